Source: an optimization exercise on an open RTL-to-GDS flow (aim: small area and a short achievable clock period). Production flows keep margins and buffers that such runs may drop. Only simulation tests tie the RTL to the original design; equivalence was not proved. Runs are listed by start time; runs that overlapped did not see each other's results, and the first one shown may already differ from the original design. Not every run is shown, and edits may drop behaviour that the tests do not exercise.

==> flow/design.v <==
package slc3_pkg;
    typedef logic [15:0] word_t;
    localparam word_t IO_ADDR_DEFAULT = 16'hFFFF;
endpackage
module slc3_sram_array
#(
    parameter int unsigned Depth = 256
) (
    input  logic        clk_i,
    input  logic [1:0]  phase_i,
    input  logic        ins_v_i,
    input  logic [7:0]  ins_addr_i,
    input  logic [15:0] ins_data_i,
    output logic        ins_done_o,
    input  logic [7:0]  rd_addr_i,
    output logic        rd_hit_o,
    output logic [15:0] rd_data_o
);
    localparam int unsigned NR = Depth / 4;
    logic [NR*16-1:0] s0_q, s1_q, s2_q, s3_q;
    logic [1:0]       ins_pos, rd_pos;
    logic [NR-1:0]    ins_r;
    assign ins_pos    = ins_addr_i[1:0] + phase_i;
    assign ins_done_o = ins_v_i && (ins_pos == 2'd3);
    assign rd_pos     = rd_addr_i[1:0] + phase_i;
    assign rd_hit_o   = rd_pos[0];
    for (genvar r = 0; r < NR; r++) begin : g_ring
        assign ins_r[r] = ins_done_o && (ins_addr_i[7:2] == 6'(r));
        always_ff @(posedge clk_i) begin
            s0_q[r*16 +: 16] <= ins_r[r] ? ins_data_i : s3_q[r*16 +: 16];
            s1_q[r*16 +: 16] <= s0_q[r*16 +: 16];
            s2_q[r*16 +: 16] <= s1_q[r*16 +: 16];
            s3_q[r*16 +: 16] <= s2_q[r*16 +: 16];
        end
    end
    always_comb begin
        rd_data_o = '0;
        for (int r = 0; r < NR; r++) begin
            if (rd_addr_i[7:2] == 6'(r)) begin
                rd_data_o = rd_data_o | (rd_pos[1] ? s3_q[r*16 +: 16] : s1_q[r*16 +: 16]);
            end
        end
    end
endmodule
module slc3_mem_responder
#(
    parameter int unsigned DEPTH       = 256,
    parameter logic [15:0] IO_ADDR     = slc3_pkg::IO_ADDR_DEFAULT
) (
    input  logic        Clk,
    input  logic        Reset,
    input  logic [15:0] MAR,
    input  logic [15:0] MDR,
    input  logic        MEM_OE,
    input  logic        MEM_WE,
    input  logic [15:0] SW,
    output logic [15:0] MDR_in,
    output logic        R,
    output logic [15:0] HEX_OUT,
    output logic        ERR
);
    logic        idle_q, w1_q, w2_q, done_q;
    logic        req, accept, hold_q;
    logic [7:0]  addr_q;
    logic        ram_q, io_q, we_q;
    logic [15:0] wdata_q;
    logic        pw_v_q;
    logic [7:0]  pw_addr_q;
    logic [15:0] pw_data_q;
    logic        pw_ins;
    logic [1:0]  phase_q;
    logic [15:0] hex_q, mdr_q;
    logic        err_q;
    logic        rd_hit;
    logic [15:0] rd_data;
    assign req    = MEM_OE || MEM_WE;
    assign accept = idle_q && req;
    always_ff @(posedge Clk) begin
        if (Reset) begin
            idle_q <= 1'b1;
            w1_q   <= 1'b0;
            w2_q   <= 1'b0;
            done_q <= 1'b0;
            hold_q <= 1'b0;
        end else begin
            idle_q <= (idle_q && !req) || (hold_q && !req);
            w1_q   <= accept;
            w2_q   <= w1_q;
            done_q <= w2_q;
            hold_q <= done_q || (hold_q && req);
        end
    end
    always_ff @(posedge Clk) begin
        if (idle_q) begin
            addr_q  <= MAR[7:0];
            ram_q   <= (MAR[15:8] == 8'h00);
            io_q    <= (MAR == IO_ADDR);
            we_q    <= MEM_WE;
            wdata_q <= MDR;
        end
    end
    always_ff @(posedge Clk) begin
        if (Reset) begin
            err_q <= 1'b0;
            hex_q <= '0;
        end else begin
            if (accept && MEM_OE && MEM_WE) err_q <= 1'b1;
            if (w2_q && we_q && io_q) hex_q <= wdata_q;
        end
    end
    always_ff @(posedge Clk) begin
        phase_q <= phase_q + 2'd1;
        if (w2_q && we_q && ram_q && !Reset) begin
            pw_v_q    <= 1'b1;
            pw_addr_q <= addr_q;
            pw_data_q <= wdata_q;
        end else if (pw_ins) begin
            pw_v_q    <= 1'b0;
        end
    end
    always_ff @(posedge Clk) begin
        if ((w1_q || w2_q) && !we_q) begin
            if (ram_q) begin
                if (pw_v_q && pw_addr_q == addr_q) mdr_q <= pw_data_q;
                else if (rd_hit) mdr_q <= rd_data;
            end else if (w2_q) begin
                mdr_q <= io_q ? SW : '0;
            end
        end
    end
    slc3_sram_array #(
        .Depth (DEPTH)
    ) u_sram (
        .clk_i      (Clk),
        .phase_i    (phase_q),
        .ins_v_i    (pw_v_q),
        .ins_addr_i (pw_addr_q),
        .ins_data_i (pw_data_q),
        .ins_done_o (pw_ins),
        .rd_addr_i  (addr_q),
        .rd_hit_o   (rd_hit),
        .rd_data_o  (rd_data)
    );
    assign MDR_in  = mdr_q;
    assign R       = done_q;
    assign HEX_OUT = hex_q;
    assign ERR     = err_q;
endmodule
==> flow/run.sh <==
#!/bin/bash
# synth_recipe.tcl (not shown) runs the flow's synth.tcl, then flattens the netlist and writes it again
# the make line also repeats each setting of config.mk as NAME=value (left out here)
make -C /OpenROAD-flow-scripts/flow DESIGN_CONFIG=/design/flow/config.mk WORK_HOME=/design/flow/orfs CLKGATE_MAP_FILE= SYNTH_SCRIPT=/design/flow/synth_recipe.tcl finish
==> flow/config.mk <==
export PLATFORM = sky130hd
export DESIGN_NAME = slc3_mem_responder
export DESIGN_NICKNAME = slc3_mem_responder
export VERILOG_FILES = /design/flow/design.v
export SDC_FILE = /design/flow/constraint.sdc
export NUM_CORES = 4
export LEC_CHECK = 0
export CAP_MARGIN = 20
export CORE_MARGIN = 2
export CORE_UTILIZATION = 35
export SETUP_SLACK_MARGIN = 0.3
export SLEW_MARGIN = 20
==> flow/constraint.sdc <==
create_clock -name core_clock -period 5.0 [get_ports {Clk}]
set_input_delay 1.0000 -clock core_clock [delete_from_list [all_inputs] [get_ports {Clk}]]
set_output_delay 1.0000 -clock core_clock [all_outputs]
set_load 0.01 [all_outputs]
==> results.txt, run 1 <==
- Outcome: complete, no violations
- Buffers from clock root to sink, at most: 4
- Synthesis inferred 4188 register bits.
* Final RePlAce weighted congestion: 0.877
- Total overflow reported by the global router: 0
- Data required time at the worst endpoint: 5630 ps
- Max-cap violations: 0
- Of the post-synthesis cell area, the dominant cell type holds 0.723.
- Area of the mapped netlist: 114000 um2
- Post-synthesis sequential area ratio: 0.741
- Along the worst path, the maximum fanout reaches 39.
* Final min period: 4530 ps
- Element type at the critical path end: register
- Number of H-tree levels: 5
* Tcrit/Tclk final: 0.905
- The number of different library cells used by synthesis comes to 53.
- Setup slack after layout: 473 ps
- Worst reg-to-reg setup slack: 470 ps
- The final-report max-slew violation count is 0.
* Cells taking the most area after synthesis: sky130_fd_sc_hd__dfxtp_1 72%, sky130_fd_sc_hd__mux2_2 10%, sky130_fd_sc_hd__mux2i_1 7.8%
- Maximum number of pins on one net before global-route repair: 66
- Counting the buffers created by CTS gives 379.
* Count of buffering cells on the critical path with inverters included: 2
- RSZ-0062 raised after global routing: false
- Achievable Freq: 0.221 GHz
* Area added between synthesis and finish: 17.8%
* Number of design rule violations left after detail routing: 0
* Worst setup SP type: register
* Total nets after synthesis: 7889
- Area inside the core boundary: 324000 um2
- Worst hold path cell count: 0
- Synthesized area per cell: 14.6 um2
* Cell occurring most often along the worst timing path: sky130_fd_sc_hd__buf_12
- Cell row count: 209
- Hold is met by 298 ps.
- The worst hold path begins at u_sram.s0_q[233].
* Number of iterations in the first detailed-routing pass: 6
* Number of cells on the worst reg-to-reg path: 10
- Pin placement for this block handled 86 I/O pins.
- Measured against its own limit, the worst slew margin works out to 0.152.
- Final Net Count: 8282
- In this run, post-CTS repair resized a total of 0 instances.
- CTS sink cnt: 4188
- After routing the design area is 134000 um2.
- At the worst endpoint, the arrival time is 5160 ps.
* 1st-iter DRT viols: 6584
- Leaving out fill and tap cells, the most frequent cell in the layout is sky130_fd_sc_hd__dfxtp_1.
- The total count of hold-check failures in the final report is 0.
* Routed length per placed instance: 28.4 um
- Die height: 575 um
- Number of standard cells after synthesis: 7835
* Final worst clock skew: 54.2 ps
* Initial antenna violation count: 48
* CP Cell Sequence: ha_1, xnor3_4, buf_12, buf_12, mux2i_1, o22ai_1, nor4_1, nand4_1, nor3_1, o21ai_1
- TritonCTS built the clock tree.
- In the synthesized netlist the dominant register cell turns out to be sky130_fd_sc_hd__dfxtp_1.
* Number of global-route vias before repair: 63.5k
* Placed cell area: 122000 um2
- Clock latency of the later-clocked register in the worst-skew pair: 910 ps
- Hold-fix buffers, CTS: 0
- The cell sitting at the root of the clock tree is a sky130_fd_sc_hd__clkbuf_16.
- Total Negative Setup Slacks: 0 ps
* Die X-Extent: 575 um
- Number of flops mapped to enable cells by yosys: 67
- Aggregate global-route resource usage: 0.214
- The endpoint identified for the worst register-to-register timing path is mdr_q[3].
- Input and output buffers added on the ports amount to 85.
* Most used cells in the layout excluding fill and tap cells: 4121 x sky130_fd_sc_hd__dfxtp_1, 1024 x sky130_fd_sc_hd__mux2_2, 888 x sky130_fd_sc_hd__mux2i_1
- In this run the remaining antenna-violating nets after routing total 0.
* Number of setup violations in the final report: 0
* Crit Path Class: reg2reg
* Clock-pin slew reported for the worst setup and hold paths after clock tree synthesis: 60 ps
* Biggest cell delay along the critical path: 1080 ps
- The first global-routing pass estimated 501000 um of wire.
* Via density: 4.99
* Hold Path Class: reg2reg
- Transition at the pin with the smallest max-transition slack: 1260 ps
* Effective utilization at floorplan: 0.352
* Total number of vias: 64.2k
- Aggregate routed wire length: 365000 um
- The die covers 330000 um2.
- OpenSTA, run right after detailed placement, puts the worst setup slack at 572 ps.
- Of the cells placed in the final design, the portion with a size suffix greater than 1 is 0.237.
* Max stage delay cell, worst path: sky130_fd_sc_hd__nor4_1
- Endpoint of the worst hold path: u_sram.s1_q[233]
* Most area-hungry cell type in the Yosys netlist: sky130_fd_sc_hd__dfxtp_1
* Kind of cell adding the most delay to the critical path: simple AND/OR/NAND/NOR gates
* Final-layout fill cell count: 29.4k
- Proportion of synthesized flip-flops having asynchronous set or reset: 0
- Buffers inserted by post-CTS timing repair: 0
- Worst r2r src: addr_q[0]
- The Yosys step of the flow raised 2 warnings.
- Summed over all nets, the half-perimeter wirelength after detailed placement is 232000 um.
## routing by layer
layer,part of all wire,track usage,vias up
met1,0.45,0.302,32804
li1,-,-,28138
met3,0.077,0.0408,596
met2,0.43,0.324,2635
met4,0.037,0.0759,16
met5,0.00054,0.00215,-
## per-stage QoR
| stage | std cells | utilization |
|---|---|---|
| after floorplan | 7835 | - |
| after global placement | 12171 | 0.375 |
| after detailed placement | 12171 | 0.375 |
| after CTS | 12855 | 0.414 |
| after global routing | 12856 | 0.414 |
| final | 12862 | 0.414 |
## flip-flops by register name, indices dropped and copies added (netlist names), 2 cells and up
register     count
u_sram.s0_q   1024
mdr_q           16
hex_q           16
u_sram.s1_q   1024
phase_q          2
pw_addr_q        8
wdata_q         16
u_sram.s3_q   1024
addr_q           8
u_sram.s2_q   1024
pw_data_q       16
## synth_stat cells (all sizes together), types with 5 or more instances
cell,count
nor3,9
and2,5
xnor2,10
or4,32
nor2,31
nand2,377
a21oi,122
buf,145
nand2b,5
mux2i,888
nand3,14
dfxtp,4121
nand4,26
clkbuf,264
mux2,1024
and3,6
or2,5
nor2b,5
nor4,127
o21ai,37
edfxtp,67
a221oi,25
o22ai,448
## worst max path at each step
stage / start / to / slack (ps) / cells after the start
2_1_floorplan: pw_addr_q[2] / mdr_q[0] / 1990 / 8
3_3_place_gp: addr_q[6] / mdr_q[0] / 590 / 8
3_5_place_dp: addr_q[0] / mdr_q[3] / 570 / 10
4_1_cts: addr_q[0] / mdr_q[3] / 540 / 10
5_1_grt: addr_q[0] / mdr_q[4] / 470 / 11
6_report: addr_q[0] / mdr_q[3] / 470 / 10
## worst register-to-register path: stages, from the launching register on
cell and delay [ps]:
sky130_fd_sc_hd__edfxtp_1 440, sky130_fd_sc_hd__ha_1 260, sky130_fd_sc_hd__xnor3_4 710, sky130_fd_sc_hd__buf_12 320, sky130_fd_sc_hd__buf_12 340, sky130_fd_sc_hd__mux2i_1 250
sky130_fd_sc_hd__o22ai_1 150, sky130_fd_sc_hd__nor4_1 1080, sky130_fd_sc_hd__nand4_1 350, sky130_fd_sc_hd__nor3_1 250, sky130_fd_sc_hd__o21ai_1 110
## final cells by class
type                    instances  area (um2)  area share
clock buffers                 559       11200      0.0834
flip-flops and latches       4188       84500       0.629
repair buffers                421        3810      0.0283
multi-input cells            3235       27900       0.208
well taps                    4325        5410      0.0403
inverters                       3        11.3   0.0000838
diodes                          6        15.0    0.000112
clock inverters               125        1450      0.0108
## cell families (layout without fill, tap and decap cells)
group	count (synthesis)	count (layout)	synth area share
mux	1912	1912	0.179
fa+ha+maj	2	2	0.000219
compound gates	646	646	0.0345
buf+inv	412	1108	0.0160
other cells	0	6	0
xor+xnor	13	13	0.00125
simple gates	662	662	0.0281
flops	4188	4188	0.741
Power of run 1 is not shown: the default activity estimate is doubtful for this run.
==> run 2: changes to the inputs <==
==> flow/design.v (replaced) <==
package slc3_pkg;
    typedef logic [15:0] word_t;
    localparam word_t IO_ADDR_DEFAULT = 16'hFFFF;
endpackage
module slc3_sram_array
#(
    parameter int unsigned Depth = 256
) (
    input  logic                 clk_i,
    input  logic                 ins_i,
    input  logic [7:0]           ins_hi_i,
    input  logic [7:0]           ins_lo_i,
    input  logic [15:0]          ins_data_i,
    input  logic [Depth/4-1:0]   rd_sel1_i,
    input  logic [Depth/4-1:0]   rd_sel3_i,
    output logic [15:0]          rd_data_o
);
    localparam int unsigned NR = Depth / 4;
    logic [NR*16-1:0] s0_q, s1_q, s2_q, s3_q;
    for (genvar r = 0; r < NR; r++) begin : g_ring
        logic ins_r;
        assign ins_r = ins_i && ins_hi_i[r / 8] && ins_lo_i[r % 8];
        always_ff @(posedge clk_i) begin
            s0_q[r*16 +: 16] <= ~(ins_r ? ins_data_i : s3_q[r*16 +: 16]);
            s1_q[r*16 +: 16] <= s0_q[r*16 +: 16];
            s2_q[r*16 +: 16] <= s1_q[r*16 +: 16];
            s3_q[r*16 +: 16] <= s2_q[r*16 +: 16];
        end
    end
    always_comb begin
        rd_data_o = '0;
        for (int r = 0; r < NR; r++) begin
            rd_data_o = rd_data_o | ({16{rd_sel1_i[r]}} & s1_q[r*16 +: 16])
                                  | ({16{rd_sel3_i[r]}} & s3_q[r*16 +: 16]);
        end
    end
endmodule
module slc3_mem_responder
#(
    parameter int unsigned DEPTH   = 256,
    parameter logic [15:0] IO_ADDR = slc3_pkg::IO_ADDR_DEFAULT
) (
    input  logic        Clk,
    input  logic        Reset,
    input  logic [15:0] MAR,
    input  logic [15:0] MDR,
    input  logic        MEM_OE,
    input  logic        MEM_WE,
    input  logic [15:0] SW,
    output logic [15:0] MDR_in,
    output logic        R,
    output logic [15:0] HEX_OUT,
    output logic        ERR
);
    localparam int unsigned NR = DEPTH / 4;
    logic        idle_q, w1_q, w2_q, done_q, hold_q;
    logic        req, accept;
    logic [2:0]  phase_q;
    logic [3:0]  hit1_tab_q, h_tab_q, pol_tab_q;
    logic        h_d;
    logic [NR-1:0] sel1_q, sel3_q;
    logic [7:0]  addr_q;
    logic        hit1_q, pol_q, byp_q;
    logic        ram_q, io_q, we_q;
    logic [15:0] wdata_q;
    logic        pw_v_q, pw_ins_q;
    logic [7:0]  pw_addr_q, pw_hi_q, pw_lo_q;
    logic [2:0]  pw_pos_q;
    logic [15:0] pw_data_q;
    logic        commit, pw_v_d;
    logic [2:0]  pw_pos_d;
    logic [15:0] hex_q, mdr_q, mdr_new;
    logic        err_q, mdr_keep;
    logic [15:0] rd_data;
    assign req    = MEM_OE || MEM_WE;
    assign accept = idle_q && req;
    always_ff @(posedge Clk) begin
        if (Reset) begin
            idle_q <= 1'b1;
            w1_q   <= 1'b0;
            w2_q   <= 1'b0;
            done_q <= 1'b0;
            hold_q <= 1'b0;
        end else begin
            idle_q <= (idle_q || hold_q) && !req;
            w1_q   <= accept;
            w2_q   <= w1_q;
            done_q <= w2_q;
            hold_q <= done_q || (hold_q && req);
        end
    end
    always_ff @(posedge Clk) begin
        phase_q <= phase_q + 3'd1;
        for (int k = 0; k < 4; k++) begin
            logic [2:0] p, ph;
            p  = 3'(k) + phase_q + 3'd2;
            ph = p[0] ? p : p + 3'd1;
            hit1_tab_q[k] <= p[0];
            h_tab_q[k]    <= ph[1];
            pol_tab_q[k]  <= ph[2];
        end
    end
    assign h_d = h_tab_q[MAR[1:0]];
    always_ff @(posedge Clk) begin
        if (Reset) begin
            sel1_q <= '0;
            sel3_q <= '0;
        end else if (idle_q) begin
            for (int r = 0; r < NR; r++) begin
                sel1_q[r] <= (MAR[7:2] == 6'(r)) && !h_d;
                sel3_q[r] <= (MAR[7:2] == 6'(r)) && h_d;
            end
        end
    end
    always_ff @(posedge Clk) begin
        if (idle_q) begin
            addr_q  <= MAR[7:0];
            hit1_q  <= hit1_tab_q[MAR[1:0]];
            pol_q   <= pol_tab_q[MAR[1:0]];
            byp_q   <= pw_v_q && (pw_addr_q == MAR[7:0]);
            ram_q   <= (MAR[15:8] == 8'h00);
            io_q    <= (MAR == IO_ADDR);
            we_q    <= MEM_WE;
            wdata_q <= MDR;
        end
    end
    always_ff @(posedge Clk) begin
        if (Reset) begin
            err_q <= 1'b0;
            hex_q <= '0;
        end else begin
            if (accept && MEM_OE && MEM_WE) err_q <= 1'b1;
            if (w2_q && we_q && io_q) hex_q <= wdata_q;
        end
    end
    assign commit   = w2_q && we_q && ram_q && !Reset;
    assign pw_v_d   = commit || (pw_v_q && !pw_ins_q);
    assign pw_pos_d = commit ? {1'b0, addr_q[1:0]} + phase_q + 3'd1 : pw_pos_q + 3'd1;
    always_ff @(posedge Clk) begin
        pw_v_q   <= pw_v_d;
        pw_pos_q <= pw_pos_d;
        pw_ins_q <= pw_v_d && (pw_pos_d[1:0] == 2'd3);
        if (commit) begin
            pw_addr_q <= addr_q;
            pw_hi_q   <= 8'b1 << addr_q[7:5];
            pw_lo_q   <= 8'b1 << addr_q[4:2];
            pw_data_q <= wdata_q;
        end
    end
    assign mdr_new  = ram_q ? (byp_q ? pw_data_q : rd_data ^ {16{pol_q}})
                            : (io_q ? SW : 16'h0000);
    assign mdr_keep = w2_q && hit1_q && ram_q;
    always_ff @(posedge Clk) begin
        if (Reset)          mdr_q <= '0;
        else if (!mdr_keep) mdr_q <= mdr_new;
    end
    slc3_sram_array #(
        .Depth (DEPTH)
    ) u_sram (
        .clk_i      (Clk),
        .ins_i      (pw_ins_q),
        .ins_hi_i   (pw_hi_q),
        .ins_lo_i   (pw_lo_q),
        .ins_data_i (pw_data_q ^ {16{pw_pos_q[2]}}),
        .rd_sel1_i  (sel1_q),
        .rd_sel3_i  (sel3_q),
        .rd_data_o  (rd_data)
    );
    assign MDR_in  = mdr_q;
    assign R       = done_q;
    assign HEX_OUT = hex_q;
    assign ERR     = err_q;
endmodule
--- a/flow/config.mk
+++ b/flow/config.mk
@@ -7,6 +7,9 @@
 export LEC_CHECK = 0
 export CAP_MARGIN = 20
 export CORE_MARGIN = 2
-export CORE_UTILIZATION = 35
-export SETUP_SLACK_MARGIN = 0.3
+export CORE_UTILIZATION = 45
+export CTS_CLUSTER_DIAMETER = 60
+export CTS_CLUSTER_SIZE = 25
+export PLACE_DENSITY = 0.6
+export SETUP_SLACK_MARGIN = 2.6
 export SLEW_MARGIN = 20
==> results.txt, run 2 <==
* Outcome: complete, no violations (unchanged)
* Area share of the leading cell type in the synthesized netlist: 0.754 (was 0.723)
- The fraction of the mapped netlist area in adder cells is 0.000947 (was 0.000219).
- Aggregate routed wire length: 482000 um (was 365000 um)
- The number of instances in the synthesized netlist is 9032 (was 7835).
- The share of layout cells above drive strength 1 was 0.126 (was 0.237).
- The total of endpoints with negative setup slack in the final report came to 0 (unchanged).
- The largest family of logic cells by synthesized area is compound AO/OA/AOI/OAI gates (was multiplexers).
* Most instantiated library cell after synthesis: sky130_fd_sc_hd__dfxtp_1 (unchanged)
- Final min period: 2830 ps (was 4530 ps)
- The sequential element share of the synthesized area was 0.772 (was 0.741).
* Final hold violation count: 0 (unchanged)
* Die X-Extent: 507 um (was 575 um)
* Port Buf Inserts: 85 (unchanged)
* Worst r2r src: sel1_q[30] (was addr_q[0])
* Maximum number of pins on one net before global-route repair: 133 (was 66)
- The number of max-cap violations was 0 (unchanged).
- Library cell used as clock root buffer: sky130_fd_sc_hd__clkbuf_16 (unchanged)
* Number of cells on the worst reg-to-reg path: 10 (unchanged)
* Worst reg-to-reg setup slack: 2170 ps (was 470 ps)
- Number of iterations in the first detailed-routing pass: 6 (unchanged)
- The proportion of synthesized area in mux cells came to 0.00199 (was 0.179).
* Achievable Freq: 0.353 GHz (was 0.221 GHz)
- The reg-to-reg critical path endpoint is mdr_q[6] (was mdr_q[3]).
- The layout overhead on the synthesized area is 13.8% (was 17.8%).
- The maximum fanout encountered on the critical timing path is 6 (was 39).
- Aggregate global-route resource usage: 0.365 (was 0.214)
- Initial antenna violation count: 38 (was 48)
* Number of global-route vias before repair: 66.6k (was 63.5k)
- Final worst clock skew: 54.1 ps (was 54.2 ps)
- Tcrit/Tclk final: 0.566 (was 0.905)
- Area of the mapped netlist: 114000 um2 (about the same)
- The data arrival time of the critical path was 3620 ps (was 5160 ps).
* Hold Path Class: reg2reg (unchanged)
- Wire length of the first global-routing pass: 625000 um (was 501000 um)
- The capturing element type of the critical path is a register (unchanged).
- The clock network latency to the later pin of the worst-skew pair is 920 ps (was 910 ps).
* Most area-hungry cell type in the Yosys netlist: sky130_fd_sc_hd__dfxtp_1 (unchanged)
* Crit path from: sel1_q[30] (was addr_q[0])
- The average cell area after synthesis was 12.6 um2 (was 14.6 um2).
* Placed cell area: 118000 um2 (was 122000 um2)
- The slew at the pin with the worst max-slew slack came to 1290 ps (was 1260 ps).
- Number of design rule violations left after detail routing: 0 (unchanged)
- Num CTS Buffers: 222 (was 379)
* Ports: 86 (unchanged)
- The vias after detailed routing is 73.2k (was 64.2k).
- The startpoint of the most critical hold path is u_sram.s2_q[132] (was u_sram.s0_q[233]).
* Crit Path Class: reg2reg (unchanged)
- The routability congestion estimate from global placement was 1.07 (was 0.877).
- The final HPWL from detailed placement came to 354000 um (was 232000 um).
* Worst hold path cell count: 0 (unchanged)
* Unique cell type count in the Yosys netlist: 46 (was 53)
- The normalized max-slew margin is 0.141 (was 0.152).
- The simple-gate portion of the synthesized area was 0.0674 (was 0.0281).
- The clock-pin slew on the worst setup and hold paths came to 100 ps (was 60 ps).
- Area share of xor/xnor cells in the synthesized design: 0.00314 (was 0.00125)
- The count of synthesis-stage warnings from yosys is 2 (unchanged).
* 1st-iter DRT viols: 11.0k (was 6584)
- The total negative slack came to 0 ps (unchanged).
* Cells taking the most area after synthesis: sky130_fd_sc_hd__dfxtp_1 75%, sky130_fd_sc_hd__a21oi_1 5.3%, sky130_fd_sc_hd__nor2_1 3.9% (was sky130_fd_sc_hd__dfxtp_1 72%, sky130_fd_sc_hd__mux2_2 10%, sky130_fd_sc_hd__mux2i_1 7.8%)
* Number of H-tree levels: 4 (was 5)
* Cell row count: 184 (was 209)
- Most common library cell in the layout ignoring fill and taps: sky130_fd_sc_hd__dfxtp_1 (unchanged)
* Compound-cell area share of the yosys netlist: 0.130 (was 0.0345)
- Effective utilization at floorplan: 0.452 (was 0.352)
- Yosys reg bits: 4348 (was 4188)
- The total core area is 251000 um2 (was 324000 um2).
- The final-report max-slew violation count was 0 (unchanged).
- The category of the worst setup path launch point was a register (unchanged).
- The async set-reset flop share out of synthesis came to 0 (unchanged).
- Routed length per placed instance: 38.5 um (was 28.4 um)
- Most used cells in the layout excluding fill and tap cells: 4191 x sky130_fd_sc_hd__dfxtp_1, 1199 x sky130_fd_sc_hd__a21oi_1, 1175 x sky130_fd_sc_hd__nor2_1 (was 4121 x sky130_fd_sc_hd__dfxtp_1, 1024 x sky130_fd_sc_hd__mux2_2, 888 x sky130_fd_sc_hd__mux2i_1).
* CTS sink cnt: 4348 (was 4188)
* Via density: 5.85 (was 4.99)
- Top post-synthesis cells by count: 4278 x sky130_fd_sc_hd__dfxtp_1, 1201 x sky130_fd_sc_hd__a21oi_1, 1183 x sky130_fd_sc_hd__nor2_1 (was 4121 x sky130_fd_sc_hd__dfxtp_1, 1024 x sky130_fd_sc_hd__mux2_2, 888 x sky130_fd_sc_hd__mux2i_1).
* Total nets after synthesis: 9092 (was 7889)
- Detail Route Antenna Nets: 0 (unchanged)
- The area of all placed cells without fillers was 129000 um2 (was 134000 um2).
- Flip-flop cell with the highest count after synthesis: sky130_fd_sc_hd__dfxtp_1 (unchanged)
- The die boundary height was 507 um (was 575 um).
- The buffer depth of the longest clock path was 3 (was 4).
* Crit path to: mdr_q[6] (was mdr_q[3])
- The endpoint required time on the critical path came to 5790 ps (was 5630 ps).
* RSZ-0062 raised after global routing: true (was false)
* Clock tree from TritonCTS: done (unchanged)
- The count of flip-flops with a built-in enable after synthesis is 70 (was 67).
- Final Net Count: 9071 (was 8282)
- Die Area: 257000 um2 (was 330000 um2)
- The global-route congestion overflow total came to 0 (unchanged).
## run 2: changes by cell type in the layout (fill, tap and decap cells not counted), moves of 140 or more
cell                        previous run  this run
sky130_fd_sc_hd__a21oi_1             122      1199
sky130_fd_sc_hd__o22ai_1             448         0
sky130_fd_sc_hd__a22o_1                1       340
sky130_fd_sc_hd__a22oi_1               1       269
sky130_fd_sc_hd__a221oi_1             25       165
sky130_fd_sc_hd__mux2_2             1024         1
sky130_fd_sc_hd__nand2_1             354        91
sky130_fd_sc_hd__mux2i_1             888        15
sky130_fd_sc_hd__clkbuf_16           386       225
sky130_fd_sc_hd__nor2_1               16      1175
sky130_fd_sc_hd__a221oi_2              0       153
## run 2: how the worst min path moves through the flow
stage,endpoint,slack (ps)
after floorplan,u_sram.s1_q[0],310
after global placement,u_sram.s3_q[405],310
after detailed placement,u_sram.s1_q[135],310
after CTS,u_sram.s3_q[132],300
after global routing,u_sram.s1_q[724],310
final,u_sram.s3_q[132],300
## run 2: critical path, stage by stage, from the launching register on
cell	delay (ps)
sky130_fd_sc_hd__dfxtp_4	400
sky130_fd_sc_hd__buf_12	140
sky130_fd_sc_hd__buf_4	150
sky130_fd_sc_hd__a22o_4	240
sky130_fd_sc_hd__a221oi_4	270
sky130_fd_sc_hd__nand4_1	480
sky130_fd_sc_hd__nor4_4	350
sky130_fd_sc_hd__buf_4	240
sky130_fd_sc_hd__nand3_4	110
sky130_fd_sc_hd__mux2i_1	220
sky130_fd_sc_hd__a21oi_1	90
## run 2: per-stage QoR
step	worst slack, ps	hold WS (ps)	util	instances
floorplan	2720	310	-	9032
global placement	372	309	0.470	12074
detailed placement	1270	312	0.471	12085
CTS	2250	301	0.513	12476
global route	2180	306	0.515	12494
finish	2170	301	0.515	12510
## run 2: cell type report
cell class | instances | area (um2)
multi-input cells | 4051 | 26100
clock inverters | 98 | 1560
diodes | 18 | 45.0
clock buffers | 259 | 5900
inverters | 10 | 41.3
repair inverters | 2 | 15.0
flip-flops and latches | 4348 | 87900
fillers | 21178 | 122000
repair buffers | 376 | 3510
well taps | 3348 | 4190
## run 2: metal layers
| layer | up-vias | routed length [um] | GRT usage |
|---|---|---|---|
| met5 | - | 71 | 0 |
| met4 | 14 | 40600 | 0.245 |
| met3 | 979 | 45200 | 0.0743 |
| met2 | 4326 | 200000 | 0.531 |
| met1 | 36730 | 196000 | 0.493 |
| li1 | 31112 | - | - |
## run 2: cell families after synthesis
family / count (synthesis)
flip-flops: 4348
AO/OA/AOI/OAI: 2247
AND/OR/NAND/NOR: 1743
buffers and inverters: 633
XOR/XNOR: 33
multiplexers: 20
adder cells (fa/ha/maj): 8
## run 2: what timing repair did
action / 4_1_cts / 5_1_grt
hold buffers: 0 / 0
gates resized for setup: 652 / 68
setup endpoints to repair: 467 / 189
setup buffers: 32 / 14
cloned: 2 / 1
pin swaps: 84 / 27
Power of run 2 is not shown: the default activity estimate is doubtful for this run.
==> run 3: changes to the inputs <==
--- a/flow/design.v
+++ b/flow/design.v
@@ -21,7 +21,7 @@
         logic ins_r;
         assign ins_r = ins_i && ins_hi_i[r / 8] && ins_lo_i[r % 8];
         always_ff @(posedge clk_i) begin
-            s0_q[r*16 +: 16] <= ~(ins_r ? ins_data_i : s3_q[r*16 +: 16]);
+            s0_q[r*16 +: 16] <= ({16{ins_r}} & ins_data_i) | ({16{!ins_r}} & s3_q[r*16 +: 16]);
             s1_q[r*16 +: 16] <= s0_q[r*16 +: 16];
             s2_q[r*16 +: 16] <= s1_q[r*16 +: 16];
             s3_q[r*16 +: 16] <= s2_q[r*16 +: 16];
@@ -55,22 +55,22 @@
     localparam int unsigned NR = DEPTH / 4;
     logic        idle_q, w1_q, w2_q, done_q, hold_q;
     logic        req, accept;
-    logic [2:0]  phase_q;
-    logic [3:0]  hit1_tab_q, h_tab_q, pol_tab_q;
-    logic        h_d;
+    logic [1:0]  phase_q;
+    logic [3:0]  hit1_tab_q, h_tab_q;
+    logic        h_d, rd_ram_d, byp_d;
     logic [NR-1:0] sel1_q, sel3_q;
     logic [7:0]  addr_q;
-    logic        hit1_q, pol_q, byp_q;
+    logic        hit1_q, byp_q;
     logic        ram_q, io_q, we_q;
     logic [15:0] wdata_q;
     logic        pw_v_q, pw_ins_q;
     logic [7:0]  pw_addr_q, pw_hi_q, pw_lo_q;
-    logic [2:0]  pw_pos_q;
+    logic [1:0]  pw_pos_q;
     logic [15:0] pw_data_q;
     logic        commit, pw_v_d;
-    logic [2:0]  pw_pos_d;
-    logic [15:0] hex_q, mdr_q, mdr_new;
-    logic        err_q, mdr_keep;
+    logic [1:0]  pw_pos_d;
+    logic [15:0] hex_q, mdr_q;
+    logic        err_q, take_pw, take_sw, keep;
     logic [15:0] rd_data;
     assign req    = MEM_OE || MEM_WE;
     assign accept = idle_q && req;
@@ -90,25 +90,25 @@
         end
     end
     always_ff @(posedge Clk) begin
-        phase_q <= phase_q + 3'd1;
+        phase_q <= phase_q + 2'd1;
         for (int k = 0; k < 4; k++) begin
-            logic [2:0] p, ph;
-            p  = 3'(k) + phase_q + 3'd2;
-            ph = p[0] ? p : p + 3'd1;
+            logic [1:0] p;
+            p = 2'(k) + phase_q + 2'd2;
             hit1_tab_q[k] <= p[0];
-            h_tab_q[k]    <= ph[1];
-            pol_tab_q[k]  <= ph[2];
+            h_tab_q[k]    <= p[1];
         end
     end
-    assign h_d = h_tab_q[MAR[1:0]];
+    assign h_d      = h_tab_q[MAR[1:0]];
+    assign byp_d    = pw_v_q && (pw_addr_q == MAR[7:0]);
+    assign rd_ram_d = !MEM_WE && (MAR[15:8] == 8'h00) && !byp_d;
     always_ff @(posedge Clk) begin
-        if (Reset) begin
+        if (Reset || (w1_q && hit1_q)) begin
             sel1_q <= '0;
             sel3_q <= '0;
         end else if (idle_q) begin
             for (int r = 0; r < NR; r++) begin
-                sel1_q[r] <= (MAR[7:2] == 6'(r)) && !h_d;
-                sel3_q[r] <= (MAR[7:2] == 6'(r)) && h_d;
+                sel1_q[r] <= rd_ram_d && (MAR[7:2] == 6'(r)) && !h_d;
+                sel3_q[r] <= rd_ram_d && (MAR[7:2] == 6'(r)) && h_d;
             end
         end
     end
@@ -116,8 +116,7 @@
         if (idle_q) begin
             addr_q  <= MAR[7:0];
             hit1_q  <= hit1_tab_q[MAR[1:0]];
-            pol_q   <= pol_tab_q[MAR[1:0]];
-            byp_q   <= pw_v_q && (pw_addr_q == MAR[7:0]);
+            byp_q   <= byp_d;
             ram_q   <= (MAR[15:8] == 8'h00);
             io_q    <= (MAR == IO_ADDR);
             we_q    <= MEM_WE;
@@ -135,11 +134,11 @@
     end
     assign commit   = w2_q && we_q && ram_q && !Reset;
     assign pw_v_d   = commit || (pw_v_q && !pw_ins_q);
-    assign pw_pos_d = commit ? {1'b0, addr_q[1:0]} + phase_q + 3'd1 : pw_pos_q + 3'd1;
+    assign pw_pos_d = commit ? addr_q[1:0] + phase_q + 2'd1 : pw_pos_q + 2'd1;
     always_ff @(posedge Clk) begin
         pw_v_q   <= pw_v_d;
         pw_pos_q <= pw_pos_d;
-        pw_ins_q <= pw_v_d && (pw_pos_d[1:0] == 2'd3);
+        pw_ins_q <= pw_v_d && (pw_pos_d == 2'd3);
         if (commit) begin
             pw_addr_q <= addr_q;
             pw_hi_q   <= 8'b1 << addr_q[7:5];
@@ -147,12 +146,12 @@
             pw_data_q <= wdata_q;
         end
     end
-    assign mdr_new  = ram_q ? (byp_q ? pw_data_q : rd_data ^ {16{pol_q}})
-                            : (io_q ? SW : 16'h0000);
-    assign mdr_keep = w2_q && hit1_q && ram_q;
+    assign take_pw = w2_q && byp_q && ram_q;
+    assign take_sw = w2_q && io_q;
+    assign keep    = w2_q && hit1_q;
     always_ff @(posedge Clk) begin
-        if (Reset)          mdr_q <= '0;
-        else if (!mdr_keep) mdr_q <= mdr_new;
+        mdr_q <= rd_data | ({16{take_pw}} & pw_data_q) | ({16{take_sw}} & SW)
+                         | ({16{keep}} & mdr_q);
     end
     slc3_sram_array #(
         .Depth (DEPTH)
@@ -161,7 +160,7 @@
         .ins_i      (pw_ins_q),
         .ins_hi_i   (pw_hi_q),
         .ins_lo_i   (pw_lo_q),
-        .ins_data_i (pw_data_q ^ {16{pw_pos_q[2]}}),
+        .ins_data_i (pw_data_q),
         .rd_sel1_i  (sel1_q),
         .rd_sel3_i  (sel3_q),
         .rd_data_o  (rd_data)
==> results.txt, run 3 <==
- Effective utilization at floorplan: 0.453 (was 0.452)
* Aggregate global-route resource usage: 0.372 (was 0.365)
- The total negative slack is 0 ps (unchanged).
* Flip-flop cell with the highest count after synthesis: sky130_fd_sc_hd__dfxtp_1 (unchanged)
- Unique cell type count in the Yosys netlist: 47 (was 46)
- The number of instances in the synthesized netlist is 7657 (was 9032).
- Most used cells in the layout excluding fill and tap cells: 4109 x sky130_fd_sc_hd__dfxtp_1, 1025 x sky130_fd_sc_hd__mux2_2, 352 x sky130_fd_sc_hd__a22o_1 (was 4191 x sky130_fd_sc_hd__dfxtp_1, 1199 x sky130_fd_sc_hd__a21oi_1, 1175 x sky130_fd_sc_hd__nor2_1).
* Worst setup SP type: register (unchanged)
- The total count of hold-check failures in the final report is 0 (unchanged).
* Aggregate routed wire length: 494000 um (was 482000 um)
- Hold-fix buffers, CTS: 0 (unchanged)
* Max-cap violations: 0 (unchanged)
- The initial antenna violation count came to 107 (was 38).
- Cell row count: 184 (unchanged)
* Wire length of the first global-routing pass: 630000 um (was 625000 um)
* Outcome: complete, no violations (unchanged)
- Proportion of synthesized flip-flops having asynchronous set or reset: 0 (unchanged)
- The number of antenna-violating nets in the routed design is 0 (unchanged).
- Crit path from: sel3_q[24] (was sel1_q[30])
* Most area-hungry cell type in the Yosys netlist: sky130_fd_sc_hd__dfxtp_1 (unchanged)
* Cells taking the most area after synthesis: sky130_fd_sc_hd__dfxtp_1 75%, sky130_fd_sc_hd__mux2_2 10%, sky130_fd_sc_hd__a221oi_1 2.7% (was sky130_fd_sc_hd__dfxtp_1 75%, sky130_fd_sc_hd__a21oi_1 5.3%, sky130_fd_sc_hd__nor2_1 3.9%)
- The number of design-rule violations left by the first detailed-router iteration was 13.4k (was 11.0k).
- Final worst clock skew: 56.1 ps (was 54.1 ps)
- The fraction of post-synthesis cell area in the top cell type by area came to 0.750 (was 0.754).
- The share of layout cells above drive strength 1 came to 0.235 (was 0.126).
- The average cell area after synthesis is 14.9 um2 (was 12.6 um2).
- The sequential element share of the synthesized area is 0.769 (was 0.772).
- The final-report max-slew violation count is 0 (unchanged).
* Clock-pin slew reported for the worst setup and hold paths after clock tree synthesis: 90 ps (was 100 ps)
- Total number of vias: 72.4k (was 73.2k)
- The clock tree root buffer cell was sky130_fd_sc_hd__clkbuf_16 (unchanged).
- The endpoint required time on the critical path is 5740 ps (was 5790 ps).
- Die X-Extent: 507 um (about the same)
* Clock tree from TritonCTS: done (unchanged)
- The netlist area before placement was 114000 um2 (about the same).
- Hold Path Class: reg2reg (unchanged)
* Area inside the core boundary: 252000 um2 (was 251000 um2)
- The dominant cell by count in the synthesized netlist is sky130_fd_sc_hd__dfxtp_1 (unchanged).
- Number of setup violations in the final report: 0 (unchanged)
- The routed length per placed instance is 44.4 um (was 38.5 um).
- Top post-synthesis cells by count: 4272 x sky130_fd_sc_hd__dfxtp_1, 1025 x sky130_fd_sc_hd__mux2_2, 410 x sky130_fd_sc_hd__clkbuf_1 (was 4278 x sky130_fd_sc_hd__dfxtp_1, 1201 x sky130_fd_sc_hd__a21oi_1, 1183 x sky130_fd_sc_hd__nor2_1)
- Final Net Count: 7659 (was 9071)
- Ports: 86 (unchanged)
- Element type at the critical path end: register (unchanged)
- Final RePlAce weighted congestion: 0.924 (was 1.07)
* Worst r2r src: sel3_q[24] (was sel1_q[30])
- The clock sink count came to 4341 (was 4348).
- Transition at the pin with the smallest max-transition slack: 1150 ps (was 1290 ps)
- The data arrival time of the critical path is 3280 ps (was 3620 ps).
- Number of global-route vias before repair: 64.6k (was 66.6k)
* Startpoint of the lowest-slack hold path: u_sram.s0_q[130] (was u_sram.s2_q[132])
* Maximum fanout along the worst path: 10 (was 6)
- The critical path start-end classification was reg2reg (unchanged).
* Maximum number of pins on one net before global-route repair: 129 (was 133)
- Port Buf Inserts: 85 (unchanged)
- Number of H-tree levels: 4 (unchanged)
* Die height: 507 um (about the same)
- Area added between synthesis and finish: 10.3% (was 13.8%)
* Via density: 6.51 (was 5.85)
* Yosys reg bits: 4341 (was 4348)
- RSZ-0062 raised after global routing: true (unchanged)
- The TritonCTS buffer count came to 208 (was 222).
- The count of synthesis-stage warnings from yosys was 2 (unchanged).
* Clock latency of the later-clocked register in the worst-skew pair: 920 ps (about the same)
- The buffer depth of the longest clock path was 3 (unchanged).
- Die Area: 257000 um2 (about the same)
- Achievable Freq: 0.394 GHz (was 0.353 GHz)
- Total overflow reported by the global router: 0 (unchanged)
- The number of design rule violations left after detail routing was 0 (unchanged).
- The post-route clock period utilization came to 0.507 (was 0.566).
- The normalized max-slew margin came to 0.231 (was 0.141).
- Total nets after synthesis: 7710 (was 9092)
* Number of flops mapped to enable cells by yosys: 69 (was 70)
- Final HPWL from detailed placement: 273000 um (was 354000 um)
* Most common library cell in the layout ignoring fill and taps: sky130_fd_sc_hd__dfxtp_1 (unchanged)
- The number of search-and-repair iterations in the first detailed-routing pass came to 9 (was 6).
- The final period demand of the worst path was 2540 ps (was 2830 ps).
run 3: cell types whose count changed after synthesis, moves of 25 or more:
| cell | change |
|---|---|
| sky130_fd_sc_hd__a21oi_1 | -1182 |
| sky130_fd_sc_hd__nor2_1 | -1173 |
| sky130_fd_sc_hd__mux2_2 | +1024 |
| sky130_fd_sc_hd__nand2_1 | +189 |
| sky130_fd_sc_hd__nor2b_1 | -130 |
| sky130_fd_sc_hd__buf_1 | -128 |
| sky130_fd_sc_hd__o21ai_1 | +64 |
| sky130_fd_sc_hd__o21ai_2 | +38 |
| sky130_fd_sc_hd__a222oi_1 | +32 |
| sky130_fd_sc_hd__a22oi_1 | -32 |
| sky130_fd_sc_hd__buf_2 | +25 |
run 3: per-layer routing:
metal | GRT usage | wire, um | vias up
li1 | - | - | 27145
met1 | 0.482 | 183000 | 36687
met2 | 0.511 | 199000 | 6743
met3 | 0.135 | 70700 | 1774
met4 | 0.262 | 40300 | 30
met5 | 0.00759 | 629 | -
run 3: layout make-up:
cell class	count	area, um2
Tap cell	3348	4190
Sequential cell	4341	88000
Inverter	7	30.0
Timing Repair inverter	1	7.51
Clock inverter	60	639
Fill cell	21153	126000
Antenna cell	75	188
Multi-Input combinational cell	2822	25000
Clock buffer	245	5680
Timing Repair Buffer	225	1940
run 3: final timing paths:
path	endpoint	slack, ps	depth (start not counted)
worst min-delay path	u_sram.s1_q[130]	300	0
worst max-delay path	mdr_q[0]	2460	5
worst min register to register	u_sram.s1_q[130]	300	0
worst max register to register	mdr_q[0]	2460	5
run 3: kinds of logic after synthesis:
group	after synthesis	synth area share
flip-flops	4341	0.769
adder cells (fa/ha/maj)	1	0.000110
AO/OA/AOI/OAI	1178	0.0841
buffers and inverters	497	0.0178
multiplexers	1027	0.102
XOR/XNOR	12	0.000922
AND/OR/NAND/NOR	601	0.0269
run 3: what timing repair did:
| item | CTS | global route |
|---|---|---|
| endpoints found under the setup margin | 755 | 209 |
| pin swaps | 1 | 4 |
| resized for setup | 249 | 38 |
| hold endpoints to repair | 0 | 0 |
| setup buffers | 3 | 7 |
| cloned | 4 | 0 |
run 3: critical path: stages, from the launching register on:
cell and delay [ps]:
sky130_fd_sc_hd__dfxtp_2 650, sky130_fd_sc_hd__buf_4 450, sky130_fd_sc_hd__a221oi_2 550, sky130_fd_sc_hd__nand4_1 210, sky130_fd_sc_hd__nor4_1 310, sky130_fd_sc_hd__nand3_1 160
run 3: metrics by stage:
stage                     cell area (um2)  std cells  setup WS (ps)  hold slack, ps   util
after floorplan                    114000       7657           2610             310      -
final                              126000      11124           2460             296  0.499
after global routing               126000      11053           2520             308  0.499
after detailed placement           119000      10730           1440             312  0.472
after global placement             119000      10730           1470             309  0.472
after CTS                          125000      11042           2430             311  0.498
Power of run 3 is not shown: the default activity estimate is doubtful for this run.
==> run 4: changes to the inputs <==
==> flow/flow/run.sh (new file) <==
#!/bin/bash
set -euo pipefail
export CTS_ARGS="-sink_clustering_enable -repair_clock_nets -sink_clustering_size 25 -sink_clustering_max_diameter 60 -dont_use_dummy_load"
export BUFFER_PORTS_ARGS="-buffer_cell sky130_fd_sc_hd__buf_4"
bash standard.sh > flow_make.log 2>&1
==> flow/standard.sh (new file) <==
#!/bin/bash
# synth_recipe.tcl (not shown) runs the flow's synth.tcl, then flattens the netlist and writes it again
# the make line also repeats each setting of config.mk as NAME=value (left out here)
make -C /OpenROAD-flow-scripts/flow DESIGN_CONFIG=/design/flow/config.mk WORK_HOME=/design/flow/orfs CLKGATE_MAP_FILE= SYNTH_SCRIPT=/design/flow/synth_recipe.tcl "${@:-finish}"
removed: flow/run.sh
==> results.txt, run 4 <==
- Outcome: complete, no violations (unchanged)
- Data required time at the worst endpoint: 5730 ps (was 5740 ps)
- Most used cells in the layout excluding fill and tap cells: 4124 x sky130_fd_sc_hd__dfxtp_1, 1025 x sky130_fd_sc_hd__mux2_2, 352 x sky130_fd_sc_hd__a22o_1 (was 4109 x sky130_fd_sc_hd__dfxtp_1, 1025 x sky130_fd_sc_hd__mux2_2, 352 x sky130_fd_sc_hd__a22o_1).
* Crit path from: sel3_q[62] (was sel3_q[24])
- The layout overhead on the synthesized area came to 9.04% (was 10.3%).
- Yosys reg bits: 4341 (unchanged)
* Hold-fix buffers, CTS: 0 (unchanged)
- The clock sink count came to 4341 (unchanged).
* Most common library cell in the layout ignoring fill and taps: sky130_fd_sc_hd__dfxtp_1 (unchanged)
* Final worst clock skew: 87.0 ps (was 56.1 ps)
* Worst reg-to-reg setup slack: 2410 ps (was 2460 ps)
- The most common flop cell mapped by yosys is sky130_fd_sc_hd__dfxtp_1 (unchanged).
- Final min period: 2590 ps (was 2540 ps)
* Final hold violation count: 0 (unchanged)
* 1st-iter DRT viols: 13.3k (was 13.4k)
- The CTS tree was done (unchanged).
* Total overflow reported by the global router: 0 (unchanged)
- Total Negative Setup Slacks: 0 ps (unchanged)
- Routed length per placed instance: 44.9 um (was 44.4 um)
- The vias after detailed routing came to 72.0k (was 72.4k).
- Clock-pin slew reported for the worst setup and hold paths after clock tree synthesis: 90 ps (about the same)
- The buffer depth of the longest clock path came to 3 (unchanged).
- Port Buf Inserts: 85 (unchanged)
- The floorplan die width is 507 um (unchanged).
* Maximum number of pins on one net before global-route repair: 129 (unchanged)
- The category of the worst setup path launch point was a register (unchanged).
- The number of search-and-repair iterations in the first detailed-routing pass was 6 (was 9).
- CP Cell Sequence: buf_4, a22o_1, a221oi_1, nand4_1, nor4_1, nand3_1 (was buf_4, a221oi_2, nand4_1, nor4_1, nand3_1).
- Proportion of synthesized flip-flops having asynchronous set or reset: 0 (unchanged)
- The number of global-route vias before repair came to 64.3k (was 64.6k).
- The filler cell count in the final layout is 21.2k (about the same).
- The sequential element share of the synthesized area was 0.769 (unchanged).
- The dominant cell by count in the synthesized netlist is sky130_fd_sc_hd__dfxtp_1 (unchanged).
- Max stage delay cell, worst path: sky130_fd_sc_hd__dfxtp_2 (unchanged)
* Number of flops mapped to enable cells by yosys: 69 (unchanged)
- The number of different library cells in the post-synthesis netlist was 47 (unchanged).
* Biggest cell delay along the critical path: 620 ps (was 650 ps)
- The data arrival time of the critical path came to 3320 ps (was 3280 ps).
- Final Net Count: 7661 (was 7659)
* Crit Path Class: reg2reg (unchanged)
* Num CTS Buffers: 206 (was 208)
- Final RePlAce weighted congestion: 0.919 (was 0.924)
* Clock latency of the later-clocked register in the worst-skew pair: 920 ps (about the same)
* Die Area: 257000 um2 (unchanged)
- The die boundary height was 507 um (unchanged).
- Startpoint of the lowest-slack hold path: MDR[10] (was u_sram.s0_q[130])
- Library cell used as clock root buffer: sky130_fd_sc_hd__clkbuf_16 (unchanged)
- The number of instances in the synthesized netlist is 7657 (unchanged).
- The vias per cell came to 6.53 (was 6.51).
* Effective utilization at floorplan: 0.453 (unchanged)
- Hold Path Class: in2reg (was reg2reg)
* Detail Route Antenna Nets: 0 (unchanged)
* Area share of the leading cell type in the synthesized netlist: 0.750 (unchanged)
- The number of post-CTS setup repair buffers was 0 (was 3).
* Area inside the core boundary: 252000 um2 (unchanged)
- The net count after synthesis is 7710 (unchanged).
- The deepest level of the CTS H-tree came to 4 (unchanged).
- Synthesized area per cell: 14.9 um2 (unchanged)
- The wire length of the first global-routing pass is 630000 um (about the same).
- Transition at the pin with the smallest max-transition slack: 1270 ps (was 1150 ps)
- The post-route clock period utilization came to 0.518 (was 0.507).
- Synthesis warning total: 2 (unchanged)
- RSZ-0062 raised after global routing: true (unchanged)
* Top post-synthesis cells by count: 4272 x sky130_fd_sc_hd__dfxtp_1, 1025 x sky130_fd_sc_hd__mux2_2, 410 x sky130_fd_sc_hd__clkbuf_1 (unchanged)
- Max-cap violations: 0 (unchanged)
- The global routing usage summed across all routing layers was 0.373 (was 0.372).
- The final-report max-slew violation count is 0 (unchanged).
- The netlist area before placement is 114000 um2 (unchanged).
- The final wirelength came to 495000 um (was 494000 um).
- The number of top-level design ports is 86 (unchanged).
* Fraction of layout cells with a size suffix above 1: 0.230 (was 0.235)
- The number of cell rows came to 184 (unchanged).
- The critical register-to-register path startpoint was sel3_q[62] (was sel3_q[24]).
* Achievable Freq: 0.386 GHz (was 0.394 GHz)
- Element type at the critical path end: register (unchanged)
- The cell taking the most area after synthesis was sky130_fd_sc_hd__dfxtp_1 (unchanged).
- The number of design rule violations left after detail routing came to 0 (unchanged).
* Final HPWL from detailed placement: 279000 um (was 273000 um)
- Cells taking the most area after synthesis: sky130_fd_sc_hd__dfxtp_1 75%, sky130_fd_sc_hd__mux2_2 10%, sky130_fd_sc_hd__a221oi_1 2.7% (unchanged)
- The normalized max-slew margin came to 0.148 (was 0.231).
- Number of setup violations in the final report: 0 (unchanged)
- Initial antenna violation count: 85 (was 107)
* Maximum fanout along the worst path: 11 (was 10)
## run 4: cell families (layout without fill, tap and decap cells)
family | count (synthesis) | in the layout | synth area share
DFF | 4341 | 4341 | 0.769
AOI/OAI and AO/OA | 1178 | 1178 | 0.0841
buffers and inverters | 497 | 446 | 0.0178
muxes | 1027 | 1027 | 0.102
xor gates and xnor gates | 12 | 12 | 0.000922
adders and majority gates | 1 | 1 | 0.000110
other | 0 | 73 | 0
and+or+nand+nor | 601 | 601 | 0.0269
## run 4: what timing repair did
action,4_1_cts,5_1_grt
cloned,0,0
setup endpoints to repair,204,236
resized for setup,72,29
## run 4: stage by stage
step | instance area, um2 | instances | worst slack [ps] | hold slack [ps] | util
floorplan | 114000 | 7657 | 2610 | 310 | -
global placement | 119000 | 10748 | 1860 | 310 | 0.471
detailed placement | 119000 | 10748 | 1860 | 312 | 0.471
CTS | 124000 | 10954 | 2340 | 243 | 0.493
global route | 124000 | 10964 | 2520 | 268 | 0.493
finish | 124000 | 11027 | 2410 | 274 | 0.494
## run 4: worst paths after layout
kind | depth (start not counted) | to
setup / recovery | 6 | mdr_q[4]
setup reg to reg | 6 | mdr_q[4]
hold reg to reg | 0 | u_sram.s3_q[530]
hold / removal | 1 | wdata_q[10]
## run 4: cell type report
| cell class | instances | area (um2) | share of cell area |
|---|---|---|---|
| repair buffers | 233 | 1830 | 0.0147 |
| inverters | 7 | 30.0 | 0.000242 |
| well taps | 3348 | 4190 | 0.0337 |
| multi-input cells | 2819 | 24900 | 0.201 |
| diodes | 73 | 183 | 0.00147 |
| clock buffers | 206 | 5150 | 0.0415 |
| flip-flops and latches | 4341 | 87900 | 0.708 |
## run 4: worst max-delay path, delay by kind of cell, from the launching register on
| family | cells | cell delay, ps |
|---|---|---|
| simple gates | 3 | 740 |
| compound gates | 2 | 650 |
| flops | 1 | 620 |
| buf+inv | 1 | 400 |
## run 4: routing by layer
layer / global-route usage / up-vias / share of wire
li1: - / 27033 / -
met1: 0.487 / 36439 / 0.37
met2: 0.518 / 6781 / 0.40
met3: 0.127 / 1690 / 0.14
met4: 0.255 / 20 / 0.079
met5: 0 / - / 0.00080
Power of run 4 is not shown: the default activity estimate is doubtful for this run.
==> run 5: changes to the inputs <==
==> flow/run.sh (new file) <==
#!/bin/bash
# synth_recipe.tcl (not shown) runs the flow's synth.tcl, then flattens the netlist and writes it again
# the make line also repeats each setting of config.mk as NAME=value (left out here)
make -C /OpenROAD-flow-scripts/flow DESIGN_CONFIG=/design/flow/config.mk WORK_HOME=/design/flow/orfs CLKGATE_MAP_FILE= SYNTH_SCRIPT=/design/flow/synth_recipe.tcl finish
--- a/flow/config.mk
+++ b/flow/config.mk
@@ -8,7 +8,7 @@
 export CAP_MARGIN = 20
 export CORE_MARGIN = 2
 export CORE_UTILIZATION = 45
-export CTS_CLUSTER_DIAMETER = 60
+export CTS_CLUSTER_DIAMETER = 100
 export CTS_CLUSTER_SIZE = 25
 export PLACE_DENSITY = 0.6
 export SETUP_SLACK_MARGIN = 2.6
removed: flow/flow/run.sh
removed: flow/standard.sh
==> results.txt, run 5 <==
* Total overflow reported by the global router: 0 (unchanged)
- CP Cell Sequence: buf_6, a22o_1, a221oi_1, nand4_1, nor4_4, nand3_1 (was buf_4, a22o_1, a221oi_1, nand4_1, nor4_1, nand3_1).
- Total nets after synthesis: 7710 (unchanged)
* Data required time at the worst endpoint: 5770 ps (was 5730 ps)
- Area share of xor/xnor cells in the synthesized design: 0.000922 (unchanged)
- The launch point of the worst path was sel1_q[39] (was sel3_q[62]).
* Transition at the pin with the smallest max-transition slack: 1180 ps (was 1270 ps)
* Die Area: 257000 um2 (unchanged)
* Synthesized area per cell: 14.9 um2 (unchanged)
- The count of flip-flops with a built-in enable after synthesis was 69 (unchanged).
- Top post-synthesis cells by count: 4272 x sky130_fd_sc_hd__dfxtp_1, 1025 x sky130_fd_sc_hd__mux2_2, 410 x sky130_fd_sc_hd__clkbuf_1 (unchanged)
- Outcome: complete, no violations (unchanged)
- The most common flop cell mapped by yosys was sky130_fd_sc_hd__dfxtp_1 (unchanged).
- Relative slew slack: 0.215 (was 0.148)
- Buffers from clock root to sink, at most: 3 (unchanged)
- The vias per cell was 6.56 (was 6.53).
- Detail Route Antenna Nets: 0 (unchanged)
* Maximum fanout along the worst path: 9 (was 11)
- Aggregate routed wire length: 494000 um (was 495000 um)
- The number of max-cap violations came to 0 (unchanged).
* Cell row count: 184 (unchanged)
- Die X-Extent: 507 um (unchanged)
* Count of buffering cells on the critical path with inverters included: 1 (unchanged)
- The dominant cell by count in the synthesized netlist was sky130_fd_sc_hd__dfxtp_1 (unchanged).
* Worst r2r src: sel1_q[39] (was sel3_q[62])
- Routed length per placed instance: 44.7 um (was 44.9 um)
- The total core area came to 252000 um2 (unchanged).
* Most area-hungry cell type in the Yosys netlist: sky130_fd_sc_hd__dfxtp_1 (unchanged)
* Compound-cell area share of the yosys netlist: 0.0841 (unchanged)
- Cells taking the most area after synthesis: sky130_fd_sc_hd__dfxtp_1 75%, sky130_fd_sc_hd__mux2_2 10%, sky130_fd_sc_hd__a221oi_1 2.7% (unchanged)
- The critical path start-end classification is reg2reg (unchanged).
- Share of cell area taken by muxes after synthesis: 0.102 (unchanged)
- The number of top-level design ports was 86 (unchanged).
- The post-route clock period utilization came to 0.507 (was 0.518).
* Post-synthesis share of cell area spent on and, or, nand and nor gates: 0.0269 (unchanged)
- Final min period: 2530 ps (was 2590 ps)
- CTS sink cnt: 4341 (unchanged)
* Largest family of logic cells by synthesized area: multiplexers (unchanged)
- The number of global-route vias before repair is 64.2k (was 64.3k).
* Startpoint of the lowest-slack hold path: u_sram.s0_q[130] (was MDR[10])
- The number of nets at the end of the flow is 7641 (was 7661).
* Number of design rule violations left after detail routing: 0 (unchanged)
* Most used cells in the layout excluding fill and tap cells: 4109 x sky130_fd_sc_hd__dfxtp_1, 1025 x sky130_fd_sc_hd__mux2_2, 352 x sky130_fd_sc_hd__a22o_1 (was 4124 x sky130_fd_sc_hd__dfxtp_1, 1025 x sky130_fd_sc_hd__mux2_2, 352 x sky130_fd_sc_hd__a22o_1)
- The routability congestion estimate from global placement came to 0.924 (was 0.919).
- The fraction of post-synthesis cell area in the top cell type by area is 0.750 (unchanged).
- Area of the mapped netlist: 114000 um2 (unchanged)
- The filler cell count in the final layout is 21.3k (was 21.2k).
- Arrival time worst endpoint: 3300 ps (was 3320 ps)
- The maximum clock rate was 0.395 GHz (was 0.386 GHz).
- Max stage delay cell, worst path: sky130_fd_sc_hd__dfxtp_2 (unchanged)
- Fraction of layout cells with a size suffix above 1: 0.226 (was 0.230)
- The sequential element share of the synthesized area was 0.769 (unchanged).
* Initial antenna violation count: 107 (was 85)
- The area taken by flip-flops and latches came to 88000 um2 (was 87900 um2).
- Biggest cell delay along the critical path: 610 ps (was 620 ps)
- The number of search-and-repair iterations in the first detailed-routing pass came to 9 (was 6).
- Clock-pin slew reported for the worst setup and hold paths after clock tree synthesis: 100 ps (was 90 ps)
- The capturing element type of the critical path was a register (unchanged).
- The total negative slack was 0 ps (unchanged).
- The largest delay contributor family on the critical path was simple AND/OR/NAND/NOR gates (unchanged).
- The vias after detailed routing is 72.5k (was 72.0k).
* Unique cell type count in the Yosys netlist: 47 (unchanged)
- The die boundary height was 507 um (unchanged).
- The starting utilization of the core area was 0.453 (unchanged).
* 1st-iter DRT viols: 14.2k (was 13.3k)
* Fraction of the mapped netlist area in adder cells: 0.000110 (unchanged)
- Final worst clock skew: 43.2 ps (was 87.0 ps)
- The CTS tree is done (unchanged).
- The number of buffers added on ports came to 85 (unchanged).
* Multi-input gate area in the final layout: 25000 um2 (was 24900 um2)
* Yosys reg bits: 4341 (unchanged)
- Synthesis warning total: 2 (unchanged)
* Number of standard cells after synthesis: 7657 (unchanged)
- Number of pins with negative max-slew slack in the final report: 0 (unchanged)
- Proportion of synthesized flip-flops having asynchronous set or reset: 0 (unchanged)
- Number of setup violations in the final report: 0 (unchanged)
* Number of H-tree levels: 4 (unchanged)
- The TritonCTS buffer count came to 191 (was 206).
- Worst setup SP type: register (unchanged)
- Hold Path Class: reg2reg (was in2reg)
- RSZ-0062 raised after global routing: true (unchanged)
* Library cell used as clock root buffer: sky130_fd_sc_hd__clkbuf_16 (unchanged)
* Clock latency of the later-clocked register in the worst-skew pair: 920 ps (about the same)
- Final HPWL from detailed placement: 273000 um (was 279000 um)
- The layout overhead on the synthesized area was 9.21% (was 9.04%).
* Most common library cell in the layout ignoring fill and taps: sky130_fd_sc_hd__dfxtp_1 (unchanged)
- The total count of hold-check failures in the final report is 0 (unchanged).
- The global routing usage summed across all routing layers is 0.371 (was 0.373).
- Wire length of the first global-routing pass: 628000 um (was 630000 um)
- The maximum number of pins on one net before global-route repair is 129 (unchanged).
-- run 5: changes by cell type in the layout (fill, tap and decap cells not counted), moves of 3 or more --
cell,change
sky130_fd_sc_hd__nand2_8,-4
sky130_fd_sc_hd__dfxtp_4,+14
sky130_fd_sc_hd__clkbuf_16,-9
sky130_fd_sc_hd__buf_12,+4
sky130_fd_sc_hd__diode_2,+16
sky130_fd_sc_hd__nor4_1,-3
sky130_fd_sc_hd__clkbuf_1,+11
sky130_fd_sc_hd__nand2_4,+3
sky130_fd_sc_hd__buf_4,-93
sky130_fd_sc_hd__clkdlybuf4s50_1,+47
sky130_fd_sc_hd__dfxtp_1,-15
sky130_fd_sc_hd__buf_2,+10
sky130_fd_sc_hd__buf_6,+19
-- run 5: metrics by stage --
stage	util	area, um2	setup WS, ps	cells	hold slack, ps
global route	0.494	124000	2520	10960	322
finish	0.495	124000	2470	11046	309
floorplan	-	114000	2610	7657	310
CTS	0.493	124000	2450	10953	300
detailed placement	0.472	119000	1440	10730	312
global placement	0.472	119000	1470	10730	309
-- run 5: worst reg2reg max path, stage by stage (launching register included) --
cell and delay (ps):
sky130_fd_sc_hd__dfxtp_2 610, sky130_fd_sc_hd__buf_6 400, sky130_fd_sc_hd__a22o_1 250, sky130_fd_sc_hd__a221oi_1 320, sky130_fd_sc_hd__nand4_1 210, sky130_fd_sc_hd__nor4_4 420, sky130_fd_sc_hd__nand3_1 210
-- run 5: cells by family after synthesis --
kind of cell	Yosys count
compound gates	1178
mux	1027
fa+ha+maj	1
xor+xnor	12
flops	4341
buf+inv	497
simple gates	601
-- run 5: per-layer routing --
| layer | part of all wire | global-route usage |
|---|---|---|
| met3 | 0.15 | 0.131 |
| met5 | 0.00060 | 0.00500 |
| met2 | 0.41 | 0.510 |
| met1 | 0.37 | 0.484 |
| met4 | 0.079 | 0.264 |
-- run 5: area by class of cell --
type	instances	area share
antenna	89	0.00179
clock buffer	209	0.0401
clock inverter	5	0.000583
inverter	7	0.000241
multi-input combinational	2822	0.201
sequential	4341	0.707
tap	3348	0.0337
timing repair buffer	224	0.0159
timing repair inverter	1	0.0000603
-- run 5: final timing paths --
| path | to | slack [ps] | depth (start not counted) |
|---|---|---|---|
| setup / recovery | mdr_q[2] | 2470 | 6 |
| setup reg to reg | mdr_q[2] | 2470 | 6 |
| hold / removal | u_sram.s1_q[130] | 310 | 0 |
| hold reg to reg | u_sram.s1_q[130] | 310 | 0 |
-- run 5: repair_timing --
action                                 4_1_cts  5_1_grt
pin swaps                                    1        2
cloned                                       4        0
setup buffers                                5        4
hold buffers                                 0        0
endpoints found under the hold margin        0        0
resized for setup                          254       34
setup endpoints to repair                  762      255
Power of run 5 is not shown: the default activity estimate is doubtful for this run.
==> run 6: changes to the inputs <==
--- a/flow/design.v
+++ b/flow/design.v
@@ -69,7 +69,7 @@
     logic [15:0] pw_data_q;
     logic        commit, pw_v_d;
     logic [1:0]  pw_pos_d;
-    logic [15:0] hex_q, mdr_q;
+    logic [15:0] hex_q, mdr_q, mdr_d, out_q;
     logic        err_q, take_pw, take_sw, keep;
     logic [15:0] rd_data;
     assign req    = MEM_OE || MEM_WE;
@@ -149,9 +149,12 @@
     assign take_pw = w2_q && byp_q && ram_q;
     assign take_sw = w2_q && io_q;
     assign keep    = w2_q && hit1_q;
+    assign mdr_d   = rd_data | ({16{take_pw}} & pw_data_q) | ({16{take_sw}} & SW)
+                             | ({16{keep}} & mdr_q);
     always_ff @(posedge Clk) begin
-        mdr_q <= rd_data | ({16{take_pw}} & pw_data_q) | ({16{take_sw}} & SW)
-                         | ({16{keep}} & mdr_q);
+        mdr_q <= mdr_d;
+        if (Reset)               out_q <= '0;
+        else if (w2_q && !we_q)  out_q <= mdr_d;
     end
     slc3_sram_array #(
         .Depth (DEPTH)
@@ -165,7 +168,7 @@
         .rd_sel3_i  (sel3_q),
         .rd_data_o  (rd_data)
     );
-    assign MDR_in  = mdr_q;
+    assign MDR_in  = out_q;
     assign R       = done_q;
     assign HEX_OUT = hex_q;
     assign ERR     = err_q;
--- a/flow/config.mk
+++ b/flow/config.mk
@@ -8,7 +8,7 @@
 export CAP_MARGIN = 20
 export CORE_MARGIN = 2
 export CORE_UTILIZATION = 45
-export CTS_CLUSTER_DIAMETER = 100
+export CTS_CLUSTER_DIAMETER = 60
 export CTS_CLUSTER_SIZE = 25
 export PLACE_DENSITY = 0.6
 export SETUP_SLACK_MARGIN = 2.6
==> results.txt, run 6 <==
* Synthesis warning total: 2 (unchanged)
- The category of the worst setup path launch point is a register (unchanged).
* Area share of the leading cell type in the synthesized netlist: 0.744 (was 0.750)
- The number of nets at the end of the flow was 8126 (was 7641).
- Ports: 86 (unchanged)
- The initial antenna violation count came to 65 (was 107).
- The clock-pin slew on the worst setup and hold paths was 100 ps (about the same).
- Clock latency of the later-clocked register in the worst-skew pair: 930 ps (was 920 ps)
- The count of flip-flops with a built-in enable after synthesis was 69 (unchanged).
- Most used cells in the layout excluding fill and tap cells: 4125 x sky130_fd_sc_hd__dfxtp_1, 1025 x sky130_fd_sc_hd__mux2_2, 399 x sky130_fd_sc_hd__a22o_1 (was 4109 x sky130_fd_sc_hd__dfxtp_1, 1025 x sky130_fd_sc_hd__mux2_2, 352 x sky130_fd_sc_hd__a22o_1)
* Detail Route Antenna Nets: 0 (unchanged)
- The netlist area before placement is 115000 um2 (was 114000 um2).
- Outcome: complete, no violations (unchanged)
- The deepest level of the CTS H-tree is 4 (unchanged).
- The global routing usage summed across all routing layers is 0.379 (was 0.371).
- Cell row count: 185 (was 184)
- Port Buf Inserts: 85 (unchanged)
- Arrival time worst endpoint: 3330 ps (was 3300 ps)
- The number of hold buffers added after cts is 0 (unchanged).
- The clock tree root buffer cell is sky130_fd_sc_hd__clkbuf_16 (unchanged).
- The most frequent standard cell in the layout excluding fill and tap cells was sky130_fd_sc_hd__dfxtp_1 (unchanged).
* Total Negative Setup Slacks: 0 ps (unchanged)
- Setup slack after layout: 2460 ps (was 2470 ps)
* Die X-Extent: 510 um (was 507 um)
* RSZ-0062 raised after global routing: true (unchanged)
- Total overflow reported by the global router: 0 (unchanged)
- Die height: 510 um (was 507 um)
- The capturing element type of the critical path is a register (unchanged).
- Final-layout fill cell count: 21.0k (was 21.3k)
* Post-synthesis sequential area ratio: 0.762 (was 0.769)
- The maximum clock rate is 0.394 GHz (was 0.395 GHz).
* Total nets after synthesis: 7927 (was 7710)
- Routed length per placed instance: 43.7 um (was 44.7 um)
- The TritonCTS buffer count was 208 (was 191).
- The area of placed instances came to 120000 um2 (was 119000 um2).
* Cells taking the most area after synthesis: sky130_fd_sc_hd__dfxtp_1 74%, sky130_fd_sc_hd__mux2_2 10%, sky130_fd_sc_hd__a22o_1 3.1% (was sky130_fd_sc_hd__dfxtp_1 75%, sky130_fd_sc_hd__mux2_2 10%, sky130_fd_sc_hd__a221oi_1 2.7%)
* Effective utilization at floorplan: 0.453 (about the same)
* Unique cell type count in the Yosys netlist: 44 (was 47)
* CTS sink cnt: 4357 (was 4341)
- Tcrit/Tclk final: 0.508 (was 0.507)
- The number of design-rule violations left by the first detailed-router iteration came to 12.3k (was 14.2k).
- Most instantiated library cell after synthesis: sky130_fd_sc_hd__dfxtp_1 (unchanged)
- The final wirelength is 507000 um (was 494000 um).
- Flip-flop cell with the highest count after synthesis: sky130_fd_sc_hd__dfxtp_1 (unchanged)
- Number of pins with negative max-slew slack in the final report: 0 (unchanged)
- Number of standard cells after synthesis: 7874 (was 7657)
* Final min period: 2540 ps (was 2530 ps)
- The total core area came to 254000 um2 (was 252000 um2).
- The total count of hold-check failures in the final report is 0 (unchanged).
* Worst hold slack: 309 ps (about the same)
* Final RePlAce weighted congestion: 0.942 (was 0.924)
- Max-cap violations: 0 (unchanged)
- Transition at the pin with the smallest max-transition slack: 1170 ps (was 1180 ps)
- Synthesized area per cell: 14.6 um2 (was 14.9 um2)
- The number of search-and-repair iterations in the first detailed-routing pass was 8 (was 9).
- The area of all placed cells without fillers was 132000 um2 (was 124000 um2).
- Proportion of synthesized flip-flops having asynchronous set or reset: 0 (unchanged)
- The type of the worst min-delay path was reg2reg (unchanged).
- Most area-hungry cell type in the Yosys netlist: sky130_fd_sc_hd__dfxtp_1 (unchanged)
* Final worst clock skew: 43.4 ps (was 43.2 ps)
- Crit Path Class: reg2reg (unchanged)
* Maximum number of pins on one net before global-route repair: 132 (was 129)
* Area added between synthesis and finish: 14.3% (was 9.21%)
* Maximum fanout along the worst path: 16 (was 9)
* Relative slew slack: 0.223 (was 0.215)
- Via density: 6.33 (was 6.56)
- The endpoint required time on the critical path was 5790 ps (was 5770 ps).
* Buffers from clock root to sink, at most: 3 (unchanged)
- The number of global-route vias before repair is 67.1k (was 64.2k).
- The number of design rule violations left after detail routing was 0 (unchanged).
* Die Area: 260000 um2 (was 257000 um2)
- The final HPWL from detailed placement was 292000 um (was 273000 um).
- Clock tree from TritonCTS: done (unchanged)
- Setup slack at placement: 1390 ps (was 1440 ps)
- Yosys reg bits: 4357 (was 4341)
- Fraction of layout cells with a size suffix above 1: 0.271 (was 0.226)
* Total number of vias: 73.3k (was 72.5k)
* Top post-synthesis cells by count: 4288 x sky130_fd_sc_hd__dfxtp_1, 1025 x sky130_fd_sc_hd__mux2_2, 410 x sky130_fd_sc_hd__clkbuf_1 (was 4272 x sky130_fd_sc_hd__dfxtp_1, 1025 x sky130_fd_sc_hd__mux2_2, 410 x sky130_fd_sc_hd__clkbuf_1)
- The wire length of the first global-routing pass came to 648000 um (was 628000 um).
- Number of setup violations in the final report: 0 (unchanged)
## run 6: cell count changes in the layout (fill, tap and decap cells not counted), moves of 38 or more
cell and delta:
sky130_fd_sc_hd__nor2_1 +170, sky130_fd_sc_hd__buf_4 +113, sky130_fd_sc_hd__a22oi_1 -62, sky130_fd_sc_hd__nand2_1 -167
sky130_fd_sc_hd__nor4_1 -44, sky130_fd_sc_hd__nor2b_1 +126, sky130_fd_sc_hd__a221oi_1 -73, sky130_fd_sc_hd__o21ai_1 -64
sky130_fd_sc_hd__a221oi_2 +118, sky130_fd_sc_hd__buf_12 +100, sky130_fd_sc_hd__a22o_1 +47, sky130_fd_sc_hd__a21oi_1 +105
sky130_fd_sc_hd__o21ai_2 -38
## run 6: timing repair
| action | in CTS | in global routing |
|---|---|---|
| pin swaps | 11 | 28 |
| setup buffers | 193 | 44 |
| setup endpoints to repair | 696 | 328 |
| gates resized for setup | 599 | 159 |
## run 6: final timing paths
path               startpoint               end  slack, ps  depth (start not counted)
min reg2reg  u_sram.s0_q[984]  u_sram.s1_q[984]        310                          0
min          u_sram.s0_q[984]  u_sram.s1_q[984]        310                          0
max reg2reg        pw_lo_q[1]   u_sram.s0_q[28]       2460                          2
max                pw_lo_q[1]   u_sram.s0_q[28]       2460                          2
## run 6: worst max-delay path, stage by stage (launching register included)
cell                       delay (ps)
sky130_fd_sc_hd__edfxtp_1         950
sky130_fd_sc_hd__nand2_4          820
sky130_fd_sc_hd__mux2_2           550
## run 6: final cells by class
type | count | area (um2) | area share
Multi-Input combinational cell | 2987 | 27000 | 0.205
Inverter | 21 | 82.6 | 0.000626
Sequential cell | 4357 | 88400 | 0.671
Clock buffer | 243 | 5600 | 0.0425
Clock inverter | 57 | 652 | 0.00494
Timing Repair Buffer | 498 | 5720 | 0.0434
Antenna cell | 55 | 138 | 0.00104
Tap cell | 3366 | 4210 | 0.0319
## run 6: logic make-up after synthesis
logic type / after synthesis / share of synthesized area
buffers and inverters: 530 / 0.0184
and+or+nand+nor: 739 / 0.0335
muxes: 1027 / 0.100
xor gates and xnor gates: 12 / 0.000911
AOI/OAI and AO/OA: 1208 / 0.0844
DFF: 4357 / 0.762
adders and majority gates: 1 / 0.000108
## run 6: through the flow
step,instances,util
2_1_floorplan,7874,-
3_3_place_gp,10991,0.473
3_5_place_dp,10991,0.473
4_1_cts,11484,0.512
5_1_grt,11531,0.518
6_report,11584,0.518
## run 6: routing by layer
metal  track usage  vias up  part of all wire
li1              -    28239                 -
met1         0.479    37004              0.37
met2         0.529     6236              0.40
met3         0.135     1804              0.14
met4         0.284       30             0.089
met5       0.00859        -            0.0010
Power of run 6 is not shown: the default activity estimate is doubtful for this run.
==> run 7: changes to the inputs <==
==> flow/design.v (replaced) <==
package slc3_pkg;
    typedef logic [15:0] word_t;
    localparam word_t IO_ADDR_DEFAULT = 16'hFFFF;
endpackage
module slc3_sram_array
#(
    parameter int unsigned Depth = 256
) (
    input  logic                     clk_i,
    input  logic [$clog2(Depth)-1:0] addr_i,
    input  logic                     we_i,
    input  logic [15:0]              wdata_i,
    input  logic [$clog2(Depth)-3:0] rd_addr_i,
    input  logic                     rd_load_i,
    input  logic [1:0]               rd_quarter_i,
    output logic [15:0]              rdata_o
);
    localparam int unsigned QW = Depth / 4;
    logic [15:0] mem_q [Depth];
    logic [15:0] quarter_q [4];
    always_ff @(posedge clk_i) begin
        if (we_i) begin
            mem_q[addr_i] <= wdata_i;
        end
    end
    always_ff @(posedge clk_i) begin
        if (rd_load_i) begin
            for (int q = 0; q < 4; q++) begin
                quarter_q[q] <= mem_q[q * QW + int'(rd_addr_i)];
            end
        end
    end
    assign rdata_o = quarter_q[rd_quarter_i];
endmodule
module slc3_mem_responder
#(
    parameter int unsigned DEPTH   = 256,
    parameter logic [15:0] IO_ADDR = slc3_pkg::IO_ADDR_DEFAULT
) (
    input  logic        Clk,
    input  logic        Reset,
    input  logic [15:0] MAR,
    input  logic [15:0] MDR,
    input  logic        MEM_OE,
    input  logic        MEM_WE,
    input  logic [15:0] SW,
    output logic [15:0] MDR_in,
    output logic        R,
    output logic [15:0] HEX_OUT,
    output logic        ERR
);
    logic        idle_q, w1_q, w2_q, done_q, hold_q;
    logic        req, accept;
    logic [7:0]  addr_q;
    logic        ram_q, io_q, we_q;
    logic [15:0] wdata_q;
    logic [15:0] hex_q, out_q, ram_rdata;
    logic        err_q;
    assign req    = MEM_OE || MEM_WE;
    assign accept = idle_q && req;
    always_ff @(posedge Clk) begin
        if (Reset) begin
            idle_q <= 1'b1;
            w1_q   <= 1'b0;
            w2_q   <= 1'b0;
            done_q <= 1'b0;
            hold_q <= 1'b0;
        end else begin
            idle_q <= (idle_q || hold_q) && !req;
            w1_q   <= accept;
            w2_q   <= w1_q;
            done_q <= w2_q;
            hold_q <= done_q || (hold_q && req);
        end
    end
    always_ff @(posedge Clk) begin
        if (idle_q) begin
            addr_q  <= MAR[7:0];
            ram_q   <= (MAR[15:8] == 8'h00);
            io_q    <= (MAR == IO_ADDR);
            we_q    <= MEM_WE;
            wdata_q <= MDR;
        end
    end
    always_ff @(posedge Clk) begin
        if (Reset) begin
            err_q <= 1'b0;
            hex_q <= '0;
        end else begin
            if (accept && MEM_OE && MEM_WE) err_q <= 1'b1;
            if (w2_q && we_q && io_q) hex_q <= wdata_q;
        end
    end
    always_ff @(posedge Clk) begin
        if (Reset) begin
            out_q <= '0;
        end else if (w2_q && !we_q) begin
            out_q <= ram_q ? ram_rdata : (io_q ? SW : 16'h0000);
        end
    end
    slc3_sram_array #(
        .Depth (DEPTH)
    ) u_sram (
        .clk_i        (Clk),
        .addr_i       (addr_q),
        .we_i         (w2_q && we_q && ram_q && !Reset),
        .wdata_i      (wdata_q),
        .rd_addr_i    (addr_q[5:0]),
        .rd_load_i    (w1_q),
        .rd_quarter_i (addr_q[7:6]),
        .rdata_o      (ram_rdata)
    );
    assign MDR_in  = out_q;
    assign R       = done_q;
    assign HEX_OUT = hex_q;
    assign ERR     = err_q;
endmodule
==> results.txt, run 7 <==
- Cell row count: 218 (was 185)
- Final RePlAce weighted congestion: 0.865 (was 0.942)
* Proportion of synthesized flip-flops having asynchronous set or reset: 0 (unchanged)
- Synthesized area per cell: 22.9 um2 (was 14.6 um2)
- The post-route clock period utilization is 0.608 (was 0.508).
* Worst r2r src: addr_q[0] (was pw_lo_q[1])
- Wire length of the first global-routing pass: 620000 um (was 648000 um)
- Number of flops mapped to enable cells by yosys: 4187 (was 69)
- The register with the most flip-flops in the layout has 4096 of them.
* Final min period: 3040 ps (was 2540 ps)
- Most used cells in the layout excluding fill and tap cells: 4187 x sky130_fd_sc_hd__edfxtp_1, 1040 x sky130_fd_sc_hd__mux4_2, 371 x sky130_fd_sc_hd__buf_12 (was 4125 x sky130_fd_sc_hd__dfxtp_1, 1025 x sky130_fd_sc_hd__mux2_2, 399 x sky130_fd_sc_hd__a22o_1).
- The number of global-route vias before repair was 78.5k (was 67.1k).
- Die X-Extent: 599 um (was 510 um)
* Area share of the leading cell type in the synthesized netlist: 0.790 (was 0.744)
* Total overflow reported by the global router: 0 (unchanged)
- Most instantiated library cell after synthesis: sky130_fd_sc_hd__edfxtp_1 (was sky130_fd_sc_hd__dfxtp_1)
- Total number of vias: 80.1k (was 73.3k)
* Element type at the critical path end: register (unchanged)
* Maximum number of pins on one net before global-route repair: 206 (was 132)
- Detail Route Antenna Nets: 0 (unchanged)
* Area of the mapped netlist: 159000 um2 (was 115000 um2)
- Worst reg-to-reg setup slack: 1960 ps (was 2460 ps)
* Number of pins with negative max-slew slack in the final report: 0 (unchanged)
* Synthesis warning total: 3 (was 2)
* Yosys reg bits: 4225 (was 4357)
* Die Area: 359000 um2 (was 260000 um2)
- The global routing usage summed across all routing layers came to 0.247 (was 0.379).
* Hold-fix buffers, CTS: 0 (unchanged)
- Placed Cells incl. Taps: 11.5k (was 11.0k)
* Arrival time worst endpoint: 3710 ps (was 3330 ps)
- Most flop-heavy register: u_sram.mem_q
- Setup slack at placement: 1030 ps (was 1390 ps)
- Hold Path Class: reg2reg (unchanged)
* Number of design rule violations left after detail routing: 0 (unchanged)
- Crit Path Class: reg2reg (unchanged)
- The endpoint required time on the critical path is 5670 ps (was 5790 ps).
- The layout overhead on the synthesized area was 22.8% (was 14.3%).
* Top Usage Layer GRT: met2 (unchanged)
* Most common library cell in the layout ignoring fill and taps: sky130_fd_sc_hd__edfxtp_1 (was sky130_fd_sc_hd__dfxtp_1)
* Unique cell type count in the Yosys netlist: 29 (was 44)
* Crit path from: addr_q[0] (was pw_lo_q[1])
- The maximum fanout encountered on the critical timing path is 5 (was 16).
- The number of instances in the synthesized netlist was 6957 (was 7874).
* Final hold violation count: 0 (unchanged)
* Final worst clock skew: 52.4 ps (was 43.4 ps)
* Aggregate routed wire length: 455000 um (was 507000 um)
- Clock-pin slew reported for the worst setup and hold paths after clock tree synthesis: 80 ps (was 100 ps)
- The die boundary height is 599 um (was 510 um).
* Final-layout fill cell count: 25.6k (was 21.0k)
* Outcome: complete, no violations (unchanged)
* Number of cells on the worst reg-to-reg path: 10 (was 2)
- Multi-input gate area in the final layout: 35600 um2 (was 27000 um2)
* Effective utilization at floorplan: 0.452 (was 0.453)
* Number of setup violations in the final report: 0 (unchanged)
* Achievable Freq: 0.329 GHz (was 0.394 GHz)
* Met3 Usage GRT: 0.0426 (was 0.135)
- The routed length per placed instance came to 35.4 um (was 43.7 um).
* Sequential cell area: 127000 um2 (was 88400 um2)
- Non-filler cells in the finished layout: 12.9k (was 11.6k)
* Clock latency of the later-clocked register in the worst-skew pair: 960 ps (was 930 ps)
- Cells taking the most area after synthesis: sky130_fd_sc_hd__edfxtp_1 79%, sky130_fd_sc_hd__mux4_2 15%, sky130_fd_sc_hd__a22oi_1 2.5% (was sky130_fd_sc_hd__dfxtp_1 74%, sky130_fd_sc_hd__mux2_2 10%, sky130_fd_sc_hd__a22o_1 3.1%)
- The cell taking the most area after synthesis was sky130_fd_sc_hd__edfxtp_1 (was sky130_fd_sc_hd__dfxtp_1).
* CTS sink cnt: 4225 (was 4357)
* Post-synthesis sequential area ratio: 0.795 (was 0.762)
- Worst setup SP type: register (unchanged)
* Largest registers ranked by flip-flop count: u_sram.mem_q (4096), u_sram.quarter_q (64)
- R2R Path End: u_sram.quarter_q[2][13] (was u_sram.s0_q[28])
* Number of H-tree levels: 5 (was 4)
* Setup slack after layout: 1960 ps (was 2460 ps)
- Fraction of layout cells with a size suffix above 1: 0.412 (was 0.271)
- Port Buf Inserts: 85 (unchanged)
- Library cell used as clock root buffer: sky130_fd_sc_hd__clkbuf_16 (unchanged)
- The final HPWL from detailed placement was 232000 um (was 292000 um).
- Area inside the core boundary: 352000 um2 (was 254000 um2)
- RSZ-0062 raised after global routing: true (unchanged).
- Top post-synthesis cells by count: 4187 x sky130_fd_sc_hd__edfxtp_1, 1040 x sky130_fd_sc_hd__mux4_2, 527 x sky130_fd_sc_hd__a22oi_1 (was 4288 x sky130_fd_sc_hd__dfxtp_1, 1025 x sky130_fd_sc_hd__mux2_2, 410 x sky130_fd_sc_hd__clkbuf_1)
* Final Net Count: 7959 (was 8126)
- Relative slew slack: 0.165 (was 0.223)
- The number of design-rule violations left by the first detailed-router iteration is 11.5k (was 12.3k).
- Ports: 86 (unchanged)
- The CTS tree is done (unchanged).
* Num CTS Buffers: 284 (was 208)
* Transition at the pin with the smallest max-transition slack: 1250 ps (was 1170 ps)
- Total nets after synthesis: 7009 (was 7927)
* Via density: 6.23 (was 6.33)
* Initial antenna violation count: 25 (was 65)
* Fraction of met2 tracks used by global routing: 0.395 (was 0.529)
* Max-cap violations: 0 (unchanged)
- Buffers from clock root to sink, at most: 4 (was 3)
- Number of iterations in the first detailed-routing pass: 6 (was 8)
- Crit path to: u_sram.quarter_q[2][13] (was u_sram.s0_q[28])
- Total Negative Setup Slacks: 0 ps (unchanged)
- The most common flop cell mapped by yosys is sky130_fd_sc_hd__edfxtp_1 (was sky130_fd_sc_hd__dfxtp_1).
- The met1 demand-to-capacity share in global routing was 0.346 (was 0.479).
-- run 7: cell count changes in the layout (fill, tap and decap cells not counted), moves of 284 or more --
cell and change:
sky130_fd_sc_hd__a22o_1 -399, sky130_fd_sc_hd__a22oi_2 +284, sky130_fd_sc_hd__dfxtp_1 -4124, sky130_fd_sc_hd__edfxtp_1 +4118, sky130_fd_sc_hd__mux2_2 -1025, sky130_fd_sc_hd__mux4_2 +1039
-- run 7: worst max-delay path, stage by stage, from the launching register on --
cell and delay, ps:
sky130_fd_sc_hd__edfxtp_1 470, sky130_fd_sc_hd__buf_8 170, sky130_fd_sc_hd__buf_12 130, sky130_fd_sc_hd__buf_16 140
sky130_fd_sc_hd__buf_16 150, sky130_fd_sc_hd__buf_12 140, sky130_fd_sc_hd__buf_16 140, sky130_fd_sc_hd__mux4_2 440
sky130_fd_sc_hd__a22oi_2 300, sky130_fd_sc_hd__a21oi_4 140, sky130_fd_sc_hd__or4_1 550
-- run 7: repair_timing --
item,CTS,global route
endpoints found under the hold margin,0,0
endpoints found under the setup margin,4195,3223
gates resized for setup,734,386
pin swaps,325,182
cloned,84,50
setup buffers,585,130
-- run 7: how the worst min path moves through the flow --
| stage | start | to | slack [ps] | cells after the start |
|---|---|---|---|---|
| finish | hex_q[0] | hex_q[0] | 470 | 2 |
| global route | hex_q[1] | hex_q[1] | 490 | 2 |
| CTS | hex_q[6] | hex_q[6] | 470 | 2 |
| detailed placement | hex_q[6] | hex_q[6] | 450 | 2 |
| global placement | hex_q[9] | hex_q[9] | 460 | 2 |
| floorplan | hold_q | idle_q | 440 | 2 |
-- run 7: cells by family (layout without fill, tap and decap cells) --
kind of cell	after synthesis	count (layout)	share of synthesized area
multiplexers	1040	1040	0.147
flip-flops	4225	4225	0.795
buffers and inverters	426	1600	0.0112
other	0	5	0
AO/OA/AOI/OAI	820	820	0.0343
AND/OR/NAND/NOR	446	450	0.0127
-- run 7: final cells by class --
type / instances / share of cell area
Tap cell: 4730 / 0.0303
Multi-Input combinational cell: 2310 / 0.182
Timing Repair Buffer: 1085 / 0.0883
Antenna cell: 5 / 0.0000640
Clock buffer: 303 / 0.0375
Inverter: 1 / 0.0000192
Clock inverter: 211 / 0.0144
Sequential cell: 4225 / 0.647
-- run 7: metrics by stage --
step,hold WS (ps),utilization,area (um2)
floorplan,442,-,162000
global placement,457,0.478,168000
detailed placement,450,0.478,168000
CTS,466,0.542,191000
global route,488,0.555,195000
finish,466,0.555,195000
-- run 7: routing by layer --
metal  part of all wire  vias to the layer above
met5           0.000031                        -
met4              0.041                        2
met3              0.089                      613
met2               0.48                     4099
met1               0.39                    43600
li1                   -                    31806
Power of run 7 is not shown: the default activity estimate is doubtful for this run.

[static timing again, ports no longer ideal]
In the flow no input, the clock included, has a driving cell. The finished layouts below were timed again as built, in two steps. Step 1, drivers: a clkbuf_16 drives Clk and a buf_2 each remaining input, both assumed. Step 2, shift: input delay + t, output delay - t, t = (earliest + latest rising clock arrival at the registers) / 2. This alone moves slack from input paths to output paths. a / b / c = no drivers / after step 1 / after step 2; a / b = the first two.
run | shift t [ns] | setup slack, ns | latest minus earliest clock arrival (ns) | slew at the worst register clock pin (ns)
run 1 | 0.986 | 0.473 / 0.473 / 0.473 | 0.064 / 0.064 | 0.07 / 0.07
run 2 | 1.000 | 2.170 / 2.170 / 1.500 | 0.057 / 0.057 | 0.10 / 0.10
run 3 | 0.986 | 2.463 / 2.442 / 1.761 | 0.062 / 0.061 | 0.10 / 0.10
run 4 | 0.979 | 2.408 / 2.408 / 1.846 | 0.088 / 0.087 | 0.10 / 0.10
run 5 | 0.991 | 2.466 / 2.428 / 1.734 | 0.051 / 0.052 | 0.10 / 0.10
run 6 | 1.017 | 2.461 / 2.395 / 1.719 | 0.053 / 0.052 | 0.10 / 0.10
run 7 | 1.034 | 1.961 / 1.961 / 1.729 | 0.057 / 0.057 | 0.10 / 0.10
After both steps every run listed still meets setup and hold. For run 6, which loses most, drivers alone change the setup slack by -0.066 ns; drivers and shift together by -0.742 ns.
